Source: an optimization exercise on an open RTL-to-GDS flow (aim: small area and a short achievable clock period). Production flows keep margins and buffers that such runs may drop.
RTL that was checked went through simulation tests only; none was proved equivalent to the original.
Order is by start time. A run may have started before the one above it ended, and the first run may already hold edits.
Some runs may be left out. An edit can pass the tests and still lose a function that they never use.
The RTL of runs 3 to 5 and 7 was laid out without a check of its function.
Power figures rest on the tool's default switching activity, not on a simulated workload.

===== flow/run.sh =====
#!/bin/bash
# synth_recipe.tcl (not shown) runs the flow's synth.tcl, then flattens the netlist and writes it again
# the make line also repeats each setting of config.mk as NAME=value (left out here)
make -C /OpenROAD-flow-scripts/flow DESIGN_CONFIG=/design/flow/config.mk WORK_HOME=/design/flow/orfs CLKGATE_MAP_FILE= SYNTH_SCRIPT=/design/flow/synth_recipe.tcl finish

===== flow/config.mk =====
export PLATFORM = sky130hd
export DESIGN_NAME = common_fa_tag_alloc
export DESIGN_NICKNAME = common_fa_tag_alloc
export VERILOG_FILES = /design/flow/design.v
export SDC_FILE = /design/flow/constraint.sdc
export NUM_CORES = 4
export LEC_CHECK = 0
export CAP_MARGIN = 20
export CORE_MARGIN = 2
export CORE_UTILIZATION = 40
export SETUP_SLACK_MARGIN = 0.4
export SLEW_MARGIN = 20

===== flow/constraint.sdc =====
create_clock -name core_clock -period 6.0 [get_ports {clk}]
set_input_delay 1.2000 -clock core_clock [delete_from_list [all_inputs] [get_ports {clk}]]
set_output_delay 1.2000 -clock core_clock [all_outputs]
set_load 0.01 [all_outputs]

===== flow/design.v =====
module common_fa_tag_alloc #(
  parameter int unsigned SUBJECT_COUNT_LOG2 = 5,
  parameter int unsigned TAG_WIDTH          = 20
) (
  input  logic                                clk,
  input  logic                                resetn,
  input  logic                                req_valid,
  output logic                                req_ready,
  input  logic [TAG_WIDTH-1:0]                req_tag,
  input  logic                                req_alloc,
  output logic                                resp_valid,
  input  logic                                resp_ready,
  output logic                                resp_hit,
  output logic                                resp_alloc,
  output logic [SUBJECT_COUNT_LOG2-1:0]       resp_index,
  output logic                                resp_evict_valid,
  output logic [TAG_WIDTH-1:0]                resp_evict_tag,
  input  logic                                flush,
  output logic [SUBJECT_COUNT_LOG2-1:0]       lru_waddr,
  output logic                                lru_wen,
  output logic [(1<<SUBJECT_COUNT_LOG2)-1:0]  lru_dvalid,
  input  logic [SUBJECT_COUNT_LOG2-1:0]       lru_qaddr,
  input  logic                                lru_qvalid
);
  localparam int unsigned N  = 1 << SUBJECT_COUNT_LOG2;
  localparam int unsigned IW = SUBJECT_COUNT_LOG2;
  logic [N-1:0]         valid_q;
  logic [TAG_WIDTH-1:0] tag_q [N];
  logic          fire_c;
  logic          hit_c;
  logic [IW-1:0] hit_idx_c;
  logic          free_c;
  logic [IW-1:0] free_idx_c;
  logic          alloc_c;
  logic          evict_c;
  logic [IW-1:0] target_c;
  logic [IW-1:0] index_c;
  always_comb begin
    hit_c      = 1'b0;
    hit_idx_c  = '0;
    free_c     = 1'b0;
    free_idx_c = '0;
    for (int i = int'(N) - 1; i >= 0; i--) begin
      if (valid_q[i] && (tag_q[i] == req_tag)) begin
        hit_c     = 1'b1;
        hit_idx_c = IW'(i);
      end
      if (!valid_q[i]) begin
        free_c     = 1'b1;
        free_idx_c = IW'(i);
      end
    end
  end
  assign req_ready = ~flush & (~resp_valid | resp_ready);
  assign fire_c    = req_valid & req_ready;
  assign alloc_c  = fire_c & ~hit_c & req_alloc & (free_c | lru_qvalid);
  assign evict_c  = alloc_c & ~free_c;
  assign target_c = free_c ? free_idx_c : lru_qaddr;
  always_comb begin
    index_c = '0;
    if (hit_c) begin
      index_c = hit_idx_c;
    end else if (alloc_c) begin
      index_c = target_c;
    end
  end
  assign lru_wen    = fire_c & (hit_c | alloc_c);
  assign lru_waddr  = hit_c ? hit_idx_c : target_c;
  assign lru_dvalid = valid_q;
  always_ff @(posedge clk or negedge resetn) begin
    if (!resetn) begin
      valid_q <= '0;
      for (int i = 0; i < int'(N); i++) begin
        tag_q[i] <= '0;
      end
    end else if (flush) begin
      valid_q <= '0;
    end else if (alloc_c) begin
      valid_q[target_c] <= 1'b1;
      tag_q[target_c]   <= req_tag;
    end
  end
  always_ff @(posedge clk or negedge resetn) begin
    if (!resetn) begin
      resp_valid       <= 1'b0;
      resp_hit         <= 1'b0;
      resp_alloc       <= 1'b0;
      resp_index       <= '0;
      resp_evict_valid <= 1'b0;
      resp_evict_tag   <= '0;
    end else if (fire_c) begin
      resp_valid       <= 1'b1;
      resp_hit         <= hit_c;
      resp_alloc       <= alloc_c;
      resp_index       <= index_c;
      resp_evict_valid <= evict_c;
      resp_evict_tag   <= evict_c ? tag_q[lru_qaddr] : '0;
    end else if (resp_ready) begin
      resp_valid <= 1'b0;
    end
  end
endmodule

==> reports/results.md, run 1 <==
| Parameter | Reported |
| --- | --- |
| Total power draw | 11.73 mW |
| DRT Pass-1 Iters | 6 |
| Classification of the worst setup path | input port to primary output |
| R2R Path End | valid_q[0] |
| Most common cell on crit path | sky130_fd_sc_hd__buf_4 |
| Critical path data required time | 4800 ps |
| Number of global-route vias before repair | 34540 |
| Number of setup violations in the final report | 0 |
| Post-route insts no fill | 5378 |
| Final RePlAce weighted congestion | 1.092 |
| Total global routing overflow | 0 |
| Final worst-path cycle share | 96.37% |
| Switching power as a share of total power | 28.49% |
| Sequential share of power | 41.5% |
| Average routed wire per standard cell | 48.78 um |
| Layout cell share with drive strength beyond 1 | 29.78% |
| Pwr dens | 236.9 mW/mm^2 |
| Count of max-cap constraint violations | 0 |
| CTS Root Cell | sky130_fd_sc_hd__clkbuf_16 |
| Pins Over Slew Limit | 0 |
| Maximum level of the CTS H-tree | 3 |
| Max-slew headroom at the worst pin | 16.72% |
| Pin count of the biggest net entering global routing | 140 |
| Area of all placed cells without fillers | 0.04950 mm^2 |
| Number of sinks driven by the clock tree | 701 |
| Mean post-synth cell area | 11.38 um^2 |
| Fraction of registers with async set/reset | 100.0% |
| Net switching power | 3.341 mW |
| Starting density of the core | 40.18% |
| Number of clock buffers inserted by TritonCTS | 85 |
| Beginning of the critical path | req_tag[5] |
| Worst min path class | flip-flop to flip-flop |
| Die span in x | 323.2 um |
| Final hold vios | 0 |
| Floorplan Core Area | 0.1014 mm^2 |
| Chain of cells forming the critical path | buf_4 > buf_6 > buf_4 > xnor2_1 > nand4_1 > nor4_1 > nand4_1 > nand4_2 > nor3_1 > buf_4 > nand2b_1 > nor2_1 > clkdlybuf4s50_1 |
| Clock network latency to the later pin of the worst-skew pair | 720 ps |
| Number of buffers on the longest clock path | 3 |
| Vias per std cell | 6.912 |
| Post-synthesis sequential area ratio | 43.03% |
| DRC viols | 0 |
| Data arrival, critical path | 4580 ps |
| R2R Path Start | valid_q[10] |
| Unique masters post-synth | 75 |
| Internal Dissipation | 8.385 mW |
| Growth of design area from synthesis to finish | 21.42% |
| Actual slew at the worst max-slew pin | 1249 ps |
| IR drop worst, VDD | 261.8 uV |
| Synth Net Count | 3620 |
| Clock share of power | 46.9% |
| Crit path time final | 5782 ps |
| Post-Synthesis Cell Area | 0.04077 mm^2 |
| Die Span Y | 323.2 um |
| Nets | 3960 |
| Combinational group share of total power | 11.5% |
| Number of flops mapped to enable cells by yosys | 0 |
| Number of placed I/O pins | 100 |
| TritonCTS clock tree | done |
| IO buf count | 99 |
| Largest fanout on the critical path | 13 |
| Element type at the critical path start | input port |
| Post-detailed-placement cell area | 0.04621 mm^2 |
| Status | finished clean |
| Antenna violation net count after detailed routing | 0 |
| Achievable frequency | 172.9 MHz |
| Clock input transition at the sequential cells of the worst setup and hold paths | 50 ps |
| Global-route wire length before repair | 340200 um |
| CP endpoint kind | primary output |
| #FFs+latches synth | 701 |
| Antenna violations before repair | 36 |
| Highest cell delay on the worst timing path | 500 ps |
| Setup clock skew after layout | 28.80 ps |
| Critical Path End | lru_waddr[4] |
| Setup repair after global routing missed its margin | true |
| Via Count | 37180 |
| Final Routed Wirelength | 262300 um |
| Most used DFF post-synth | sky130_fd_sc_hd__dfrtp_1 |
| # placed instances | 5199 |
| Static leakage | 21.71 nW |
| DRC violation total after the first TritonRoute iteration | 5930 |
| Count of standard-cell rows | 117 |
| Cell with the largest stage delay on the worst path | sky130_fd_sc_hd__nand4_1 |
| Cell count of the worst hold path | 1 |
| Internal reg-to-reg setup slack | 1410 ps |
| DIE AREA | 0.1045 mm^2 |
| Depth of the worst register-to-register path | 11 |
| Number of instances in the synthesized netlist | 3582 |
| Cts-stage hold buffer count | 0 |
| Aggregate global-route resource usage | 49.77% |
| Half-perimeter wire length of the detailed placement result | 206000 um |
| Total of warnings raised by yosys | 2 |
## worst min path at each step
| stage | to | startpoint |
|---|---|---|
| 2_1_floorplan | tag_q[20][19] | tag_q[20][19] |
| 3_5_place_dp | resp_evict_valid | resp_evict_valid |
| 5_1_grt | resp_hit | resp_hit |
| 3_3_place_gp | resp_evict_valid | resp_evict_valid |
| 6_report | resp_evict_valid | resp_evict_valid |
| 4_1_cts | resp_evict_valid | resp_evict_valid |
## metal layers
metal | up-vias | GRT usage, % | share of wire, %
met4 | 20 | 36.29 | 9.1
met3 | 823 | 17.59 | 12
met1 | 19450 | 63.07 | 38
met2 | 2822 | 69.73 | 40
li1 | 14060 | - | -
met5 | - | 0 | 0.051
## layout by cell type, fill, tap and decap left out, types with 30 or more instances in the layout
master,n
sky130_fd_sc_hd__a21oi_1,30
sky130_fd_sc_hd__a221oi_1,98
sky130_fd_sc_hd__a22o_1,120
sky130_fd_sc_hd__a22oi_1,100
sky130_fd_sc_hd__buf_12,72
sky130_fd_sc_hd__buf_4,379
sky130_fd_sc_hd__clkbuf_16,85
sky130_fd_sc_hd__clkdlybuf4s50_1,73
sky130_fd_sc_hd__dfrtp_1,701
sky130_fd_sc_hd__inv_1,46
sky130_fd_sc_hd__mux2_1,189
sky130_fd_sc_hd__mux2_2,421
sky130_fd_sc_hd__mux2_4,30
sky130_fd_sc_hd__nand2_1,54
sky130_fd_sc_hd__nand3_1,116
sky130_fd_sc_hd__nand4_1,270
sky130_fd_sc_hd__nor2_1,45
sky130_fd_sc_hd__nor4_1,82
sky130_fd_sc_hd__o22ai_1,31
sky130_fd_sc_hd__xnor2_1,470
sky130_fd_sc_hd__xor2_1,153
## sequential cells by signal, summed over array words and instances (netlist names)
| register | cells |
|---|---|
| resp_hit | 1 |
| resp_valid | 1 |
| resp_alloc | 1 |
| valid_q | 32 |
| resp_index | 5 |
| tag_q | 640 |
| resp_evict_tag | 20 |
| resp_evict_valid | 1 |
## cell families (layout without fill, tap and decap cells)
| logic type | count (synthesis) | count (layout) | share of synthesized area, % |
|---|---|---|---|
| other | 0 | 18 | 0 |
| buffers and inverters | 337 | 747 | 4.518 |
| AO/OA/AOI/OAI | 460 | 460 | 8.922 |
| XOR/XNOR | 642 | 642 | 13.79 |
| AND/OR/NAND/NOR | 796 | 796 | 11.60 |
| adder cells (fa/ha/maj) | 6 | 6 | 0.1842 |
| multiplexers | 640 | 640 | 17.96 |
| flip-flops | 701 | 701 | 43.03 |
## metrics by stage
step                worst slack [ps]  setup TNS, ps  hold WS, ps  utilization (%)
CTS                            231.9              0        477.2            48.57
finish                         217.8              0        472.6            48.79
detailed placement            -369.1         -642.4        465.2            45.55
global placement              -410.7         -615.3        464.2            45.55
global route                   321.3              0        503.6            48.75
floorplan                       1345              0        500.8                -
## repair_timing
| action | in CTS | in global routing |
|---|---|---|
| pin swaps | 9 | 12 |
| gates resized for setup | 41 | 31 |
| cloned | 0 | 0 |
| hold endpoints to repair | 0 | 0 |
| setup endpoints to repair | 6 | 5 |
| setup buffers | 2 | 2 |
## final cells by class
cell class	instances	area, um^2
fillers	9358	51950
repair buffers	544	5248
multi-input cells	2544	21900
clock buffers	115	2380
well taps	1368	1712
flip-flops and latches	701	17540
diodes	18	45.04
clock inverters	42	498.0
inverters	46	172.7
## cell usage after synthesis (30+ instances only)
cell type	count	area share, %
sky130_fd_sc_hd__dfrtp_1	701	43
sky130_fd_sc_hd__xnor2_1	486	10
sky130_fd_sc_hd__mux2_2	421	12
sky130_fd_sc_hd__nand4_1	270	4.1
sky130_fd_sc_hd__mux2_1	189	5.2
sky130_fd_sc_hd__xor2_1	156	3.4
sky130_fd_sc_hd__clkbuf_1	142	1.3
sky130_fd_sc_hd__a22o_1	120	2.6
sky130_fd_sc_hd__nand3_1	118	1.4
sky130_fd_sc_hd__a221oi_1	100	2.1
sky130_fd_sc_hd__a22oi_1	100	1.8
sky130_fd_sc_hd__nor4_1	92	1.4
sky130_fd_sc_hd__nor2_1	85	0.78
sky130_fd_sc_hd__buf_2	62	0.76
sky130_fd_sc_hd__nand2_1	55	0.51
sky130_fd_sc_hd__buf_6	49	1.4
sky130_fd_sc_hd__inv_1	46	0.42
sky130_fd_sc_hd__buf_4	35	0.64
sky130_fd_sc_hd__o22ai_1	31	0.48
sky130_fd_sc_hd__a21oi_1	30	0.37
sky130_fd_sc_hd__mux2_4	30	1.1
## critical path: cells and delay by family
kind                      cells  cell delay, ps
and+or+nand+nor               7            1720
buffers and inverters         5            1230
xor gates and xnor gates      1             400
## power groups by stage
stage	clock (mW)	combinational, mW	sequential (mW)
final	5.50	1.35	4.87
after global routing	5.71	1.38	4.87
after CTS	5.52	1.30	4.87
after detailed placement	0	1.28	4.95
after global placement	0	1.29	4.95
after floorplan	0	0.601	4.92
==> run 2, diff against run 1 <==
==> flow/design.v (replaced) <==
module common_fa_tag_alloc #(
  parameter int unsigned SUBJECT_COUNT_LOG2 = 5,
  parameter int unsigned TAG_WIDTH          = 20
) (
  input  logic                                clk,
  input  logic                                resetn,
  input  logic                                req_valid,
  output logic                                req_ready,
  input  logic [TAG_WIDTH-1:0]                req_tag,
  input  logic                                req_alloc,
  output logic                                resp_valid,
  input  logic                                resp_ready,
  output logic                                resp_hit,
  output logic                                resp_alloc,
  output logic [SUBJECT_COUNT_LOG2-1:0]       resp_index,
  output logic                                resp_evict_valid,
  output logic [TAG_WIDTH-1:0]                resp_evict_tag,
  input  logic                                flush,
  output logic [SUBJECT_COUNT_LOG2-1:0]       lru_waddr,
  output logic                                lru_wen,
  output logic [(1<<SUBJECT_COUNT_LOG2)-1:0]  lru_dvalid,
  input  logic [SUBJECT_COUNT_LOG2-1:0]       lru_qaddr,
  input  logic                                lru_qvalid
);
  localparam int unsigned N  = 1 << SUBJECT_COUNT_LOG2;
  localparam int unsigned IW = SUBJECT_COUNT_LOG2;
  logic [IW:0]          count_q;    
  logic [TAG_WIDTH-1:0] tag_q [N];  
  logic [N-1:0]         valid_c;
  logic          fire_c;
  logic [N-1:0]  match_c;
  logic          hit_c;
  logic          free_c;
  logic          alloc_c;
  logic          evict_c;
  logic [IW-1:0] target_c;
  logic [IW-1:0] waddr_c;
  always_comb begin
    for (int i = 0; i < int'(N); i++) begin
      valid_c[i] = count_q > (IW+1)'(i);
      match_c[i] = valid_c[i] && (tag_q[i] == req_tag);
    end
  end
  assign hit_c    = |match_c;
  assign free_c   = ~count_q[IW];
  assign target_c = free_c ? count_q[IW-1:0] : lru_qaddr;
  always_comb begin
    for (int b = 0; b < int'(IW); b++) begin
      logic one, zero;
      one  = 1'b0;
      zero = 1'b0;
      for (int i = 0; i < int'(N); i++) begin
        if (i[b]) one  = one  | match_c[i];
        else      zero = zero | match_c[i];
      end
      waddr_c[b] = target_c[b] ? ~zero : one;
    end
  end
  assign req_ready = ~flush & (~resp_valid | resp_ready);
  assign fire_c    = req_valid & req_ready;
  assign alloc_c  = fire_c & ~hit_c & req_alloc & (free_c | lru_qvalid);
  assign evict_c  = alloc_c & ~free_c;
  assign lru_wen    = fire_c & (hit_c | (req_alloc & (free_c | lru_qvalid)));
  assign lru_waddr  = waddr_c;
  assign lru_dvalid = valid_c;
  always_ff @(posedge clk or negedge resetn) begin
    if (!resetn) begin
      count_q <= '0;
    end else if (flush) begin
      count_q <= '0;
    end else if (alloc_c && free_c) begin
      count_q <= count_q + 1'b1;
    end
  end
  always_ff @(posedge clk) begin
    for (int i = 0; i < int'(N); i++) begin
      if (alloc_c && target_c == IW'(i)) begin
        tag_q[i] <= req_tag;
      end
    end
  end
  always_ff @(posedge clk or negedge resetn) begin
    if (!resetn) begin
      resp_valid <= 1'b0;
    end else if (fire_c) begin
      resp_valid <= 1'b1;
    end else if (resp_ready) begin
      resp_valid <= 1'b0;
    end
  end
  always_ff @(posedge clk) begin
    if (~resp_valid | resp_ready) begin
      resp_hit         <= hit_c;
      resp_alloc       <= alloc_c;
      resp_index       <= waddr_c;
      resp_evict_valid <= evict_c;
      resp_evict_tag   <= tag_q[lru_qaddr];
    end
  end
endmodule
==> run 2 against run 1 <==
Net effect:
- total power decreased by 4.2%
- sequential power increased by 7.6%
- critical endpoint is now lru_wen
- first-iteration DRC count decreased by 9.5%
- largest cell class is now sequential cells
- maximum frequency increased by 1.3%
- core utilization increased by 1.1 points
- non-clock buffer count decreased by 95
- critical path type unchanged
- cell count decreased by 28%
- sequential share of layout area increased by 14 points
- design area decreased by 17%
- hold slack improved by 170 ps
==> reports/results.md, run 2 <==
| Parameter | Reported |
| --- | --- |
| Largest area contributor in the synthesized netlist | sky130_fd_sc_hd__edfxtp_1 |
| Biggest registers after layout | tag_q: 640 flops, resp_evict_tag: 20 flops, count_q: 6 flops |
| Flip-flop count of the largest register, all copies and words added | 640 |
| Pins Over Slew Limit | 0 |
| Count of standard-cell rows | 105 |
| Area of all placed cells without fillers | 0.04087 mm^2 |
| Synth top area cells | sky130_fd_sc_hd__edfxtp_1, sky130_fd_sc_hd__xnor2_1, sky130_fd_sc_hd__xor2_1 |
| Most used DFF post-synth | sky130_fd_sc_hd__edfxtp_1 |
| Post-synthesis sequential area ratio | 61.13% |
| Global-route wire length before repair | 249000 um |
| Data arrival, critical path | 4510 ps |
| #FFs+latches synth | 675 |
| Final worst-path cycle share | 95.15% |
| Number of clock buffers inserted by TritonCTS | 79 |
| Number of flops mapped to enable cells by yosys | 668 |
| Setup repair after global routing missed its margin | false |
| Actual slew at the worst max-slew pin | 1071 ps |
| Floorplan Core Area | 0.08198 mm^2 |
| Depth of the worst register-to-register path | 15 |
| Static leakage | 13.54 nW |
| Classification of the worst setup path | input port to primary output |
| Total of warnings raised by yosys | 2 |
| IO buf count | 99 |
| Pin count of the biggest net entering global routing | 41 |
| Vias per std cell | 6.892 |
| Setup clock skew after layout | 31.79 ps |
| Layout cell share with drive strength beyond 1 | 21.55% |
| Die span in x | 291.7 um |
| Mean post-synth cell area | 13.82 um^2 |
| Critical path data required time | 4800 ps |
| CTS Root Cell | sky130_fd_sc_hd__clkbuf_16 |
| Count of max-cap constraint violations | 0 |
| Status | finished clean |
| Crit path time final | 5709 ps |
| Worst min path class | flip-flop to flip-flop |
| Most used cells in the layout excluding fill and tap cells | sky130_fd_sc_hd__edfxtp_1, sky130_fd_sc_hd__xnor2_1, sky130_fd_sc_hd__buf_4 |
| Achievable frequency | 175.2 MHz |
| Largest register by flop count | tag_q |
| Number of setup violations in the final report | 0 |
| Number of sinks driven by the clock tree | 675 |
| DRC viols | 0 |
| Post-Synthesis Cell Area | 0.03310 mm^2 |
| Total global routing overflow | 0 |
| Die Span Y | 291.7 um |
| DRT Pass-1 Iters | 6 |
| Cts-stage hold buffer count | 0 |
| Clock network latency to the later pin of the worst-skew pair | 670 ps |
| Pwr dens | 274.9 mW/mm^2 |
| Half-perimeter wire length of the detailed placement result | 147300 um |
| Element type at the critical path start | input port |
| Maximum level of the CTS H-tree | 3 |
| DIE AREA | 0.08507 mm^2 |
| Number of placed I/O pins | 100 |
| Final RePlAce weighted congestion | 1.045 |
| Starting density of the core | 40.38% |
| Most common library cell in the layout ignoring fill and taps | sky130_fd_sc_hd__edfxtp_1 |
| Dominant cell by count in the synthesized netlist | sky130_fd_sc_hd__edfxtp_1 |
| Most numerous cell types in the synthesized netlist | sky130_fd_sc_hd__edfxtp_1, sky130_fd_sc_hd__xnor2_1, sky130_fd_sc_hd__xor2_1 |
| Final Routed Wirelength | 194900 um |
| Clock input transition at the sequential cells of the worst setup and hold paths | 60 ps |
| Via Count | 26860 |
| CP endpoint kind | primary output |
| DRC violation total after the first TritonRoute iteration | 5367 |
| Internal reg-to-reg setup slack | 1040 ps |
| TritonCTS clock tree | done |
| Number of global-route vias before repair | 24750 |
| IR drop worst, VDD | 203.6 uV |
| Unique masters post-synth | 64 |
| Synth Net Count | 2432 |
| Growth of design area from synthesis to finish | 23.46% |
| Core Util, Final | 49.85% |
| Critical Path End | lru_wen |
| Sum of negative setup slack | 0 ps |
| R2R Path Start | count_q[0] |
| Fraction of registers with async set/reset | 1.037% |
| Number of buffers on the longest clock path | 3 |
| Antenna violations before repair | 11 |
| R2R Path End | tag_q[23][14] |
| Post-detailed-placement cell area | 0.03799 mm^2 |
| Area share of the largest cell type after synthesis | 60.60% |
| Final hold vios | 0 |
| Antenna violation net count after detailed routing | 0 |
| Number of instances in the synthesized netlist | 2395 |
| Largest fanout on the critical path | 21 |
| Average routed wire per standard cell | 50.02 um |
| Max-slew headroom at the worst pin | 28.58% |
| Beginning of the critical path | req_tag[5] |
| Nets | 2796 |
| Worst-case hold slack | 642.6 ps |
| Aggregate global-route resource usage | 45.01% |
## run 2: critical path: stages
cell	delay (ps)
sky130_fd_sc_hd__buf_6	260
sky130_fd_sc_hd__xnor2_1	170
sky130_fd_sc_hd__nand4_1	450
sky130_fd_sc_hd__buf_12	310
sky130_fd_sc_hd__nor4_2	420
sky130_fd_sc_hd__buf_4	220
sky130_fd_sc_hd__a22oi_1	100
sky130_fd_sc_hd__nand4_1	240
sky130_fd_sc_hd__buf_4	170
sky130_fd_sc_hd__nor3_4	40
sky130_fd_sc_hd__buf_4	130
sky130_fd_sc_hd__a31oi_1	190
sky130_fd_sc_hd__clkdlybuf4s50_1	570
## run 2: worst min-delay path by stage
stage | end | cells past startpoint | from | slack [ps]
finish | resp_evict_tag[7] | 1 | tag_q[0][7] | 640
global route | resp_evict_tag[4] | 1 | tag_q[0][4] | 670
CTS | resp_evict_tag[7] | 1 | tag_q[0][7] | 640
detailed placement | resp_evict_tag[7] | 1 | tag_q[0][7] | 620
global placement | resp_evict_tag[7] | 1 | tag_q[0][7] | 610
floorplan | resp_evict_tag[11] | 1 | tag_q[0][11] | 560
## run 2: cell families after synthesis
| logic type | count (synthesis) | synth area share, % |
|---|---|---|
| flip-flops | 675 | 61.13 |
| AO/OA/AOI/OAI | 405 | 9.718 |
| adder cells (fa/ha/maj) | 5 | 0.1890 |
| multiplexers | 8 | 0.2457 |
| AND/OR/NAND/NOR | 478 | 8.244 |
| buffers and inverters | 184 | 3.493 |
| XOR/XNOR | 640 | 16.98 |
## run 2: final cells by class
type	count	area, um^2
clock inverters	50	513.0
well taps	1070	1339
flip-flops and latches	675	20240
repair buffers	449	4313
inverters	18	67.56
diodes	6	15.01
multi-input cells	1536	12350
fillers	7211	41110
clock buffers	93	2029
## run 2: power by group
part           internal (mW)  switching (mW)
Clock                   2.74            2.17
Combinational          0.360           0.720
Sequential              5.22          0.0177
Total                   8.32            2.91
## run 2: through the flow
| step | setup WS [ps] | total power, mW | cells |
|---|---|---|---|
| after floorplan | 478.1 | 5.777 | 2395 |
| after global placement | 171.5 | 6.360 | 3744 |
| after detailed placement | 123.0 | 6.355 | 3744 |
| after CTS | 404.4 | 11.16 | 3888 |
| after global routing | 403.5 | 11.39 | 3891 |
| final | 291.1 | 11.23 | 3897 |
## run 2: timing repair
item / 4_1_cts / 5_1_grt
pin swaps: 2 / 6
setup buffers: 1 / 3
endpoints found under the setup margin: 6 / 6
resized for setup: 15 / 40
## run 2: per-layer routing
metal / GRT usage (%) / share of wire [%] / vias to the layer above / wire length, um
met1: 57.13 / 36 / 13680 / 70690
met4: 33.73 / 9.2 / 4 / 18010
met2: 62.63 / 40 / 2564 / 78830
li1: - / - / 10050 / -
met5: 0 / 0.014 / - / 27
met3: 16.37 / 14 / 568 / 27380
==> run 3, diff against run 2 <==
--- a/flow/design.v
+++ b/flow/design.v
@@ -89,7 +89,7 @@
     end
   end
   always_ff @(posedge clk) begin
-    if (~resp_valid | resp_ready) begin
+    if (fire_c) begin
       resp_hit         <= hit_c;
       resp_alloc       <= alloc_c;
       resp_index       <= waddr_c;
--- a/flow/config.mk
+++ b/flow/config.mk
@@ -7,6 +7,8 @@
 export LEC_CHECK = 0
 export CAP_MARGIN = 20
 export CORE_MARGIN = 2
-export CORE_UTILIZATION = 40
-export SETUP_SLACK_MARGIN = 0.4
+export CORE_UTILIZATION = 45
+export CTS_BUF_LIST = sky130_fd_sc_hd__clkbuf_8
+export SETUP_SLACK_MARGIN = 1.5
 export SLEW_MARGIN = 20
+export TNS_END_PERCENT = 10
==> run 3 against run 2 <==
Net effect:
- first-iteration DRC count up 15%
- setup slack better by 780 ps
- clock skew up 26 ps
- sequential share of layout area down 1.9 points
- global-route usage up 5.3 points
- die area down 11%
- still clean
- register-to-register slack better by 730 ps
- synthesized cell count down 0.21%
- critical path type unchanged
- critical endpoint is now lru_waddr[4]
==> reports/results.md, run 3 <==
| Parameter | Reported |
| --- | --- |
| Status | finished clean |
| DIE AREA | 0.07586 mm^2 |
| Final worst-path cycle share | 82.07% |
| Final hold vios | 0 |
| Number of clock buffers inserted by TritonCTS | 115 |
| Final Routed Wirelength | 193000 um |
| Aggregate global-route resource usage | 50.35% |
| Post-synthesis sequential area ratio | 61.04% |
| Synth Net Count | 2427 |
| Classification of the worst setup path | input port to primary output |
| Starting density of the core | 45.44% |
| CTS Root Cell | sky130_fd_sc_hd__clkbuf_8 |
| Number of instances in the synthesized netlist | 2390 |
| Count of standard-cell rows | 99 |
| Number of setup violations in the final report | 0 |
| Number of sinks driven by the clock tree | 675 |
| R2R Path Start | tag_q[27][3] |
| Half-perimeter wire length of the detailed placement result | 136200 um |
| Number of placed I/O pins | 100 |
| Crit path time final | 4924 ps |
| Total global routing overflow | 0 |
| Floorplan Core Area | 0.07296 mm^2 |
| Total of warnings raised by yosys | 2 |
| Number of global-route vias before repair | 25710 |
| Largest area contributor in the synthesized netlist | sky130_fd_sc_hd__edfxtp_1 |
| Critical path data required time | 4800 ps |
| Final RePlAce weighted congestion | 1.156 |
| Static leakage | 14.55 nW |
| Element type at the critical path start | input port |
| Most numerous cell types in the synthesized netlist | sky130_fd_sc_hd__edfxtp_1, sky130_fd_sc_hd__xnor2_1, sky130_fd_sc_hd__xor2_1 |
| #FFs+latches synth | 675 |
| Area share of the largest cell type after synthesis | 60.51% |
| Setup clock skew after layout | 57.68 ps |
| Post-route insts no fill | 3877 |
| DRC violation total after the first TritonRoute iteration | 6152 |
| Vias per std cell | 7.244 |
| Layout cell share with drive strength beyond 1 | 26.90% |
| IR drop worst, VDD | 218.4 uV |
| Die span in x | 275.4 um |
| Pins Over Slew Limit | 0 |
| TritonCTS clock tree | done |
| Depth of the worst register-to-register path | 12 |
| Fraction of registers with async set/reset | 1.037% |
| Achievable frequency | 203.1 MHz |
| Largest register by flop count | tag_q |
| Average routed wire per standard cell | 49.78 um |
| Via Count | 28080 |
| Pin count of the biggest net entering global routing | 32 |
| Biggest registers after layout | tag_q: 640 flops, resp_evict_tag: 20 flops, count_q: 6 flops |
| Setup repair after global routing missed its margin | true |
| IO buf count | 99 |
| Number of buffers on the longest clock path | 3 |
| Maximum level of the CTS H-tree | 3 |
| Count of max-cap constraint violations | 0 |
| Cts-stage hold buffer count | 0 |
| R2R Path End | tag_q[9][19] |
| Global-route wire length before repair | 246400 um |
| Max-slew headroom at the worst pin | 18.00% |
| Most common library cell in the layout ignoring fill and taps | sky130_fd_sc_hd__edfxtp_1 |
| Synth top area cells | sky130_fd_sc_hd__edfxtp_1, sky130_fd_sc_hd__xnor2_1, sky130_fd_sc_hd__xor2_1 |
| Actual slew at the worst max-slew pin | 1229 ps |
| Antenna violation net count after detailed routing | 0 |
| PnR worst setup slack | 1076 ps |
| Critical Path End | lru_waddr[4] |
| # placed instances | 3547 |
| Die Span Y | 275.4 um |
| Total power draw | 10.58 mW |
| Antenna violations before repair | 15 |
| Clock input transition at the sequential cells of the worst setup and hold paths | 70 ps |
| Clock network latency to the later pin of the worst-skew pair | 810 ps |
| Post-Synthesis Cell Area | 0.03315 mm^2 |
| Worst slack, placed | 47.33 ps |
| Most used cells in the layout excluding fill and tap cells | sky130_fd_sc_hd__edfxtp_1, sky130_fd_sc_hd__xnor2_1, sky130_fd_sc_hd__buf_4 |
| Unique masters post-synth | 67 |
| Most used DFF post-synth | sky130_fd_sc_hd__edfxtp_1 |
| CP endpoint kind | primary output |
| Nets | 2850 |
| Sum of negative setup slack | 0 ps |
| DRT Pass-1 Iters | 6 |
| Dominant cell by count in the synthesized netlist | sky130_fd_sc_hd__edfxtp_1 |
| Mean post-synth cell area | 13.87 um^2 |
| Growth of design area from synthesis to finish | 28.23% |
| Data arrival, critical path | 3720 ps |
| Pwr dens | 249.0 mW/mm^2 |
| Worst min path class | flip-flop to flip-flop |
| Flip-flop count of the largest register, all copies and words added | 640 |
| Number of flops mapped to enable cells by yosys | 668 |
| Internal reg-to-reg setup slack | 1770 ps |
| DRC viols | 0 |
| Worst-case hold slack | 518.3 ps |
| Largest fanout on the critical path | 9 |
| Beginning of the critical path | req_tag[10] |
[run 3: cell count changes in the layout (fill, tap and decap cells not counted), moves of 18 or more]
| cell | before | now |
|---|---|---|
| sky130_fd_sc_hd__xor2_1 | 291 | 193 |
| sky130_fd_sc_hd__inv_1 | 17 | 42 |
| sky130_fd_sc_hd__buf_12 | 55 | 75 |
| sky130_fd_sc_hd__nor4_1 | 77 | 57 |
| sky130_fd_sc_hd__clkbuf_8 | 0 | 117 |
| sky130_fd_sc_hd__nor3_4 | 2 | 31 |
| sky130_fd_sc_hd__nor4_2 | 44 | 14 |
| sky130_fd_sc_hd__nand4_1 | 141 | 159 |
| sky130_fd_sc_hd__a22oi_1 | 119 | 100 |
| sky130_fd_sc_hd__clkbuf_16 | 79 | 1 |
| sky130_fd_sc_hd__xnor2_2 | 7 | 36 |
| sky130_fd_sc_hd__buf_4 | 302 | 265 |
| sky130_fd_sc_hd__xnor2_1 | 332 | 376 |
[run 3: worst max-delay path: stages]
cell                      delay, ps
sky130_fd_sc_hd__buf_12         140
sky130_fd_sc_hd__buf_8          150
sky130_fd_sc_hd__xnor2_2        130
sky130_fd_sc_hd__nand4_1        440
sky130_fd_sc_hd__nor4_2         110
sky130_fd_sc_hd__buf_4          150
sky130_fd_sc_hd__and3_4         200
sky130_fd_sc_hd__or2_4          260
sky130_fd_sc_hd__or4_4          470
sky130_fd_sc_hd__o21ai_4        200
sky130_fd_sc_hd__o31ai_4        100
sky130_fd_sc_hd__buf_2          170
[run 3: worst min path at each step]
stage,endpoint,cells after the start,slack (ps),start
floorplan,resp_valid,1,540,resp_valid
global placement,resp_valid,1,490,resp_valid
detailed placement,resp_valid,1,500,resp_valid
CTS,resp_valid,1,510,resp_valid
global route,resp_valid,1,540,resp_valid
finish,resp_valid,1,520,resp_valid
[run 3: final cells by class]
type | count | area [um^2]
multi-input combinational | 1538 | 13470
timing repair buffer | 472 | 5359
inverter | 11 | 46.29
tap | 959 | 1200
fill | 5904 | 30450
antenna | 7 | 17.52
clock buffer | 116 | 1597
sequential | 675 | 20240
clock inverter | 99 | 580.6
[run 3: cell families (layout without fill, tap and decap cells)]
| logic type | count (synthesis) | after routing | share of synthesized area [%] |
|---|---|---|---|
| compound gates | 386 | 386 | 9.398 |
| fa+ha+maj | 5 | 5 | 0.1887 |
| mux | 8 | 8 | 0.2529 |
| flops | 675 | 675 | 61.04 |
| xor+xnor | 641 | 641 | 16.93 |
| buf+inv | 177 | 698 | 3.638 |
| simple gates | 498 | 498 | 8.552 |
| other cells | 0 | 7 | 0 |
[run 3: where the power goes]
| part | leakage (nW) | internal, mW | total (mW) | switching [mW] |
|---|---|---|---|---|
| combinational | 7.19 | 0.459 | 1.23 | 0.771 |
| sequential | 6.10 | 5.21 | 5.22 | 0.0112 |
| clock | 1.25 | 2.03 | 4.14 | 2.11 |
| total | 14.5 | 7.69 | 10.6 | 2.89 |
[run 3: layer usage]
metal  share of wire [%]  routed length (um)  track usage, %
met4                 9.9               19090           37.72
met5                0.14                 262               0
met1                  34               65170           61.68
met3                  16               30540           21.34
met2                  40               77940           70.54
[run 3: through the flow]
step	cell area, um^2	util [%]
floorplan	33320	-
global placement	37360	51.20
detailed placement	37360	51.20
CTS	41890	57.41
global route	42500	58.25
finish	42510	58.27
[run 3: repair_timing]
item                                    in CTS  in global routing
pin swaps                                   63                 32
gates cloned                                13                  1
gates resized for setup                    287                 55
setup buffers                               70                 23
endpoints found under the hold margin        0                  0
endpoints found under the setup margin      33                  6
==> run 4, diff against run 3 <==
--- a/flow/design.v
+++ b/flow/design.v
@@ -24,9 +24,9 @@
 );
   localparam int unsigned N  = 1 << SUBJECT_COUNT_LOG2;
   localparam int unsigned IW = SUBJECT_COUNT_LOG2;
-  logic [IW:0]          count_q;    
+  logic [N-1:0]         valid_q;    
+  logic [IW-1:0]        count_q;    
   logic [TAG_WIDTH-1:0] tag_q [N];  
-  logic [N-1:0]         valid_c;
   logic          fire_c;
   logic [N-1:0]  match_c;
   logic          hit_c;
@@ -37,13 +37,12 @@
   logic [IW-1:0] waddr_c;
   always_comb begin
     for (int i = 0; i < int'(N); i++) begin
-      valid_c[i] = count_q > (IW+1)'(i);
-      match_c[i] = valid_c[i] && (tag_q[i] == req_tag);
+      match_c[i] = valid_q[i] && (tag_q[i] == req_tag);
     end
   end
   assign hit_c    = |match_c;
-  assign free_c   = ~count_q[IW];
-  assign target_c = free_c ? count_q[IW-1:0] : lru_qaddr;
+  assign free_c   = ~valid_q[N-1];
+  assign target_c = free_c ? count_q : lru_qaddr;
   always_comb begin
     for (int b = 0; b < int'(IW); b++) begin
       logic one, zero;
@@ -62,13 +61,16 @@
   assign evict_c  = alloc_c & ~free_c;
   assign lru_wen    = fire_c & (hit_c | (req_alloc & (free_c | lru_qvalid)));
   assign lru_waddr  = waddr_c;
-  assign lru_dvalid = valid_c;
+  assign lru_dvalid = valid_q;
   always_ff @(posedge clk or negedge resetn) begin
     if (!resetn) begin
+      valid_q <= '0;
       count_q <= '0;
     end else if (flush) begin
+      valid_q <= '0;
       count_q <= '0;
     end else if (alloc_c && free_c) begin
+      valid_q <= {valid_q[N-2:0], 1'b1};
       count_q <= count_q + 1'b1;
     end
   end
==> flow/flow/run.sh (new file) <==
#!/bin/bash
# Standard ORFS layout, but let the resizer swap cells across footprints and
# buffer the ports with plain buffers instead of delay cells.
set -euo pipefail
bash standard.sh MATCH_CELL_FOOTPRINT=0 \
  "BUFFER_PORTS_ARGS=-buffer_cell sky130_fd_sc_hd__buf_2" \
  finish > standard_flow.log 2>&1
==> flow/standard.sh (new file) <==
#!/bin/bash
# synth_recipe.tcl (not shown) runs the flow's synth.tcl, then flattens the netlist and writes it again
# the make line also repeats each setting of config.mk as NAME=value (left out here)
make -C /OpenROAD-flow-scripts/flow DESIGN_CONFIG=/design/flow/config.mk WORK_HOME=/design/flow/orfs CLKGATE_MAP_FILE= SYNTH_SCRIPT=/design/flow/synth_recipe.tcl "${@:-finish}"
--- a/flow/config.mk
+++ b/flow/config.mk
@@ -7,7 +7,7 @@
 export LEC_CHECK = 0
 export CAP_MARGIN = 20
 export CORE_MARGIN = 2
-export CORE_UTILIZATION = 45
+export CORE_UTILIZATION = 50
 export CTS_BUF_LIST = sky130_fd_sc_hd__clkbuf_8
 export SETUP_SLACK_MARGIN = 1.5
 export SLEW_MARGIN = 20
removed: flow/run.sh
==> run 4 against run 3 <==
Net effect:
- cell count down 4.5%
- critical path depth increased by 1
- combinational power fell by 9.8%
- core utilization grew 3.1 points
- register-to-register slack lost 70 ps
- design area shrank 2.9%
- clock skew about the same
- clock power decreased by 4%
- area after synthesis grew 2.8%
- wire length shrank 3.6%
- total power decreased by 0.72%
- synthesized cell count rose by 0.13%
- critical path type unchanged
- critical endpoint is now lru_wen
- largest power group unchanged
==> reports/results.md, run 4 <==
| Parameter | Reported |
| --- | --- |
| Antenna violations before repair | 19 |
| Most used DFF post-synth | sky130_fd_sc_hd__edfxtp_1 |
| Worst min path class | flip-flop to flip-flop |
| Depth of the worst register-to-register path | 13 |
| Global routing met3 resource utilization | 24.50% |
| R2R Path Start | tag_q[21][12] |
| Antenna violation net count after detailed routing | 0 |
| Number of buffers on the longest clock path | 3 |
| Most common library cell in the layout ignoring fill and taps | sky130_fd_sc_hd__edfxtp_1 |
| Final RePlAce weighted congestion | 1.095 |
| Unique masters post-synth | 48 |
| Half-perimeter wire length of the detailed placement result | 129600 um |
| Setup clock skew after layout | 57.24 ps |
| Final Routed Wirelength | 186000 um |
| Pins Over Slew Limit | 0 |
| Maximum level of the CTS H-tree | 3 |
| Setup repair after global routing missed its margin | true |
| Count of standard-cell rows | 95 |
| Status | finished clean |
| Layout filler cell count | 5248 |
| Met2 track demand over resource | 73.03% |
| Sum of negative setup slack | 0 ps |
| Fraction of registers with async set/reset | 5.382% |
| Clock input transition at the sequential cells of the worst setup and hold paths | 50 ps |
| Layout cell share with drive strength beyond 1 | 24.74% |
| Global-route wire length before repair | 239900 um |
| Most common cell on crit path | sky130_fd_sc_hd__nand4_1 |
| Total global routing overflow | 0 |
| Most used cells in the layout excluding fill and tap cells | sky130_fd_sc_hd__edfxtp_1, sky130_fd_sc_hd__xnor2_1, sky130_fd_sc_hd__buf_4 |
| Worst Hold End | resp_valid |
| Total of warnings raised by yosys | 2 |
| Growth of design area from synthesis to finish | 21.03% |
| Actual slew at the worst max-slew pin | 1219 ps |
| Chain of cells forming the critical path | buf_16 > buf_16 > xnor2_4 > nand4_1 > nor4_4 > nand4_1 > buf_4 > nand4_1 > nor2_4 > nand4_4 > nor2b_1 > nor2_1 > buf_2 |
| Internal reg-to-reg setup slack | 1700 ps |
| Buffer and inverter count on the worst path | 4 |
| Synth Net Count | 2426 |
| Element type at the critical path start | input port |
| IO buf count | 99 |
| Number of instances in the synthesized netlist | 2393 |
| Dominant cell by count in the synthesized netlist | sky130_fd_sc_hd__edfxtp_1 |
| R2R Path End | tag_q[11][9] |
| Flip-flop count of the largest register, all copies and words added | 640 |
| Post-synthesis sequential area ratio | 61.63% |
| Post-detailed-placement cell area | 0.03687 mm^2 |
| Sequential share of power | 51.7% |
| Max-slew headroom at the worst pin | 18.74% |
| Pwr dens | 254.7 mW/mm^2 |
| Static leakage | 13.96 nW |
| Die span in x | 265.1 um |
| Number of setup violations in the final report | 0 |
| Starting density of the core | 50.67% |
| Number of flops mapped to enable cells by yosys | 668 |
| Final worst-path cycle share | 84.01% |
| Average routed wire per standard cell | 50.21 um |
| Nets | 2758 |
| DIE AREA | 0.07029 mm^2 |
| Largest register by flop count | tag_q |
| Cell with the largest stage delay on the worst path | sky130_fd_sc_hd__nand4_1 |
| Via Count | 27890 |
| Number of placed I/O pins | 100 |
| Min-delay src | resp_valid |
| Die Span Y | 265.1 um |
| # placed instances | 3390 |
| Clock share of power | 37.8% |
| Aggregate global-route resource usage | 52.13% |
| CTS Root Cell | sky130_fd_sc_hd__clkbuf_8 |
| Highest cell delay on the worst timing path | 690 ps |
| Synth top area cells | sky130_fd_sc_hd__edfxtp_1, sky130_fd_sc_hd__xnor2_1, sky130_fd_sc_hd__xor2_1 |
| Number of sinks driven by the clock tree | 706 |
| DRT Pass-1 Iters | 7 |
| #FFs+latches synth | 706 |
| Floorplan Core Area | 0.06728 mm^2 |
| IR drop worst, VDD | 152.0 uV |
| Largest fanout on the critical path | 4 |
| Number of global-route vias before repair | 25580 |
| Count of max-cap constraint violations | 0 |
| Number of clock buffers inserted by TritonCTS | 118 |
| Post-Synthesis Cell Area | 0.03409 mm^2 |
| Combinational group share of total power | 10.5% |
| Critical path data required time | 4800 ps |
| Worst slack, placed | 480.2 ps |
| Kind of cell with the highest combined delay on the critical path | simple AND/OR/NAND/NOR gates |
| Area of all placed cells without fillers | 0.04126 mm^2 |
| Internal Dissipation | 7.663 mW |
| Data arrival, critical path | 3840 ps |
| Crit path time final | 5041 ps |
| PnR worst setup slack | 959.2 ps |
| Layer with the highest usage after global routing | met2 |
| Vias per std cell | 7.530 |
| Clock network latency to the later pin of the worst-skew pair | 790 ps |
| Classification of the worst setup path | input port to primary output |
| Mean post-synth cell area | 14.25 um^2 |
| Cell count of the worst hold path | 1 |
| Biggest registers after layout | tag_q: 640 flops, valid_q: 32 flops, resp_evict_tag: 20 flops |
| Post-route insts no fill | 3704 |
| CP endpoint kind | primary output |
| Area share of the largest cell type after synthesis | 58.84% |
| Final hold vios | 0 |
| Net switching power | 2.845 mW |
| DRC violation total after the first TritonRoute iteration | 6168 |
| TritonCTS clock tree | done |
| Achievable frequency | 198.4 MHz |
| Pin count of the biggest net entering global routing | 39 |
| Switching power as a share of total power | 27.07% |
| Largest area contributor in the synthesized netlist | sky130_fd_sc_hd__edfxtp_1 |
| Most numerous cell types in the synthesized netlist | sky130_fd_sc_hd__edfxtp_1, sky130_fd_sc_hd__xnor2_1, sky130_fd_sc_hd__nand4_1 |
| Met1 Track Usage GR | 62.52% |
| DRC viols | 0 |
-- run 4: through the flow --
| stage | util, % | power (mW) | hold WS [ps] |
|---|---|---|---|
| 3_5_place_dp | 54.81 | 6.406 | 487.7 |
| 6_report | 61.33 | 10.51 | 500.3 |
| 3_3_place_gp | 54.78 | 6.409 | 477.9 |
| 5_1_grt | 61.29 | 10.65 | 513.2 |
| 4_1_cts | 60.95 | 10.39 | 498.9 |
| 2_1_floorplan | - | 5.993 | 466.3 |
-- run 4: cell type report --
cell class	count	area (um^2)	share of cell area, %
Antenna cell	10	25.02	0.06065
Clock buffer	121	1665	4.036
Clock inverter	95	406.6	0.9856
Inverter	9	33.78	0.08188
Multi-Input combinational cell	1512	12830	31.10
Sequential cell	706	21010	50.92
Tap cell	873	1092	2.647
Timing Repair Buffer	378	4194	10.17
-- run 4: worst register-to-register path: cells and delay by family (launching register included) --
kind	cells	cell delay, ps
XOR/XNOR	1	250
flip-flops	1	610
buffers and inverters	4	850
AND/OR/NAND/NOR	8	2320
-- run 4: metal layers --
layer / vias up / routed length (um)
li1: 9996 / -
met4: 10 / 19280
met5: - / 65
met3: 841 / 32370
met1: 13780 / 59940
met2: 3267 / 74340
-- run 4: worst max-delay path by stage --
stage | from | to | slack (ps) | depth (start not counted)
final | req_tag[9] | lru_wen | 960 | 13
after CTS | req_tag[10] | lru_waddr[0] | 1310 | 12
after global placement | req_tag[14] | lru_waddr[0] | 380 | 10
after floorplan | req_tag[6] | tag_q[24][0] | 930 | 14
after global routing | req_tag[9] | lru_wen | 1000 | 13
after detailed placement | req_tag[0] | lru_waddr[3] | 480 | 13
-- run 4: cell families after synthesis --
family | Yosys count | synth area share [%]
muxes | 39 | 1.564
adders and majority gates | 1 | 0.03670
AOI/OAI and AO/OA | 359 | 8.592
buffers and inverters | 175 | 3.802
DFF | 706 | 61.63
and+or+nand+nor | 475 | 7.983
xor gates and xnor gates | 638 | 16.39
-- run 4: what timing repair did --
| action | in CTS | in global routing |
|---|---|---|
| cloned | 16 | 1 |
| endpoints found under the setup margin | 400 | 46 |
| setup buffers | 61 | 8 |
| hold endpoints to repair | 0 | 0 |
| pin swaps | 57 | 7 |
| hold buffers | 0 | 0 |
| gates resized for setup | 207 | 11 |
-- run 4: power by group through the flow --
stage / Sequential [mW] / Combinational, mW / Clock, mW
2_1_floorplan: 5.54 / 0.457 / 0
3_3_place_gp: 5.53 / 0.879 / 0
3_5_place_dp: 5.53 / 0.875 / 0
4_1_cts: 5.43 / 1.02 / 3.94
5_1_grt: 5.43 / 1.09 / 4.13
6_report: 5.43 / 1.11 / 3.97
==> run 5, diff against run 4 <==
==> flow/run.sh (new file) <==
#!/bin/bash
# synth_recipe.tcl (not shown) runs the flow's synth.tcl, then flattens the netlist and writes it again
# the make line also repeats each setting of config.mk as NAME=value (left out here)
make -C /OpenROAD-flow-scripts/flow DESIGN_CONFIG=/design/flow/config.mk WORK_HOME=/design/flow/orfs CLKGATE_MAP_FILE= SYNTH_SCRIPT=/design/flow/synth_recipe.tcl finish
removed: flow/flow/run.sh
removed: flow/standard.sh
==> run 5 against run 4 <==
Net effect:
- still clean on timing, DRC and antenna
- critical path depth is 3 lower
- first-iteration DRC count is 5.9% lower
- clock power is 4% higher
- combinational power hardly changed
- sequential cell count stayed put
- core utilization is 1.1 points higher
- sequential share of layout area is 0.92 points lower
- sequential power hardly changed
- largest cell class unchanged
- largest power group unchanged
==> reports/results.md, run 5 <==
| Parameter | Reported |
| --- | --- |
| Sum of negative setup slack | 0 ps |
| Pin count of the biggest net entering global routing | 39 |
| Growth of design area from synthesis to finish | 23.25% |
| Complex-gate fraction of the synthesized area | 8.592% |
| Die Span Y | 265.1 um |
| Global-route wire length before repair | 236600 um |
| Element type at the critical path start | input port |
| Dominant combinational cell family by area after synthesis | XOR/XNOR gates |
| Fraction of registers with async set/reset | 5.382% |
| Worst min path class | flip-flop to flip-flop |
| Starting density of the core | 50.67% |
| DRT Pass-1 Iters | 7 |
| Number of global-route vias before repair | 25510 |
| Half-perimeter wire length of the detailed placement result | 127500 um |
| Share of the synthesized netlist area taken by xor and xnor gates | 16.39% |
| Setup clock skew after layout | 58.97 ps |
| Achievable frequency | 206.4 MHz |
| Static leakage | 14.11 nW |
| Pins Over Slew Limit | 0 |
| Most numerous cell types in the synthesized netlist | sky130_fd_sc_hd__edfxtp_1, sky130_fd_sc_hd__xnor2_1, sky130_fd_sc_hd__nand4_1 |
| Sequential cell area in the final layout | 0.02101 mm^2 |
| Number of clock buffers inserted by TritonCTS | 117 |
| Via Count | 27910 |
| Number of flops mapped to enable cells by yosys | 668 |
| # placed instances | 3426 |
| Nets | 2768 |
| Post-synthesis sequential area ratio | 61.63% |
| Max-slew headroom at the worst pin | 14.74% |
| Antenna violation net count after detailed routing | 0 |
| Number of instances in the synthesized netlist | 2393 |
| Maximum level of the CTS H-tree | 3 |
| Layout cell share with drive strength beyond 1 | 23.88% |
| Post-Synthesis Cell Area | 0.03409 mm^2 |
| Total of warnings raised by yosys | 2 |
| Die span in x | 265.1 um |
| IO buf count | 99 |
| CTS Root Cell | sky130_fd_sc_hd__clkbuf_8 |
| Number of setup violations in the final report | 0 |
| Unique masters post-synth | 48 |
| TritonCTS clock tree | done |
| Number of sinks driven by the clock tree | 706 |
| DRC viols | 0 |
| Layout filler cell count | 5178 |
| Synth top area cells | sky130_fd_sc_hd__edfxtp_1, sky130_fd_sc_hd__xnor2_1, sky130_fd_sc_hd__xor2_1 |
| Most used DFF post-synth | sky130_fd_sc_hd__edfxtp_1 |
| Share of synthesized area spent on multiplexers | 1.564% |
| Total global routing overflow | 0 |
| Clock input transition at the sequential cells of the worst setup and hold paths | 70 ps |
| Average routed wire per standard cell | 48.92 um |
| Actual slew at the worst max-slew pin | 1279 ps |
| Total power draw | 10.69 mW |
| Area taken by multi-input logic gates | 0.01316 mm^2 |
| Post-detailed-placement cell area | 0.03749 mm^2 |
| DIE AREA | 0.07029 mm^2 |
| Final Routed Wirelength | 181800 um |
| Number of placed I/O pins | 100 |
| Pwr dens | 254.4 mW/mm^2 |
| Data arrival, critical path | 3640 ps |
| Classification of the worst setup path | input port to primary output |
| Largest register by flop count | tag_q |
| Setup repair after global routing missed its margin | true |
| Final hold vios | 0 |
| Post-route insts no fill | 3716 |
| Critical path data required time | 4800 ps |
| Dominant cell by count in the synthesized netlist | sky130_fd_sc_hd__edfxtp_1 |
| Aggregate global-route resource usage | 51.36% |
| Final RePlAce weighted congestion | 1.086 |
| Flip-flop count of the largest register, all copies and words added | 640 |
| Floorplan Core Area | 0.06728 mm^2 |
| Antenna violations before repair | 15 |
| #FFs+latches synth | 706 |
| Largest fanout on the critical path | 18 |
| Status | finished clean |
| Count of standard-cell rows | 95 |
| Vias per std cell | 7.511 |
| CP endpoint kind | primary output |
| IR drop worst, VDD | 190.8 uV |
| Largest area contributor in the synthesized netlist | sky130_fd_sc_hd__edfxtp_1 |
| Most common library cell in the layout ignoring fill and taps | sky130_fd_sc_hd__edfxtp_1 |
| Crit path time final | 4845 ps |
| Count of max-cap constraint violations | 0 |
| Final worst-path cycle share | 80.75% |
| Area of all placed cells without fillers | 0.04202 mm^2 |
| Synth Net Count | 2426 |
| Number of buffers on the longest clock path | 3 |
| Clock network latency to the later pin of the worst-skew pair | 810 ps |
| Fraction of the mapped netlist area in adder cells | 0.03670% |
| Area share of the largest cell type after synthesis | 58.84% |
| DRC violation total after the first TritonRoute iteration | 5804 |
| Mean post-synth cell area | 14.25 um^2 |
| Most used cells in the layout excluding fill and tap cells | sky130_fd_sc_hd__edfxtp_1, sky130_fd_sc_hd__xnor2_1, sky130_fd_sc_hd__buf_4 |
| Post-synthesis share of cell area spent on and, or, nand and nor gates | 7.983% |
| Biggest registers after layout | tag_q: 640 flops, valid_q: 32 flops, resp_evict_tag: 20 flops |
[run 5: cell counts after synthesis]
No cell type changed its count.
[run 5: per-stage QoR]
stage | utilization [%] | hold WS [ps] | worst slack [ps]
after floorplan | - | 466.3 | 928.9
after global placement | 55.72 | 482.7 | 229.7
after detailed placement | 55.72 | 509.1 | 160.3
after CTS | 62.33 | 519.2 | 1309
after global routing | 62.41 | 551.4 | 1146
final | 62.45 | 517.2 | 1155
[run 5: critical path: stages]
cell and delay [ps]:
sky130_fd_sc_hd__bufbuf_16 290, sky130_fd_sc_hd__xnor2_1 610, sky130_fd_sc_hd__nand4_1 290, sky130_fd_sc_hd__nor2_1 380, sky130_fd_sc_hd__nand3_1 160, sky130_fd_sc_hd__o2111ai_2 120, sky130_fd_sc_hd__nor2_2 110, sky130_fd_sc_hd__and3_1 190
sky130_fd_sc_hd__nor2_2 120, sky130_fd_sc_hd__buf_2 150
[run 5: logic make-up after synthesis]
kind of cell | count (synthesis)
compound gates | 359
xor+xnor | 638
fa+ha+maj | 1
buf+inv | 175
flops | 706
mux | 39
simple gates | 475
[run 5: final timing paths]
check                             startpoint            to  slack [ps]  cells after the start
worst min-delay path              count_q[0]    count_q[0]         520                      1
max in group asynchronous             resetn   valid_q[29]        4880                      1
worst min register to register    count_q[0]    count_q[0]         520                      1
min in group asynchronous             resetn   valid_q[15]         560                      1
worst max-delay path              req_tag[1]  lru_waddr[4]        1160                     10
worst max register to register  tag_q[0][19]  tag_q[28][5]        1810                     12
[run 5: routing by layer]
metal,part of all wire (%),global-route usage [%]
met1,33,61.74
met2,39,69.78
met3,18,26.74
met4,10,38.04
met5,0.095,0.9702
[run 5: area by class of cell]
| class | instances | area share [%] |
|---|---|---|
| Clock buffer | 117 | 3.833 |
| Timing Repair Buffer | 389 | 10.82 |
| Multi-Input combinational cell | 1512 | 31.33 |
| Clock inverter | 98 | 1.257 |
| Sequential cell | 706 | 50.01 |
| Tap cell | 873 | 2.600 |
| Antenna cell | 12 | 0.07147 |
| Inverter | 9 | 0.08040 |
[run 5: power by group]
| group | internal [mW] | switching, mW | total [mW] |
|---|---|---|---|
| combinational | 0.418 | 0.720 | 1.14 |
| sequential | 5.42 | 0.0127 | 5.43 |
| clock | 1.96 | 2.16 | 4.12 |
| total | 7.79 | 2.90 | 10.7 |
[run 5: repair_timing]
action                                  CTS  global route
pin swaps                                60             3
setup buffers                            45             0
cloned                                   14             0
gates resized for setup                 269             2
endpoints found under the setup margin  186             9
endpoints found under the hold margin     0             0
hold buffers                              0             0
==> run 6, diff against run 5 <==
--- a/flow/design.v
+++ b/flow/design.v
@@ -45,14 +45,12 @@
   assign target_c = free_c ? count_q : lru_qaddr;
   always_comb begin
     for (int b = 0; b < int'(IW); b++) begin
-      logic one, zero;
-      one  = 1'b0;
-      zero = 1'b0;
-      for (int i = 0; i < int'(N); i++) begin
-        if (i[b]) one  = one  | match_c[i];
-        else      zero = zero | match_c[i];
+      logic [N/2-1:0] ones, zeros;
+      for (int k = 0; k < int'(N/2); k++) begin
+        zeros[k] = match_c[((k >> b) << (b + 1)) | (k & ((1 << b) - 1))];
+        ones[k]  = match_c[((k >> b) << (b + 1)) | (1 << b) | (k & ((1 << b) - 1))];
       end
-      waddr_c[b] = target_c[b] ? ~zero : one;
+      waddr_c[b] = target_c[b] ? ~(|zeros) : (|ones);
     end
   end
   assign req_ready = ~flush & (~resp_valid | resp_ready);
==> run 6 against run 5 <==
Net effect:
- highest routed layer unchanged
- non-clock buffer count is 43 higher
- combinational power hardly changed
- still clean
- register-to-register slack worse by 190 ps
- wire length is 2.2% higher
- first-iteration DRC count is 12% higher
- clock-buffer cell count is 8 higher
==> reports/results.md, run 6 <==
| Parameter | Reported |
| --- | --- |
| Floorplan Core Area | 0.06692 mm^2 |
| Number of flops mapped to enable cells by yosys | 668 |
| Starting density of the core | 50.37% |
| Largest fanout on the critical path | 21 |
| Worst-case hold slack | 522.3 ps |
| Sequential cell area in the final layout | 0.02101 mm^2 |
| Maximum level of the CTS H-tree | 3 |
| CP endpoint kind | primary output |
| Achievable frequency | 202.3 MHz |
| Clock network latency to the later pin of the worst-skew pair | 810 ps |
| Global-route wire length before repair | 238900 um |
| Growth of design area from synthesis to finish | 25.73% |
| Most used cells in the layout excluding fill and tap cells | sky130_fd_sc_hd__edfxtp_1, sky130_fd_sc_hd__xnor2_1, sky130_fd_sc_hd__buf_4 |
| Synth top area cells | sky130_fd_sc_hd__edfxtp_1, sky130_fd_sc_hd__xnor2_1, sky130_fd_sc_hd__xor2_1 |
| DRC viols | 0 |
| Final hold vios | 0 |
| Number of setup violations in the final report | 0 |
| Final worst-path cycle share | 82.41% |
| Half-perimeter wire length of the detailed placement result | 129400 um |
| Most numerous cell types in the synthesized netlist | sky130_fd_sc_hd__edfxtp_1, sky130_fd_sc_hd__xnor2_1, sky130_fd_sc_hd__nand4_1 |
| IO buf count | 99 |
| Vias per std cell | 7.571 |
| Max-slew headroom at the worst pin | 16.37% |
| Number of placed I/O pins | 100 |
| Die span in x | 263.7 um |
| Pwr dens | 254.6 mW/mm^2 |
| Synth Net Count | 2421 |
| Static leakage | 14.31 nW |
| Status | finished clean |
| Crit path time final | 4944 ps |
| Actual slew at the worst max-slew pin | 1254 ps |
| DRT Pass-1 Iters | 8 |
| Pins Over Slew Limit | 0 |
| Final Routed Wirelength | 185700 um |
| IR drop worst, VDD | 174.6 uV |
| Fraction of registers with async set/reset | 5.382% |
| Total global routing overflow | 0 |
| Clock input transition at the sequential cells of the worst setup and hold paths | 60 ps |
| Number of global-route vias before repair | 25320 |
| Number of clock buffers inserted by TritonCTS | 116 |
| Layout cell share with drive strength beyond 1 | 24.70% |
| Total of warnings raised by yosys | 2 |
| Count of max-cap constraint violations | 0 |
| Post-synthesis sequential area ratio | 62.32% |
| Number of sinks driven by the clock tree | 706 |
| Area taken by multi-input logic gates | 0.01298 mm^2 |
| Unique masters post-synth | 40 |
| Element type at the critical path start | input port |
| Largest area contributor in the synthesized netlist | sky130_fd_sc_hd__edfxtp_1 |
| Worst min path class | flip-flop to flip-flop |
| Final RePlAce weighted congestion | 1.141 |
| #FFs+latches synth | 706 |
| Critical path data required time | 4800 ps |
| Number of buffers on the longest clock path | 3 |
| Classification of the worst setup path | input port to primary output |
| Average routed wire per standard cell | 49.46 um |
| Antenna violation net count after detailed routing | 0 |
| Setup repair after global routing missed its margin | true |
| Via Count | 28430 |
| Most used DFF post-synth | sky130_fd_sc_hd__edfxtp_1 |
| Data arrival, critical path | 3740 ps |
| Pin count of the biggest net entering global routing | 44 |
| Area share of the largest cell type after synthesis | 59.50% |
| Aggregate global-route resource usage | 52.63% |
| Post-Synthesis Cell Area | 0.03371 mm^2 |
| Number of instances in the synthesized netlist | 2388 |
| Layout filler cell count | 5126 |
| Largest register by flop count | tag_q |
| Most common library cell in the layout ignoring fill and taps | sky130_fd_sc_hd__edfxtp_1 |
| DIE AREA | 0.06951 mm^2 |
| Setup clock skew after layout | 59.85 ps |
| CTS Root Cell | sky130_fd_sc_hd__clkbuf_8 |
| Antenna violations before repair | 23 |
| Mean post-synth cell area | 14.12 um^2 |
| Dominant cell by count in the synthesized netlist | sky130_fd_sc_hd__edfxtp_1 |
| Nets | 2807 |
| Biggest registers after layout | tag_q: 640 flops, valid_q: 32 flops, resp_evict_tag: 20 flops |
| TritonCTS clock tree | done |
| DRC violation total after the first TritonRoute iteration | 6473 |
| Sum of negative setup slack | 0 ps |
| Die Span Y | 263.7 um |
| Count of standard-cell rows | 95 |
| Flip-flop count of the largest register, all copies and words added | 640 |
[run 6: changes by cell type in the layout (fill, tap and decap cells not counted), moves of 10 or more]
cell	change
sky130_fd_sc_hd__nor2_1	+29
sky130_fd_sc_hd__nor2b_1	-29
sky130_fd_sc_hd__mux2i_1	+28
sky130_fd_sc_hd__mux2_4	-27
sky130_fd_sc_hd__buf_4	+26
sky130_fd_sc_hd__xnor2_1	+20
sky130_fd_sc_hd__xor2_1	-18
sky130_fd_sc_hd__clkinv_1	-14
sky130_fd_sc_hd__nand2_1	-13
sky130_fd_sc_hd__xor2_2	+11
sky130_fd_sc_hd__nand4_1	+10
[run 6: worst paths after layout]
path	start	to	slack [ps]	cells past startpoint
max reg2reg	tag_q[30][19]	tag_q[5][9]	1620	13
min	resp_valid	resp_valid	520	1
min reg2reg	resp_valid	resp_valid	520	1
min in group asynchronous	resetn	valid_q[13]	540	1
max	req_tag[3]	lru_waddr[4]	1060	10
max in group asynchronous	resetn	valid_q[26]	4910	1
[run 6: critical path, stage by stage]
cell                      delay (ps)
sky130_fd_sc_hd__buf_12          180
sky130_fd_sc_hd__buf_4           200
sky130_fd_sc_hd__xor2_1          200
sky130_fd_sc_hd__nor4_1          870
sky130_fd_sc_hd__nand4_1         240
sky130_fd_sc_hd__nand4_1         250
sky130_fd_sc_hd__nor4_4          100
sky130_fd_sc_hd__and3_1          190
sky130_fd_sc_hd__nor2_2          120
sky130_fd_sc_hd__buf_2           150
[run 6: cell type report]
type / instances / share of cell area (%)
antenna: 20 / 0.1181
inverter: 8 / 0.07085
sequential: 706 / 49.57
timing repair buffer: 432 / 11.87
clock buffer: 125 / 4.059
clock inverter: 81 / 1.110
tap: 873 / 2.577
multi-input combinational: 1510 / 30.62
[run 6: routing by layer]
layer / GRT usage, % / up-vias / routed length (um) / part of all wire (%)
met2: 70.20 / 3430 / 71940 / 39
li1: - / 10090 / - / -
met1: 62.64 / 13960 / 60580 / 33
met4: 41.34 / 4 / 20560 / 11
met3: 28.25 / 953 / 32620 / 18
met5: 3.673 / - / 22 / 0.012
[run 6: per-stage QoR]
stage	util, %	instances	area [um^2]	total power [mW]	setup WS (ps)
after global placement	56.23	3451	37630	6.448	-168.2
after detailed placement	56.28	3453	37660	6.448	-106.1
after global routing	63.27	3738	42340	10.90	1110
final	63.34	3755	42380	10.79	1056
after floorplan	-	2388	33710	5.973	972.9
after CTS	62.07	3708	41530	10.61	1215
[run 6: logic make-up after synthesis]
group	after synthesis	share of synthesized area, %
AO/OA/AOI/OAI	364	8.700
XOR/XNOR	641	16.65
AND/OR/NAND/NOR	468	7.824
multiplexers	36	1.076
flip-flops	706	62.32
adder cells (fa/ha/maj)	1	0.03711
buffers and inverters	172	3.385
[run 6: power breakdown]
part           internal [mW]  total (mW)  switching (mW)
Combinational          0.421        1.16           0.738
Sequential              5.41        5.42          0.0105
Clock                   2.08        4.21            2.12
Total                   7.92        10.8            2.87
[run 6: timing repair]
item                       CTS  global route
setup buffers               38            13
pin swaps                   49            22
gates cloned                11             5
gates resized for setup    212            70
hold buffers                 0             0
setup endpoints to repair  646           151
==> run 7, diff against run 6 <==
--- a/flow/design.v
+++ b/flow/design.v
@@ -53,6 +53,13 @@
       waddr_c[b] = target_c[b] ? ~(|zeros) : (|ones);
     end
   end
+  logic [TAG_WIDTH-1:0] evict_tag_c;
+  always_comb begin
+    evict_tag_c = '0;
+    for (int i = 0; i < int'(N); i++) begin
+      evict_tag_c = evict_tag_c | (tag_q[i] & {TAG_WIDTH{lru_qaddr == IW'(i)}});
+    end
+  end
   assign req_ready = ~flush & (~resp_valid | resp_ready);
   assign fire_c    = req_valid & req_ready;
   assign alloc_c  = fire_c & ~hit_c & req_alloc & (free_c | lru_qvalid);
@@ -94,7 +101,7 @@
       resp_alloc       <= alloc_c;
       resp_index       <= waddr_c;
       resp_evict_valid <= evict_c;
-      resp_evict_tag   <= tag_q[lru_qaddr];
+      resp_evict_tag   <= evict_tag_c;
     end
   end
 endmodule
==> run 7 against run 6 <==
Net effect:
- setup slack better by 67 ps
- sequential power about the same
- largest cell class unchanged
- sequential cell count unchanged
- largest power group unchanged
- critical path type unchanged
- wire length down 0.36%
- design area up 0.22%
- global-route usage down 0.19 points
- via count down 1.3%
- first-iteration DRC count down 2.6%
- still clean on timing, DRC and antenna
==> reports/results.md, run 7 <==
| Parameter | Reported |
| --- | --- |
| Number of setup violations in the final report | 0 |
| Most common cell on crit path | sky130_fd_sc_hd__nand4_1 |
| Number of flops mapped to enable cells by yosys | 668 |
| Largest register by flop count | tag_q |
| Achievable frequency | 205.0 MHz |
| Most used cells in the layout excluding fill and tap cells | sky130_fd_sc_hd__edfxtp_1, sky130_fd_sc_hd__xnor2_1, sky130_fd_sc_hd__buf_4 |
| Final worst-path cycle share | 81.29% |
| Area share of the largest cell type after synthesis | 58.71% |
| Fraction of registers with async set/reset | 5.382% |
| Total of warnings raised by yosys | 2 |
| Post-synthesis sequential area ratio | 61.49% |
| Growth of design area from synthesis to finish | 24.32% |
| Status | finished clean |
| Actual slew at the worst max-slew pin | 1252 ps |
| Classification of the worst setup path | input port to primary output |
| Dominant cell by count in the synthesized netlist | sky130_fd_sc_hd__edfxtp_1 |
| Aggregate global-route resource usage | 52.43% |
| Pin count of the biggest net entering global routing | 39 |
| Nets | 2807 |
| Total power draw | 10.86 mW |
| Post-Synthesis Cell Area | 0.03417 mm^2 |
| Sequential share of power | 50.0% |
| Final hold vios | 0 |
| Die span in x | 265.4 um |
| Highest cell delay on the worst timing path | 520 ps |
| Global-route wire length before repair | 241400 um |
| DRT Pass-1 Iters | 7 |
| Setup repair after global routing missed its margin | true |
| Setup clock skew after layout | 44.44 ps |
| IR drop worst, VDD | 189.3 uV |
| Die Span Y | 265.4 um |
| Antenna violation net count after detailed routing | 0 |
| Depth of the worst register-to-register path | 16 |
| Synth top area cells | sky130_fd_sc_hd__edfxtp_1, sky130_fd_sc_hd__xnor2_1, sky130_fd_sc_hd__a22oi_1 |
| Number of global-route vias before repair | 25890 |
| Critical path data required time | 4800 ps |
| Antenna violations before repair | 17 |
| Most used DFF post-synth | sky130_fd_sc_hd__edfxtp_1 |
| Unique masters post-synth | 43 |
| Data arrival, critical path | 3680 ps |
| Element type at the critical path start | input port |
| R2R Path Start | tag_q[20][3] |
| Half-perimeter wire length of the detailed placement result | 128900 um |
| Maximum level of the CTS H-tree | 3 |
| Layout filler cell count | 5109 |
| CP endpoint kind | primary output |
| Crit path time final | 4878 ps |
| IO buf count | 99 |
| Static leakage | 14.42 nW |
| Internal reg-to-reg setup slack | 1860 ps |
| Cell with the largest stage delay on the worst path | sky130_fd_sc_hd__nand4_1 |
| Net switching power | 2.936 mW |
| Biggest registers after layout | tag_q: 640 flops, valid_q: 32 flops, resp_evict_tag: 20 flops |
| DRC violation total after the first TritonRoute iteration | 6304 |
| Number of clock buffers inserted by TritonCTS | 120 |
| Most common library cell in the layout ignoring fill and taps | sky130_fd_sc_hd__edfxtp_1 |
| Largest fanout on the critical path | 22 |
| Sum of negative setup slack | 0 ps |
| Clock share of power | 39.6% |
| Most numerous cell types in the synthesized netlist | sky130_fd_sc_hd__edfxtp_1, sky130_fd_sc_hd__xnor2_1, sky130_fd_sc_hd__nand4_1 |
| #FFs+latches synth | 706 |
| Via Count | 28050 |
| Layout cell share with drive strength beyond 1 | 24.90% |
| Clock input transition at the sequential cells of the worst setup and hold paths | 70 ps |
| Flip-flop count of the largest register, all copies and words added | 640 |
| Mean post-synth cell area | 14.24 um^2 |
| Number of instances in the synthesized netlist | 2399 |
| Chain of cells forming the critical path | buf_12 > xnor2_1 > nand4_1 > nor4_2 > nand4_1 > buf_6 > nand4_1 > nor2_1 > a21oi_2 > a31oi_4 > buf_2 |
| Floorplan Core Area | 0.06740 mm^2 |
| Largest area contributor in the synthesized netlist | sky130_fd_sc_hd__edfxtp_1 |
| Switching power as a share of total power | 27.04% |
| CTS Root Cell | sky130_fd_sc_hd__clkbuf_8 |
| Worst min path class | input port to async pin |
| TritonCTS clock tree | done |
| Clock network latency to the later pin of the worst-skew pair | 810 ps |
| Pwr dens | 255.6 mW/mm^2 |
| Count of max-cap constraint violations | 0 |
| Number of buffers on the longest clock path | 3 |
| R2R Path End | tag_q[9][0] |
| Synth Net Count | 2432 |
| Final RePlAce weighted congestion | 1.116 |
| Combinational group share of total power | 10.4% |
| DIE AREA | 0.07044 mm^2 |
| Pins Over Slew Limit | 0 |
| Count of standard-cell rows | 95 |
| Vias per std cell | 7.453 |
| Internal Dissipation | 7.923 mW |
| Average routed wire per standard cell | 49.16 um |
| Max-slew headroom at the worst pin | 16.43% |
| Starting density of the core | 50.70% |
| Number of placed I/O pins | 100 |
| Number of sinks driven by the clock tree | 706 |
| DRC viols | 0 |
| Final Routed Wirelength | 185100 um |
| Total global routing overflow | 0 |
-- run 7: critical path: cells and delay by family --
family	cells	cell delay, ps
buffers and inverters	3	500
and+or+nand+nor	5	1320
xor gates and xnor gates	1	380
AOI/OAI and AO/OA	2	250
-- run 7: timing repair --
item                       CTS  global route
gates resized for setup    229            61
setup endpoints to repair  178             6
setup buffers               37            23
hold buffers                 0             0
cloned                      14             1
pin swaps                   50            29
-- run 7: final cells by class --
cell class	instances	area (um^2)	share of cell area, %
Inverter	9	33.78	0.07953
Clock buffer	129	1775	4.180
Clock inverter	98	511.7	1.205
Tap cell	873	1092	2.572
Sequential cell	706	21010	49.46
Timing Repair Buffer	416	4930	11.61
Antenna cell	12	30.03	0.07070
Multi-Input combinational cell	1521	13090	30.82
-- run 7: kinds of logic after synthesis --
| kind of cell | count (synthesis) | share of synthesized area, % |
|---|---|---|
| multiplexers | 40 | 1.611 |
| AND/OR/NAND/NOR | 502 | 8.459 |
| buffers and inverters | 172 | 4.164 |
| flip-flops | 706 | 61.49 |
| adder cells (fa/ha/maj) | 1 | 0.03661 |
| XOR/XNOR | 640 | 16.41 |
| AO/OA/AOI/OAI | 338 | 7.829 |
-- run 7: worst max-delay path by stage --
| stage | from | endpoint |
|---|---|---|
| 2_1_floorplan | req_tag[3] | tag_q[10][0] |
| 3_3_place_gp | req_tag[18] | lru_wen |
| 3_5_place_dp | req_tag[3] | lru_wen |
| 4_1_cts | req_tag[17] | lru_wen |
| 5_1_grt | req_tag[16] | lru_waddr[0] |
| 6_report | req_tag[2] | lru_waddr[0] |
-- run 7: per-layer routing --
layer,share of wire (%),global-route usage (%),vias up
met5,0.021,0,-
met4,11,42.25,6
met3,17,25.01,856
met2,39,70.10,3346
met1,33,64.22,13770
li1,-,-,10070
-- run 7: stage by stage --
stage | util [%] | hold WS [ps] | instances | setup slack [ps] | cell area, um^2
floorplan | - | 477.2 | 2399 | 1175 | 34170
global placement | 55.72 | 487.1 | 3446 | -152.7 | 37550
detailed placement | 55.74 | 503.2 | 3447 | -73.84 | 37570
CTS | 61.98 | 521.0 | 3725 | 1239 | 41770
global route | 62.98 | 539.5 | 3753 | 1146 | 42450
finish | 63.02 | 515.3 | 3764 | 1122 | 42480
-- run 7: power by group through the flow --
stage | Clock, mW | Sequential [mW] | Combinational [mW]
after global placement | 0 | 5.53 | 0.888
after detailed placement | 0 | 5.53 | 0.889
after floorplan | 0 | 5.54 | 0.454
after CTS | 4.25 | 5.43 | 1.02
after global routing | 4.46 | 5.43 | 1.12
final | 4.30 | 5.43 | 1.13
==> run 8, diff against run 7 <==
--- a/flow/design.v
+++ b/flow/design.v
@@ -53,13 +53,6 @@
       waddr_c[b] = target_c[b] ? ~(|zeros) : (|ones);
     end
   end
-  logic [TAG_WIDTH-1:0] evict_tag_c;
-  always_comb begin
-    evict_tag_c = '0;
-    for (int i = 0; i < int'(N); i++) begin
-      evict_tag_c = evict_tag_c | (tag_q[i] & {TAG_WIDTH{lru_qaddr == IW'(i)}});
-    end
-  end
   assign req_ready = ~flush & (~resp_valid | resp_ready);
   assign fire_c    = req_valid & req_ready;
   assign alloc_c  = fire_c & ~hit_c & req_alloc & (free_c | lru_qvalid);
@@ -101,7 +94,7 @@
       resp_alloc       <= alloc_c;
       resp_index       <= waddr_c;
       resp_evict_valid <= evict_c;
-      resp_evict_tag   <= evict_tag_c;
+      resp_evict_tag   <= tag_q[lru_qaddr];
     end
   end
 endmodule
==> flow/flow/run.sh (new file) <==
#!/bin/bash
# Standard ORFS layout, but let the resizer swap cells across footprints and
# buffer the ports with plain buffers instead of delay cells.
set -euo pipefail
bash standard.sh MATCH_CELL_FOOTPRINT=0 \
  "BUFFER_PORTS_ARGS=-buffer_cell sky130_fd_sc_hd__buf_2" \
  finish > standard_flow.log 2>&1
==> flow/standard.sh (new file) <==
#!/bin/bash
# synth_recipe.tcl (not shown) runs the flow's synth.tcl, then flattens the netlist and writes it again
# the make line also repeats each setting of config.mk as NAME=value (left out here)
make -C /OpenROAD-flow-scripts/flow DESIGN_CONFIG=/design/flow/config.mk WORK_HOME=/design/flow/orfs CLKGATE_MAP_FILE= SYNTH_SCRIPT=/design/flow/synth_recipe.tcl "${@:-finish}"
removed: flow/run.sh
==> run 8 against run 7 <==
Net effect:
- still clean
- non-clock buffer count is 51 lower
- core utilization is 1.4 points lower
- combinational power fell by 4%
- register-to-register slack got worse by 500 ps
- design area down 2.9%
- hold slack lost 1.7 ps
- total power down 0.32%
- largest cell class unchanged
==> reports/results.md, run 8 <==
| Parameter | Reported |
| --- | --- |
| Half-perimeter wire length of the detailed placement result | 126800 um |
| Largest register by flop count | tag_q |
| Largest area contributor in the synthesized netlist | sky130_fd_sc_hd__edfxtp_1 |
| Fraction of the mapped netlist area in adder cells | 0.03712% |
| Pwr dens | 262.4 mW/mm^2 |
| Floorplan Core Area | 0.06692 mm^2 |
| Element type at the critical path start | input port |
| Met2 track demand over resource | 69.70% |
| Most common cell on crit path | sky130_fd_sc_hd__nand4_1 |
| Cts-stage hold buffer count | 0 |
| Pins Over Slew Limit | 0 |
| Met1 Track Usage GR | 61.29% |
| Static leakage | 13.91 nW |
| Mean post-synth cell area | 14.12 um^2 |
| Count of max-cap constraint violations | 0 |
| Area of all placed cells without fillers | 0.04126 mm^2 |
| Antenna violations before repair | 15 |
| Average routed wire per standard cell | 49.35 um |
| Synth Net Count | 2421 |
| Flip-flop count of the largest register, all copies and words added | 640 |
| Cell with the largest stage delay on the worst path | sky130_fd_sc_hd__nor4_4 |
| Share of synthesized area spent on multiplexers | 1.076% |
| Sum of negative setup slack | 0 ps |
| IR drop worst, VDD | 175.0 uV |
| Final worst-path cycle share | 82.33% |
| CP endpoint kind | primary output |
| Unique masters post-synth | 40 |
| Aggregate global-route resource usage | 50.84% |
| IO buf count | 99 |
| Final RePlAce weighted congestion | 1.156 |
| Dominant cell by count in the synthesized netlist | sky130_fd_sc_hd__edfxtp_1 |
| Biggest registers after layout | tag_q: 640 flops, valid_q: 32 flops, resp_evict_tag: 20 flops |
| Critical path data required time | 4800 ps |
| Number of sinks driven by the clock tree | 706 |
| #FFs+latches synth | 706 |
| Total of warnings raised by yosys | 2 |
| Number of clock buffers inserted by TritonCTS | 118 |
| Actual slew at the worst max-slew pin | 1284 ps |
| Total global routing overflow | 0 |
| Setup clock skew after layout | 39.99 ps |
| Nets | 2742 |
| Chain of cells forming the critical path | buf_16 > buf_16 > xnor2_1 > nand4_1 > nor4_4 > nand4_1 > nand4_1 > nor4_4 > nand3_4 > nor2b_1 > nor2_1 > buf_2 |
| Clock input transition at the sequential cells of the worst setup and hold paths | 60 ps |
| Die span in x | 263.7 um |
| Starting density of the core | 50.37% |
| Post-synthesis share of cell area spent on and, or, nand and nor gates | 7.824% |
| Achievable frequency | 202.4 MHz |
| Number of placed I/O pins | 100 |
| Dominant combinational cell family by area after synthesis | XOR/XNOR gates |
| Max-slew headroom at the worst pin | 14.40% |
| Count of standard-cell rows | 95 |
| Final hold vios | 0 |
| Share of the synthesized netlist area taken by xor and xnor gates | 16.65% |
| Status | finished clean |
| DRT Pass-1 Iters | 7 |
| Layer with the highest usage after global routing | met2 |
| DRC viols | 0 |
| Most common library cell in the layout ignoring fill and taps | sky130_fd_sc_hd__edfxtp_1 |
| Antenna violation net count after detailed routing | 0 |
| Number of global-route vias before repair | 24760 |
| Complex-gate fraction of the synthesized area | 8.700% |
| Buffer and inverter count on the worst path | 3 |
| Crit path time final | 4940 ps |
| Post-synthesis sequential area ratio | 62.32% |
| Clock network latency to the later pin of the worst-skew pair | 790 ps |
| CTS Root Cell | sky130_fd_sc_hd__clkbuf_8 |
| Post-Synthesis Cell Area | 0.03371 mm^2 |
| DRC violation total after the first TritonRoute iteration | 5886 |
| Data arrival, critical path | 3740 ps |
| Setup repair after global routing missed its margin | true |
| Post-detailed-placement cell area | 0.03643 mm^2 |
| Number of instances in the synthesized netlist | 2388 |
| Highest cell delay on the worst timing path | 440 ps |
| Global routing met3 resource utilization | 24.00% |
| Maximum level of the CTS H-tree | 3 |
| Area share of the largest cell type after synthesis | 59.50% |
| Pin count of the biggest net entering global routing | 39 |
| Number of buffers on the longest clock path | 3 |
| Most numerous cell types in the synthesized netlist | sky130_fd_sc_hd__edfxtp_1, sky130_fd_sc_hd__xnor2_1, sky130_fd_sc_hd__nand4_1 |
| Kind of cell with the highest combined delay on the critical path | simple AND/OR/NAND/NOR gates |
| Synth top area cells | sky130_fd_sc_hd__edfxtp_1, sky130_fd_sc_hd__xnor2_1, sky130_fd_sc_hd__xor2_1 |
| Global-route wire length before repair | 232400 um |
| DIE AREA | 0.06951 mm^2 |
| Layout cell share with drive strength beyond 1 | 24.63% |
| Worst min path class | flip-flop to flip-flop |
| Via Count | 27590 |
| TritonCTS clock tree | done |
| Most used DFF post-synth | sky130_fd_sc_hd__edfxtp_1 |
| Growth of design area from synthesis to finish | 22.38% |
| Number of flops mapped to enable cells by yosys | 668 |
| Fraction of registers with async set/reset | 5.382% |
| Most used cells in the layout excluding fill and tap cells | sky130_fd_sc_hd__edfxtp_1, sky130_fd_sc_hd__xnor2_1, sky130_fd_sc_hd__nand4_1 |
| Die Span Y | 263.7 um |
| Largest fanout on the critical path | 16 |
| Number of setup violations in the final report | 0 |
| Final Routed Wirelength | 181900 um |
| Vias per std cell | 7.485 |
| Classification of the worst setup path | input port to primary output |
[run 8: cell count changes after synthesis, sizes merged, moves of 20 or more]
| cell | change |
|---|---|
| a22oi | -75 |
| mux2 | -31 |
| nor2b | -29 |
| a221oi | +28 |
| mux2i | +27 |
| nor2 | +27 |
| a22o | +26 |
| a21oi | +22 |
| o32a | +20 |
[run 8: area by class of cell]
cell class / instances / area, um^2
Inverter: 8 / 30.03
Timing Repair Buffer: 365 / 4018
Antenna cell: 8 / 20.02
Fill cell: 5259 / 25660
Sequential cell: 706 / 21010
Clock inverter: 93 / 575.6
Tap cell: 873 / 1092
Multi-Input combinational cell: 1510 / 12820
Clock buffer: 123 / 1693
[run 8: cells by family (layout without fill, tap and decap cells)]
group	Yosys count	after routing
xor gates and xnor gates	641	641
adders and majority gates	1	1
other	0	8
AOI/OAI and AO/OA	364	364
buffers and inverters	172	589
muxes	36	36
DFF	706	706
and+or+nand+nor	468	468
[run 8: worst paths after layout]
kind / to / from / slack, ps / cells past startpoint
min in group asynchronous: valid_q[10] / resetn / 540 / 1
max in group asynchronous: valid_q[18] / resetn / 4910 / 1
max: lru_wen / req_tag[9] / 1060 / 12
min reg2reg: resp_valid / resp_valid / 510 / 1
min: resp_valid / resp_valid / 510 / 1
max reg2reg: tag_q[8][1] / tag_q[29][17] / 1360 / 15
[run 8: timing repair]
| item | CTS | global route |
|---|---|---|
| hold endpoints to repair | 0 | 0 |
| pin swaps | 47 | 52 |
| setup buffers | 51 | 32 |
| gates cloned | 8 | 5 |
| resized for setup | 188 | 67 |
| endpoints found under the setup margin | 647 | 212 |
[run 8: metrics by stage]
step           utilization, %  cells  worst slack (ps)  hold slack, ps  power, mW
6_report                61.65   3686              1060           513.6      10.82
5_1_grt                 61.63   3680              1144           536.2      10.98
4_1_cts                 60.31   3641              1264           513.0      10.67
3_5_place_dp            54.44   3366             135.3           501.6      6.390
3_3_place_gp            54.42   3365             195.0           486.0      6.391
2_1_floorplan               -   2388             972.9           479.1      5.973
[run 8: where the power goes]
group	leakage, nW	total, mW	internal (mW)	switching [mW]
Combinational	6.08	1.09	0.386	0.707
Clock	1.29	4.31	2.16	2.15
Sequential	6.55	5.43	5.41	0.0125
Total	13.9	10.8	7.96	2.86
[run 8: metal layers]
| metal | part of all wire, % | vias up |
|---|---|---|
| li1 | - | 9955 |
| met1 | 32 | 13580 |
| met2 | 40 | 3194 |
| met3 | 17 | 853 |
| met4 | 11 | 14 |
| met5 | 0.096 | - |
[run 8: worst register-to-register path, delay by kind of cell (launching register included)]
family	cells	cell delay, ps
xor gates and xnor gates	1	210
buffers and inverters	6	1140
and+or+nand+nor	8	2400
DFF	1	570
==> run 9, diff against run 8 <==
--- a/flow/config.mk
+++ b/flow/config.mk
@@ -8,7 +8,8 @@
 export CAP_MARGIN = 20
 export CORE_MARGIN = 2
 export CORE_UTILIZATION = 50
-export CTS_BUF_LIST = sky130_fd_sc_hd__clkbuf_8
+export CTS_CLUSTER_DIAMETER = 60
+export CTS_CLUSTER_SIZE = 20
 export SETUP_SLACK_MARGIN = 1.5
 export SLEW_MARGIN = 20
 export TNS_END_PERCENT = 10
==> run 9 against run 8 <==
Net effect:
- core utilization decreased by 0.32 points
- maximum frequency up 0.26%
- hold slack got worse by 2.8 ps
- area after synthesis stayed put
- wire length grew 0.36%
- still clean on timing, DRC and antenna
- die area unchanged
- synthesized cell count did not move
- total power about the same
==> reports/results.md, run 9 <==
| Parameter | Reported |
| --- | --- |
| Status | finished clean |
| Classification of the worst setup path | input port to primary output |
| Final RePlAce weighted congestion | 1.156 |
| DRC viols | 0 |
| Final hold vios | 0 |
| Final Routed Wirelength | 182600 um |
| IO buf count | 99 |
| Mean post-synth cell area | 14.12 um^2 |
| Element type at the critical path start | input port |
| Count of standard-cell rows | 95 |
| Number of buffers on the longest clock path | 3 |
| Critical path data required time | 4800 ps |
| IR drop worst, VDD | 259.5 uV |
| Total global routing overflow | 0 |
| Average routed wire per standard cell | 50.97 um |
| Pins Over Slew Limit | 0 |
| Clock input transition at the sequential cells of the worst setup and hold paths | 70 ps |
| Most numerous cell types in the synthesized netlist | sky130_fd_sc_hd__edfxtp_1, sky130_fd_sc_hd__xnor2_1, sky130_fd_sc_hd__nand4_1 |
| Post-synthesis sequential area ratio | 62.32% |
| Highest cell delay on the worst timing path | 550 ps |
| Layout filler cell count | 5208 |
| Most common library cell in the layout ignoring fill and taps | sky130_fd_sc_hd__edfxtp_1 |
| Area of all placed cells without fillers | 0.04104 mm^2 |
| Area taken by multi-input logic gates | 0.01276 mm^2 |
| Sequential cell area in the final layout | 0.02101 mm^2 |
| Number of flops mapped to enable cells by yosys | 668 |
| # placed instances | 3366 |
| Via Count | 27500 |
| Worst slack, placed | 135.3 ps |
| Kind of cell with the highest combined delay on the critical path | simple AND/OR/NAND/NOR gates |
| Clock network latency to the later pin of the worst-skew pair | 710 ps |
| Number of instances in the synthesized netlist | 2388 |
| DIE AREA | 0.06951 mm^2 |
| Sequential share of power | 50.0% |
| Actual slew at the worst max-slew pin | 1263 ps |
| Maximum level of the CTS H-tree | 2 |
| Die Span Y | 263.7 um |
| Switching power as a share of total power | 26.18% |
| Number of clock buffers inserted by TritonCTS | 57 |
| Nets | 2683 |
| Aggregate global-route resource usage | 51.79% |
| Number of setup violations in the final report | 0 |
| Area share of the largest cell type after synthesis | 59.50% |
| Most used cells in the layout excluding fill and tap cells | sky130_fd_sc_hd__edfxtp_1, sky130_fd_sc_hd__xnor2_1, sky130_fd_sc_hd__nand4_1 |
| Starting density of the core | 50.37% |
| Worst-case hold slack | 510.8 ps |
| CP endpoint kind | primary output |
| Most common cell on crit path | sky130_fd_sc_hd__nand4_1 |
| Vias per std cell | 7.677 |
| Antenna violation net count after detailed routing | 0 |
| Half-perimeter wire length of the detailed placement result | 126800 um |
| Final worst-path cycle share | 82.11% |
| Pin count of the biggest net entering global routing | 39 |
| Dominant cell by count in the synthesized netlist | sky130_fd_sc_hd__edfxtp_1 |
| Largest area contributor in the synthesized netlist | sky130_fd_sc_hd__edfxtp_1 |
| Largest fanout on the critical path | 29 |
| Static leakage | 13.61 nW |
| Max-slew headroom at the worst pin | 15.77% |
| Post-route insts no fill | 3582 |
| Layout cell share with drive strength beyond 1 | 23.56% |
| Number of placed I/O pins | 100 |
| Total of warnings raised by yosys | 2 |
| PnR worst setup slack | 1073 ps |
| Number of sinks driven by the clock tree | 706 |
| Worst min path class | flip-flop to flip-flop |
| Post-detailed-placement cell area | 0.03643 mm^2 |
| Cell with the largest stage delay on the worst path | sky130_fd_sc_hd__xnor2_2 |
| Flip-flop count of the largest register, all copies and words added | 640 |
| Count of max-cap constraint violations | 0 |
| Clock share of power | 39.8% |
| Synth top area cells | sky130_fd_sc_hd__edfxtp_1, sky130_fd_sc_hd__xnor2_1, sky130_fd_sc_hd__xor2_1 |
| Antenna violations before repair | 14 |
| TritonCTS clock tree | done |
| Post-Synthesis Cell Area | 0.03371 mm^2 |
| Sum of negative setup slack | 0 ps |
| Cts-stage hold buffer count | 0 |
| Setup repair after global routing missed its margin | true |
| DRC violation total after the first TritonRoute iteration | 5872 |
| Fraction of registers with async set/reset | 5.382% |
| Achievable frequency | 203.0 MHz |
| Crit path time final | 4927 ps |
| Die span in x | 263.7 um |
| Buffer and inverter count on the worst path | 2 |
| Combinational group share of total power | 10.2% |
| Data arrival, critical path | 3730 ps |
| #FFs+latches synth | 706 |
| Unique masters post-synth | 40 |
| Synth Net Count | 2421 |
| Growth of design area from synthesis to finish | 21.75% |
| Pwr dens | 263.7 mW/mm^2 |
| Chain of cells forming the critical path | buf_12 > xnor2_2 > nand4_1 > nor4_4 > nand4_1 > nand4_1 > o41ai_2 > o21ai_1 > buf_2 |
| Largest register by flop count | tag_q |
| DRT Pass-1 Iters | 7 |
| Global-route wire length before repair | 236300 um |
| Most used DFF post-synth | sky130_fd_sc_hd__edfxtp_1 |
| Biggest registers after layout | tag_q: 640 flops, valid_q: 32 flops, resp_evict_tag: 20 flops |
| Net switching power | 2.833 mW |
| Number of global-route vias before repair | 24650 |
| CTS Root Cell | sky130_fd_sc_hd__clkbuf_16 |
| Internal Dissipation | 7.991 mW |
| Setup clock skew after layout | 58.78 ps |
| Floorplan Core Area | 0.06692 mm^2 |
## run 9: cells by family (layout without fill, tap and decap cells)
| family | count (synthesis) | in the layout | synth area share (%) |
|---|---|---|---|
| flops | 706 | 706 | 62.32 |
| xor+xnor | 641 | 641 | 16.65 |
| simple gates | 468 | 469 | 7.824 |
| compound gates | 364 | 364 | 8.700 |
| buf+inv | 172 | 482 | 3.385 |
| mux | 36 | 36 | 1.076 |
| fa+ha+maj | 1 | 1 | 0.03711 |
| other cells | 0 | 10 | 0 |
## run 9: worst register-to-register path: cells and delay by family (launching register included)
family | cells | cell delay (ps)
buffers and inverters | 4 | 780
and+or+nand+nor | 8 | 2200
xor gates and xnor gates | 1 | 350
DFF | 1 | 570
## run 9: what timing repair did
item | in CTS | in global routing
gates resized for setup | 208 | 28
setup buffers | 64 | 12
setup endpoints to repair | 648 | 288
pin swaps | 56 | 25
cloned | 16 | 2
## run 9: layout make-up
cell class	instances	area share [%]
Sequential cell	706	51.19
Multi-Input combinational cell	1511	31.10
Timing Repair Buffer	366	9.868
Clock buffer	62	3.573
Tap cell	873	2.661
Clock inverter	46	1.472
Inverter	8	0.07317
Antenna cell	10	0.06097
## run 9: worst paths after layout
path / end / slack [ps] / cells past startpoint / from
hold reg to reg: resp_valid / 510 / 1 / resp_valid
hold / removal: resp_valid / 510 / 1 / resp_valid
setup / recovery: lru_waddr[3] / 1070 / 9 / req_tag[12]
setup reg to reg: tag_q[30][3] / 1740 / 13 / tag_q[12][17]
min in group asynchronous: valid_q[28] / 640 / 1 / resetn
max in group asynchronous: valid_q[2] / 4800 / 1 / resetn
## run 9: per-layer routing
layer / global-route usage [%] / vias to the layer above / share of wire (%)
met5: 2.703 / - / 0.21
met4: 40.43 / 12 / 11
met3: 23.60 / 827 / 16
met2: 71.46 / 3183 / 40
met1: 62.56 / 13670 / 33
li1: - / 9813 / -
## run 9: power by group through the flow
stage | Combinational [mW] | Clock [mW] | Sequential [mW]
final | 1.10 | 4.30 | 5.42
after global routing | 1.09 | 4.45 | 5.42
after CTS | 1.01 | 4.27 | 5.42
after detailed placement | 0.861 | 0 | 5.53
after global placement | 0.863 | 0 | 5.53
after floorplan | 0.440 | 0 | 5.53
## run 9: metrics by stage
step / utilization (%) / power (mW)
after floorplan: - / 5.973
after global placement: 54.42 / 6.391
after detailed placement: 54.44 / 6.390
after CTS: 60.72 / 10.70
after global routing: 61.29 / 10.96
final: 61.33 / 10.82
==> run 10, diff against run 9 <==
--- a/flow/config.mk
+++ b/flow/config.mk
@@ -7,7 +7,7 @@
 export LEC_CHECK = 0
 export CAP_MARGIN = 20
 export CORE_MARGIN = 2
-export CORE_UTILIZATION = 50
+export CORE_UTILIZATION = 55
 export CTS_CLUSTER_DIAMETER = 60
 export CTS_CLUSTER_SIZE = 20
 export SETUP_SLACK_MARGIN = 1.5
==> run 10 against run 9 <==
Net effect:
- still clean
- design area is 1.4% lower
- hold slack got worse by 13 ps
- first-iteration DRC count up 5.7%
- total power is 6.1% lower
- critical path type unchanged
- largest power group unchanged
==> reports/results.md, run 10 <==
| Parameter | Reported |
| --- | --- |
| Status | finished clean |
| Average routed wire per standard cell | 50.94 um |
| Max-slew headroom at the worst pin | 12.61% |
| Total global routing overflow | 0 |
| Biggest registers after layout | tag_q: 640 flops, valid_q: 32 flops, resp_evict_tag: 20 flops |
| Number of sinks driven by the clock tree | 706 |
| Sum of negative setup slack | 0 ps |
| Post-Synthesis Cell Area | 0.03371 mm^2 |
| DIE AREA | 0.06329 mm^2 |
| Buffer and inverter count on the worst path | 6 |
| Most numerous cell types in the synthesized netlist | sky130_fd_sc_hd__edfxtp_1, sky130_fd_sc_hd__xnor2_1, sky130_fd_sc_hd__nand4_1 |
| Final RePlAce weighted congestion | 1.171 |
| Worst min path class | flip-flop to flip-flop |
| Total number of cells along the worst setup path | 14 |
| Most common library cell in the layout ignoring fill and taps | sky130_fd_sc_hd__edfxtp_1 |
| Chain of cells forming the critical path | buf_16 > buf_12 > buf_12 > buf_4 > xor2_1 > nor4_1 > nand4_1 > buf_6 > nand4_1 > nor4_4 > nand3_4 > nor2b_1 > nor2_1 > buf_2 |
| IO buf count | 99 |
| Met1 Track Usage GR | 64.24% |
| Setup repair after global routing missed its margin | true |
| Met2 track demand over resource | 71.35% |
| Kind of cell with the highest combined delay on the critical path | simple AND/OR/NAND/NOR gates |
| Die span in x | 251.6 um |
| Largest register by flop count | tag_q |
| Synth Net Count | 2421 |
| Flip-flop count of the largest register, all copies and words added | 640 |
| Largest area contributor in the synthesized netlist | sky130_fd_sc_hd__edfxtp_1 |
| Element type at the critical path start | input port |
| Mean post-synth cell area | 14.12 um^2 |
| Unique masters post-synth | 40 |
| Dominant cell by count in the synthesized netlist | sky130_fd_sc_hd__edfxtp_1 |
| Floorplan Core Area | 0.06047 mm^2 |
| Highest cell delay on the worst timing path | 440 ps |
| CP endpoint kind | primary output |
| Starting density of the core | 55.75% |
| Pwr dens | 251.2 mW/mm^2 |
| Clock network latency to the later pin of the worst-skew pair | 660 ps |
| Final worst-path cycle share | 78.30% |
| Classification of the worst setup path | input port to primary output |
| Number of setup violations in the final report | 0 |
| Total of warnings raised by yosys | 2 |
| Cell with the largest stage delay on the worst path | sky130_fd_sc_hd__nor4_4 |
| DRC viols | 0 |
| Number of flops mapped to enable cells by yosys | 668 |
| Via Count | 28210 |
| Half-perimeter wire length of the detailed placement result | 121400 um |
| Number of global-route vias before repair | 24950 |
| CTS Root Cell | sky130_fd_sc_hd__clkbuf_16 |
| Fraction of registers with async set/reset | 5.382% |
| Clock input transition at the sequential cells of the worst setup and hold paths | 70 ps |
| Global routing met3 resource utilization | 34.60% |
| Setup clock skew after layout | 28.00 ps |
| Post-synthesis sequential area ratio | 62.32% |
| Layout cell share with drive strength beyond 1 | 23.14% |
| Depth of the worst register-to-register path | 13 |
| Count of standard-cell rows | 90 |
| Cts-stage hold buffer count | 0 |
| Nets | 2711 |
| Number of instances in the synthesized netlist | 2388 |
| Crit path time final | 4698 ps |
| Count of max-cap constraint violations | 0 |
| Pins Over Slew Limit | 0 |
| Aggregate global-route resource usage | 55.59% |
| Number of placed I/O pins | 100 |
| Growth of design area from synthesis to finish | 20.03% |
| Critical path data required time | 4800 ps |
| Static leakage | 13.45 nW |
| DRT Pass-1 Iters | 10 |
| Final Routed Wirelength | 178900 um |
| Cell count of the worst hold path | 1 |
| #FFs+latches synth | 706 |
| Achievable frequency | 212.9 MHz |
| Antenna violations before repair | 29 |
| Number of buffers on the longest clock path | 3 |
| Final hold vios | 0 |
| Number of clock buffers inserted by TritonCTS | 49 |
| Synth top area cells | sky130_fd_sc_hd__edfxtp_1, sky130_fd_sc_hd__xnor2_1, sky130_fd_sc_hd__xor2_1 |
| Actual slew at the worst max-slew pin | 1311 ps |
| Die Span Y | 251.6 um |
| Most used DFF post-synth | sky130_fd_sc_hd__edfxtp_1 |
| Most used cells in the layout excluding fill and tap cells | sky130_fd_sc_hd__edfxtp_1, sky130_fd_sc_hd__xnor2_1, sky130_fd_sc_hd__buf_4 |
| Antenna violation net count after detailed routing | 0 |
| Largest fanout on the critical path | 10 |
| Core Util, Final | 66.91% |
| Pin count of the biggest net entering global routing | 39 |
| IR drop worst, VDD | 275.0 uV |
| DRC violation total after the first TritonRoute iteration | 6207 |
| Area share of the largest cell type after synthesis | 59.50% |
| Maximum level of the CTS H-tree | 2 |
| TritonCTS clock tree | done |
| Layer with the highest usage after global routing | met2 |
| Data arrival, critical path | 3500 ps |
| Global-route wire length before repair | 230500 um |
| Vias per std cell | 8.032 |
[run 10: cell count changes in the layout (fill, tap and decap cells not counted), moves of 5 or more]
cell	change
sky130_fd_sc_hd__bufinv_16	-6
sky130_fd_sc_hd__inv_6	-7
sky130_fd_sc_hd__xor2_1	+8
sky130_fd_sc_hd__inv_8	-6
sky130_fd_sc_hd__nor2_4	-5
sky130_fd_sc_hd__diode_2	+10
sky130_fd_sc_hd__buf_4	+43
sky130_fd_sc_hd__nor2_2	+6
sky130_fd_sc_hd__xor2_2	-7
sky130_fd_sc_hd__xnor2_1	+15
sky130_fd_sc_hd__buf_12	-13
sky130_fd_sc_hd__buf_16	+6
sky130_fd_sc_hd__xnor2_4	-6
sky130_fd_sc_hd__xnor2_2	-9
[run 10: worst reg2reg max path: stages (launching register included)]
cell and delay, ps:
sky130_fd_sc_hd__edfxtp_1 620, sky130_fd_sc_hd__xor2_1 280, sky130_fd_sc_hd__nor4_1 90, sky130_fd_sc_hd__buf_4 170, sky130_fd_sc_hd__nand4_1 120, sky130_fd_sc_hd__buf_4 190, sky130_fd_sc_hd__nand3_1 180, sky130_fd_sc_hd__nor4_4 480
sky130_fd_sc_hd__nand3_4 130, sky130_fd_sc_hd__buf_4 190, sky130_fd_sc_hd__or3_2 490, sky130_fd_sc_hd__buf_12 200, sky130_fd_sc_hd__nor3_2 400, sky130_fd_sc_hd__buf_4 360
[run 10: area by class of cell]
class / instances / area, um^2
clock inverters: 24 / 259.0
repair buffers: 403 / 4298
well taps: 782 / 978.4
inverters: 8 / 30.03
fillers: 4389 / 20010
diodes: 20 / 50.05
clock buffers: 59 / 1359
multi-input cells: 1510 / 12480
flip-flops and latches: 706 / 21010
[run 10: cell families (layout without fill, tap and decap cells)]
logic type,count (synthesis),after routing,share of synthesized area [%]
adder cells (fa/ha/maj),1,1,0.03711
AND/OR/NAND/NOR,468,468,7.824
buffers and inverters,172,494,3.385
multiplexers,36,36,1.076
flip-flops,706,706,62.32
AO/OA/AOI/OAI,364,364,8.700
XOR/XNOR,641,641,16.65
other,0,20,0
[run 10: path summary, 6_finish.rpt]
| path | end | from | slack (ps) |
|---|---|---|---|
| worst min register to register | resp_valid | resp_valid | 500 |
| worst max register to register | tag_q[27][14] | tag_q[11][8] | 1790 |
| worst max-delay path | lru_wen | req_tag[12] | 1300 |
| worst min-delay path | resp_valid | resp_valid | 500 |
| max in group asynchronous | count_q[0] | resetn | 4810 |
| min in group asynchronous | valid_q[18] | resetn | 640 |
[run 10: per-layer routing]
metal	share of wire (%)	up-vias
met5	0.37	-
met4	12	26
met2	37	3525
met1	31	13750
li1	-	9865
met3	20	1045
[run 10: per-stage QoR]
step                      instance area, um^2  power, mW  std cells  worst slack, ps  hold WS (ps)
after floorplan                         33710      5.973       2388            972.9         479.1
after global placement                  36270      6.363       3287            622.2         480.3
after detailed placement                36270      6.368       3287            642.1         487.7
after CTS                               39580      9.973       3451             1432         503.9
after global routing                    40420      10.26       3494             1297         536.4
final                                   40460      10.16       3512             1302         498.3
[run 10: power breakdown]
part	total [mW]	internal (mW)	leakage [nW]	switching, mW
Combinational	1.11	0.400	6.12	0.711
Sequential	5.42	5.40	6.55	0.0121
Clock	3.64	1.74	0.781	1.89
[run 10: what timing repair did]
action | in CTS | in global routing
setup buffers | 67 | 26
pin swaps | 38 | 37
endpoints found under the setup margin | 408 | 6
resized for setup | 146 | 62
cloned | 14 | 5

## what the ideal ports hide
How much do the figures lean on ideal ports? The routed layouts below were timed once more, with nothing changed but the port constraints.
Step 1: set_driving_cell puts a clkbuf_16 on clk and a buf_2 on each other input, an assumption about the parent block.
Step 2 also shifts input and output timing later by t, the mid clock arrival at the registers, as if the neighbouring blocks saw the same clock.
a / b / c = no drivers / after step 1 / after step 2; a / b = the first two.
| run | t, ns | setup WS [ns] | worst setup path at the end | worst register clock-pin slew, ns |
|---|---|---|---|---|
| run 1 | 0.782 | 0.218 / 0.196 / 0.196 | input to output | 0.07 / 0.07 |
| run 2 | 0.720 | 0.291 / 0.253 / 0.150 | input to register | 0.07 / 0.07 |
| run 3 | 0.845 | 1.076 / 1.012 / 0.701 | input to register | 0.08 / 0.08 |
| run 4 | 0.829 | 0.959 / 0.789 / 0.473 | input to register | 0.07 / 0.07 |
| run 5 | 0.845 | 1.155 / 1.018 / 0.448 | input to register | 0.07 / 0.07 |
| run 6 | 0.845 | 1.056 / 0.943 / 0.476 | input to register | 0.07 / 0.07 |
| run 7 | 0.849 | 1.122 / 0.977 / 0.615 | input to register | 0.07 / 0.07 |
| run 8 | 0.828 | 1.060 / 0.911 / 0.276 | input to register | 0.07 / 0.07 |
| run 9 | 0.746 | 1.073 / 0.937 / 0.674 | input to register | 0.09 / 0.09 |
| run 10 | 0.712 | 1.302 / 1.005 / 0.611 | input to register | 0.09 / 0.09 |
After both steps every run listed still meets setup and hold. For run 8, which loses most, drivers alone change the setup slack by -0.149 ns; drivers and shift together by -0.784 ns.
